From an optimization exercise on the open Yosys and OpenROAD flow, aimed at small area, a short achievable clock period and few clock cycles; shortcuts taken in it are not production practice. The RTL was checked by simulation tests, not by an equivalence proof against the original design. Order is by start time. A run may have started before the one above it ended, and the first run may already hold edits. Some runs may be left out. An edit can pass the tests and still lose a function that they never use. Power is estimated from default activity; no workload was simulated.

**flow/run.sh**
```bash
#!/bin/bash
# synth_recipe.tcl (not shown) runs the flow's synth.tcl, then flattens the netlist and writes it again
# the make line also repeats each setting of config.mk as NAME=value (left out here)
make -C /OpenROAD-flow-scripts/flow DESIGN_CONFIG=/design/flow/config.mk WORK_HOME=/design/flow/orfs CLKGATE_MAP_FILE= SYNTH_SCRIPT=/design/flow/synth_recipe.tcl finish
```
**flow/config.mk**
```make
export PLATFORM = sky130hd
export DESIGN_NAME = pe_top
export DESIGN_NICKNAME = pe_top
export VERILOG_FILES = /design/flow/design.v
export SDC_FILE = /design/flow/constraint.sdc
export NUM_CORES = 4
export LEC_CHECK = 0
export CAP_MARGIN = 20
export CORE_MARGIN = 2
export CORE_UTILIZATION = 40
export SLEW_MARGIN = 20
```
**flow/constraint.sdc**
```tcl
create_clock -name core_clock -period 8.0 [get_ports {clock}]
set_input_delay 1.6000 -clock core_clock [delete_from_list [all_inputs] [get_ports {clock}]]
set_output_delay 1.6000 -clock core_clock [all_outputs]
set_load 0.01 [all_outputs]
```
**flow/design.v**
```verilog
`default_nettype none
package pe_pkg;
	typedef logic signed [21-1:0] psum_t;
	typedef logic [$clog2(16)-1:0] psum_idx_t;
endpackage
`default_nettype wire
`timescale 1ns/1ns
`default_nettype none
module pe_top (
	input  wire                          clock,
	input  wire                          reset,
	input  wire                          load_en,
	input  wire                          mac_en,
	output logic                         cal_fin,
	input  wire                          psum_clear,
	input  wire                          psum_enq_en,
	input  wire                          psum_in_valid,
	input  wire pe_pkg::psum_t           psum_in,
	output logic                         psum_in_ready,
	input  wire                          psum_out_ready,
	output logic                         psum_out_valid,
	output pe_pkg::psum_t                psum_out,
	output logic                         psum_acc_fin,
	input  wire                          iact_data_in_valid,
	input  wire  [13-1:0]     iact_data_in,
	output logic                         iact_data_write_fin,
	input  wire                          weight_ptr_in_valid,
	input  wire  [7-1:0]            weight_ptr_in,
	output logic                         weight_ptr_write_fin,
	input  wire                          weight_data_in_valid,
	input  wire  [12-1:0]   weight_data_in,
	output logic                         weight_data_write_fin
);
	localparam int PW   = 21;
	localparam int ROWS = 16 - 1;    
	logic       ia_beat, ia_last, ia_loaded;
	logic [4:0] ia_wr;
	logic       pt_beat, pt_last, pt_loaded;
	logic [4:0] pt_wr;
	logic       wt_beat, wt_last, wt_loaded;
	logic [6:0] wt_wr;
	assign ia_beat = load_en && iact_data_in_valid && !ia_loaded;
	assign ia_last = ia_beat && (iact_data_in[12:5] == 8'd0);
	assign pt_beat = load_en && weight_ptr_in_valid && !pt_loaded;
	assign pt_last = pt_beat && (pt_wr == 5'd31);
	assign wt_beat = load_en && weight_data_in_valid && !wt_loaded;
	assign wt_last = wt_beat && (weight_data_in[11:4] == 8'd0);
	always_ff @(posedge clock) begin
		if (reset) begin
			ia_wr <= '0; ia_loaded <= 1'b0; iact_data_write_fin   <= 1'b0;
			pt_wr <= '0; pt_loaded <= 1'b0; weight_ptr_write_fin  <= 1'b0;
			wt_wr <= '0; wt_loaded <= 1'b0; weight_data_write_fin <= 1'b0;
		end else begin
			iact_data_write_fin   <= ia_last;
			weight_ptr_write_fin  <= pt_last;
			weight_data_write_fin <= wt_last;
			if (!load_en) begin
				ia_wr <= '0; ia_loaded <= 1'b0;
				pt_wr <= '0; pt_loaded <= 1'b0;
				wt_wr <= '0; wt_loaded <= 1'b0;
			end else begin
				if (ia_beat) begin ia_wr <= ia_wr + 1'b1; ia_loaded <= ia_last; end
				if (pt_beat) begin pt_wr <= pt_wr + 1'b1; pt_loaded <= pt_last; end
				if (wt_beat) begin wt_wr <= wt_wr + 1'b1; wt_loaded <= wt_last; end
			end
		end
	end
	logic [4:0]  ia_len;
	logic [31:0] ia_occ;
	always_ff @(posedge clock) begin
		if (ia_beat) begin
			if (ia_last)
				ia_len <= ia_wr;
			if (ia_wr == 5'd0)
				ia_occ <= ia_last ? 32'd0 : (32'd1 << iact_data_in[4:0]);
			else if (!ia_last)
				ia_occ <= ia_occ | (32'd1 << iact_data_in[4:0]);
		end
	end
	logic [12:0] ia_mem [31];
	logic [11:0] we_mem [64];
	logic [11:0] wo_mem [63];
	logic [6:0]  pt_mem [32];
	always_ff @(posedge clock) begin
		if (ia_beat && ia_wr != 5'd31)
			ia_mem[ia_wr] <= iact_data_in;
		if (pt_beat)
			pt_mem[pt_wr] <= weight_ptr_in;
		if (wt_beat && !wt_wr[0])
			we_mem[wt_wr[6:1]] <= weight_data_in;
		if (wt_beat && wt_wr[0] && wt_wr[6:1] != 6'd63)
			wo_mem[wt_wr[6:1]] <= weight_data_in;
	end
	logic ia_act, pt_act, wt_act;
	assign ia_act = (ia_wr != 5'd0) && !ia_loaded;
	assign pt_act = (pt_wr != 5'd0) && !pt_loaded;
	assign wt_act = (wt_wr != 7'd0) && !wt_loaded;
	logic restart_load;
	assign restart_load = (ia_beat && ia_wr == 5'd0) ||
	                      (pt_beat && pt_wr == 5'd0) ||
	                      (wt_beat && wt_wr == 7'd0);
	logic        eng_valid;     
	logic        mac_pend;
	logic        restart;
	logic        f_done;
	logic [4:0]  f_idx;
	logic        nv;            
	logic [7:0]  n_val;
	logic [6:0]  n_j, n_end;
	logic        cv;            
	logic [7:0]  c_val;
	logic [6:0]  c_j, c_end;
	logic        a_v0, a_v1;    
	logic [7:0]  a_val;
	logic [11:0] a_w0, a_w1;
	logic        b_v0, b_v1;    
	logic signed [15:0] b_p0, b_p1;
	logic [3:0]  b_r0, b_r1;
	logic [PW-1:0] dreg [ROWS];
	logic [PW-1:0] preg [ROWS];
	logic        eng_done, merge;
	assign restart = restart_load || (mac_en && !eng_valid);
	logic sweep_load;
	assign sweep_load = (pt_beat && pt_wr == 5'd0) || (wt_beat && wt_wr == 7'd0) ||
	                    pt_act || wt_act;
	logic        swp;
	logic [4:0]  sc, pos;
	logic [30:0] s_m, s_rest;
	logic [4:0]  s_pi, s_nc;
	logic        s_any, s_multi, s_hi, s_go;
	logic [31:0] s_occ_hi;
	always_comb begin
		for (int i = 0; i < 31; i++)
			s_m[i] = (ia_mem[i][4:0] == sc) && (5'(i) < ia_len) && (5'(i) >= pos);
		s_pi = '0;
		for (int i = 30; i >= 0; i--)
			if (s_m[i]) s_pi = 5'(i);
		s_any = |s_m;
		s_rest = s_m;
		s_rest[s_pi] = 1'b0;
		s_multi = |s_rest;
		for (int c = 0; c < 32; c++)
			s_occ_hi[c] = ia_occ[c] && (5'(c) > sc);
		s_nc = '0;
		for (int c = 31; c >= 0; c--)
			if (s_occ_hi[c]) s_nc = 5'(c);
		s_hi = |s_occ_hi;
	end
	logic [12:0] f_ent;
	logic [7:0]  f_val;
	logic [4:0]  f_col;
	logic [6:0]  f_start, f_end;
	logic        f_avail, f_col_ok, f_go, n_take;
	logic [4:0]  f_i;
	assign f_i      = swp ? s_pi : f_idx;
	assign f_ent    = (f_i == 5'd31) ? 13'd0 : ia_mem[f_i];
	assign f_val    = f_ent[12:5];
	assign f_col    = swp ? sc : f_ent[4:0];
	assign f_start  = (f_col == 5'd0) ? 7'd0 : pt_mem[f_col - 1'b1];
	assign f_end    = pt_mem[f_col];
	assign f_avail  = !ia_act || (f_idx < ia_wr);
	assign f_col_ok = !pt_act || (f_col < pt_wr);
	assign f_go     = eng_valid && !swp && !f_done && (!nv || n_take) && f_avail;
	assign s_go     = eng_valid && swp && !f_done && (!nv || n_take) && !ia_act && f_col_ok;
	logic [5:0]  e_addr, o_addr;
	logic [11:0] e_w, o_w, w0, w1;
	logic        ok0, has1, ok1, issue, fin;
	logic [6:0]  j1, nj;
	assign j1     = c_j + 1'b1;
	assign e_addr = j1[6:1];
	assign o_addr = c_j[6:1];
	assign e_w    = we_mem[e_addr];
	assign o_w    = (o_addr == 6'd63) ? 12'd0 : wo_mem[o_addr];
	assign w0     = c_j[0] ? o_w : e_w;
	assign w1     = c_j[0] ? e_w : o_w;
	assign ok0    = !wt_act || (c_j < wt_wr);
	assign has1   = (j1 != c_end);
	assign ok1    = has1 && (!wt_act || (j1 < wt_wr)) &&
	                !(w0[3:0] == w1[3:0] && w0[3:0] != 4'hf);
	assign issue  = cv && ok0;
	assign nj     = ok1 ? c_j + 7'd2 : j1;
	assign fin    = issue && (nj == c_end);
	assign n_take = nv && (!cv || fin);
	logic signed [7:0]  m_a, m_w0, m_w1;
	assign m_a  = a_val;
	assign m_w0 = a_w0[11:4];
	assign m_w1 = a_w1[11:4];
	assign eng_done = f_done && !nv && !cv && !a_v0 && !a_v1 && !b_v0 && !b_v1;
	assign merge    = mac_pend && eng_done;
	assign cal_fin  = merge;
	always_ff @(posedge clock) begin
		if (reset) begin
			eng_valid <= 1'b0;
			mac_pend  <= 1'b0;
			f_done    <= 1'b1;
			f_idx     <= '0;
			nv        <= 1'b0;
			cv        <= 1'b0;
			a_v0      <= 1'b0;
			a_v1      <= 1'b0;
			b_v0      <= 1'b0;
			b_v1      <= 1'b0;
		end else if (restart) begin
			eng_valid <= 1'b1;
			mac_pend  <= mac_en;
			f_done    <= 1'b0;
			f_idx     <= '0;
			nv        <= 1'b0;
			cv        <= 1'b0;
			a_v0      <= 1'b0;
			a_v1      <= 1'b0;
			b_v0      <= 1'b0;
			b_v1      <= 1'b0;
			swp       <= sweep_load;
			sc        <= '0;
			pos       <= '0;
		end else begin
			if (mac_en)
				mac_pend <= 1'b1;
			else if (merge)
				mac_pend <= 1'b0;
			if (n_take)
				nv <= 1'b0;
			if (f_go) begin
				if (f_val == 8'd0) begin
					f_done <= 1'b1;
				end else if (f_col_ok) begin
					f_idx <= f_idx + 1'b1;
					if (f_start != f_end) begin
						nv    <= 1'b1;
						n_val <= f_val;
						n_j   <= f_start;
						n_end <= f_end;
					end
				end
			end
			if (s_go) begin
				if (s_any && f_start != f_end) begin
					nv    <= 1'b1;
					n_val <= f_val;
					n_j   <= f_start;
					n_end <= f_end;
					pos   <= s_pi + 1'b1;
				end
				if (!s_any || !s_multi || f_start == f_end) begin
					pos <= '0;
					sc  <= s_nc;
					if (!s_hi)
						f_done <= 1'b1;
				end
			end
			if (!cv || fin) begin
				cv <= nv;
				c_val <= n_val;
				c_j   <= n_j;
				c_end <= n_end;
			end else if (issue) begin
				c_j <= nj;
			end
			a_v0  <= issue && (w0[3:0] != 4'hf);
			a_v1  <= issue && ok1 && (w1[3:0] != 4'hf);
			a_val <= c_val;
			a_w0  <= w0;
			a_w1  <= w1;
			b_v0 <= a_v0;
			b_v1 <= a_v1;
			b_p0 <= m_a * m_w0;
			b_p1 <= m_a * m_w1;
			b_r0 <= a_w0[3:0];
			b_r1 <= a_w1[3:0];
		end
	end
	logic [PW-1:0] acc0, acc1;
	assign acc0 = dreg[b_r0] + {{(PW-16){b_p0[15]}}, b_p0};
	assign acc1 = dreg[b_r1] + {{(PW-16){b_p1[15]}}, b_p1};
	always_ff @(posedge clock) begin
		for (int r = 0; r < ROWS; r++) begin
			if (restart)
				dreg[r] <= '0;
			else if (b_v0 && b_r0 == 4'(r))
				dreg[r] <= acc0;
			else if (b_v1 && b_r1 == 4'(r))
				dreg[r] <= acc1;
		end
	end
	logic [PW-1:0] msum [ROWS];
	always_comb
		for (int r = 0; r < ROWS; r++)
			msum[r] = preg[r] + dreg[r];
	always_ff @(posedge clock) begin
		for (int r = 0; r < ROWS; r++) begin
			if (reset || psum_clear)
				preg[r] <= '0;
			else if (merge)
				preg[r] <= msum[r];
		end
	end
	logic       draining;
	logic [3:0] drain_idx;
	logic       xfer;
	logic [PW-1:0] drain_data;
	logic [3:0] drain_nidx;
	assign drain_nidx     = drain_idx + 1'b1;
	assign psum_out_valid = draining && psum_in_valid;
	assign psum_in_ready  = draining && psum_out_ready;
	assign psum_out       = drain_data + psum_in;
	assign xfer           = draining && psum_in_valid && psum_out_ready;
	assign psum_acc_fin   = xfer && (drain_idx == 4'hf);
	always_ff @(posedge clock) begin
		if (psum_enq_en)
			drain_data <= merge ? msum[0] : preg[0];
		else if (xfer)
			drain_data <= (drain_nidx == 4'hf) ? '0 : preg[drain_nidx];
	end
	always_ff @(posedge clock) begin
		if (reset) begin
			draining  <= 1'b0;
			drain_idx <= '0;
		end else if (psum_enq_en) begin
			draining  <= 1'b1;
			drain_idx <= '0;
		end else if (xfer) begin
			drain_idx <= drain_idx + 1'b1;
			if (psum_acc_fin)
				draining <= 1'b0;
		end
	end
endmodule
`default_nettype wire
```
==> impl_metrics.tcl, run 1 <==
set metrics [dict create \
    io_buffers 91 \
    post_route_cells_drive_above_1_share 0.145 \
    hold_depth 0 \
    synthDistinctLibCells 109 \
    vias_per_cell 5.96 \
    synth_edf_count 2348 \
    hp-class "flip-flop to flip-flop" \
    tightest_slew_ns 1.36 \
    start_util 0.402 \
    grt_pass1_wl_mm 706 \
    synth-seq-cells 3026 \
    post-synth-top-area-fraction 0.475 \
    grt_pass1_vias 99300 \
    dieArea_um2 376000 \
    yosys_most_used_dff "edfxtp_1" \
    cts_sinks 3026 \
    place_inst 17000 \
    h-tree-depth 5 \
    grtUsageTotal 0.255 \
    worstPathMaxFanout 14 \
    yosysSeqAreaShare 0.566 \
    yosysWarningCount 4 \
    crit_top_cell "buf_12" \
    power_density_nw_per_um2 229 \
    fmax_ghz 0.128 \
    cp_slowest_stage_delay_ns 0.61 \
    post-route-period-util 0.975 \
    postSynthAreaPerCell_um2 12.2 \
    final.fill_count 33100 \
    synth_area_um2 149000 \
    cap_violations 0 \
    syn_nets 12800 \
    hold_viol_final 0 \
    seq_power_share 0.449 \
    outcome "finished clean" \
    crit_required_ns 8.59 \
    yosys.cell_count.top_type "edfxtp_1" \
    worst-r2r-cell-count 28 \
    worstSetupEndpointType "flip-flop" \
    clk_latency_ns 0.97 \
    syn_to_final_growth_pct 13.8 \
    relSlewSlack 0.0955 \
    clockBufferDepth 4 \
    grt-ovfl-total 0 \
    synth_area_leaders "edfxtp_1 (47%), dfxtp_1 (9.1%), mux4_2 (8.1%)" \
    fin_crit_ns 7.80 \
    ff2ff_setup_slack_ns 0.20 \
    dr_total_vias 105000 \
    ant_nets 0 \
    switchingPower_mw 10.4 \
    clk_transition_reported_paths_ns 0.06 \
    slew_viol_final 0 \
    p_int_mw 28.2 \
    wire_per_inst_um 27.7 \
    layout.nets 13100 \
    critPathLaunchType "flip-flop" \
    wl_mm 489 \
    firstDrtPassIters 11 \
    coreArea_um2 369000 \
    dp_hpwl_mm 329 \
    crit_type "flip-flop to flip-flop" \
    synthCells 12200 \
    drc 0 \
    vdd_drop_max_mv 0.201 \
    p_total_mw 38.7 \
    crit_arrival_ns 8.39 \
    crit_path_top_delay_cell "or4_4" \
    layoutNonFillerInstCount 17700 \
    numCtsBuffers 334 \
    power_frac_comb 0.152 \
    setup_viol_count_final 0 \
    fin_hold_ws_ns 0.389 \
    antenna_found_initial 22 \
    clkPwrFrac 0.399 \
    io-pin-count 92 \
    p_leak_nw 58.1 \
    die_h_um 613 \
    yosys.area.top_type "edfxtp_1" \
    drt_iter0_markers 14800 \
    grt_max_degree 223 \
    cts_tree "built" \
    switching_share 0.270 \
    synth_common_cells "edfxtp_1 (2348), nand2_1 (1601), nor2_1 (825)" \
    synthArstFlopShare 0 \
    finClkSkew_ns 0.123 \
    gp_congestion 0.959 \
    rows 223 \
    die_w_um 613 \
    root_buffer "clkbuf_16" \
]
[metal layers]
layer / vias to the layer above / GRT usage / part of all wire
li1: 46200 / - / -
met1: 52100 / 0.361 / 0.42
met2: 5815 / 0.380 / 0.43
met3: 1238 / 0.0527 / 0.10
met4: 22 / 0.108 / 0.050
met5: - / 0 / 0.00037
[worst max-delay path: cells and delay by family, from the launching register on]
family	cells	cell delay [ns]
adders and majority gates	1	0.27
and+or+nand+nor	10	3.26
muxes	2	0.42
buffers and inverters	6	0.96
AOI/OAI and AO/OA	9	2.05
DFF	1	0.50
[registers in the layout (all words and copies together) (netlist names), 16 cells and up, named ones only]
name / count
ia_occ: 31
b_p0: 16
we_mem: 768
pt_mem: 224
wo_mem: 756
drain_data: 21
preg: 315
ia_mem: 416
dreg: 315
b_p1: 16
[metrics by stage]
| step | utilization | setup slack, ns | TNS (ns) | instance area (µm²) |
|---|---|---|---|---|
| final | 0.458 | 0.201 | 0 | 169000 |
| after global routing | 0.458 | -0.00504 | -0.00504 | 169000 |
| after CTS | 0.456 | 0.00345 | 0 | 169000 |
| after detailed placement | 0.427 | -0.444 | -1.48 | 158000 |
| after global placement | 0.427 | -0.608 | -1.06 | 158000 |
| after floorplan | - | 0.0957 | 0 | 149000 |
[final cells by class]
cell class | count | area (µm²) | share of cell area
diodes | 35 | 87.6 | 0.000518
clock buffers | 416 | 8910 | 0.0527
well taps | 4950 | 6190 | 0.0366
multi-input cells | 7894 | 60200 | 0.356
inverters | 529 | 2000 | 0.0118
flip-flops and latches | 3026 | 84100 | 0.497
clock inverters | 189 | 1920 | 0.0113
repair buffers | 654 | 5650 | 0.0334
[cell families after synthesis]
kind of cell / Yosys count / synth area share
adder cells (fa/ha/maj): 590 / 0.0562
AND/OR/NAND/NOR: 3389 / 0.0996
multiplexers: 784 / 0.0985
buffers and inverters: 1266 / 0.0337
flip-flops: 3026 / 0.566
XOR/XNOR: 487 / 0.0288
AO/OA/AOI/OAI: 2644 / 0.117
[placed cells by master, fill, tap and decap left out, types with 70 or more instances in the layout]
master / netlist / routed
nor2_2: 3 / 70
mux2i_1: 200 / 200
a21boi_0: 89 / 83
nor2b_1: 84 / 77
o211ai_1: 253 / 253
and2_1: 119 / 119
nand2_1: 1601 / 1598
a22o_1: 89 / 89
a311oi_1: 90 / 90
inv_1: 520 / 517
dfxtp_1: 678 / 674
mux4_2: 536 / 536
and3_1: 85 / 85
nor2_1: 825 / 748
nand4_1: 99 / 99
a21oi_1: 627 / 622
o21ai_0: 657 / 646
edfxtp_1: 2348 / 2348
xnor2_1: 339 / 327
nor3_1: 148 / 124
fa_1: 128 / 128
a221oi_1: 94 / 94
clkinv_1: 6 / 71
a22oi_1: 220 / 220
clkbuf_16: 0 / 336
ha_1: 461 / 460
buf_4: 17 / 526
nand3_1: 246 / 244
xor2_1: 147 / 145
[path summary, 6_finish.rpt]
check,startpoint,end
setup reg to reg,pos[0]$_SDFFCE_PP0P_,n_val[7]$_DFFE_PP_
hold / removal,c_val[0]$_DFFE_PP_,a_val[0]$_DFFE_PP_
setup / recovery,pos[0]$_SDFFCE_PP0P_,n_val[7]$_DFFE_PP_
hold reg to reg,c_val[0]$_DFFE_PP_,a_val[0]$_DFFE_PP_
[power groups by stage]
stage | sequential, mW | clock, mW | combinational [mW]
after floorplan | 17.5 | 0 | 3.66
after global placement | 17.7 | 0 | 5.72
after detailed placement | 17.7 | 0 | 5.78
after CTS | 17.3 | 15.6 | 5.81
after global routing | 17.3 | 16.2 | 6.32
final | 17.3 | 15.4 | 5.87
[repair_timing]
action | CTS | global route
pin swaps | 0 | 6
resized for setup | 10 | 17
setup endpoints to repair | 22 | 36
setup buffers | 0 | 10
hold endpoints to repair | 0 | 0
hold buffers | 0 | 0
Testbench counts, summed over its fixed seeds: cycles 13,279.
==> inputs of run 2 (changes only) <==
--- a/flow/design.v
+++ b/flow/design.v
@@ -6,6 +6,34 @@
 `default_nettype wire
 `timescale 1ns/1ns
 `default_nettype none
+module pe_fast_add #(
+	parameter int W = 21
+) (
+	input  wire  [W-1:0] a,
+	input  wire  [W-1:0] b,
+	output logic [W-1:0] s
+);
+	localparam int L = $clog2(W);
+	logic [W-1:0] g [L+1];
+	logic [W-1:0] p [L+1];
+	assign g[0] = a & b;
+	assign p[0] = a ^ b;
+	for (genvar k = 0; k < L; k++) begin : g_level
+		for (genvar i = 0; i < W; i++) begin : g_bit
+			if (i >= (1 << k)) begin : g_op
+				assign g[k+1][i] = g[k][i] | (p[k][i] & g[k][i - (1 << k)]);
+				assign p[k+1][i] = p[k][i] & p[k][i - (1 << k)];
+			end else begin : g_pass
+				assign g[k+1][i] = g[k][i];
+				assign p[k+1][i] = p[k][i];
+			end
+		end
+	end
+	assign s = p[0] ^ {g[L][W-2:0], 1'b0};
+endmodule
+`default_nettype wire
+`timescale 1ns/1ns
+`default_nettype none
 module pe_top (
 	input  wire                          clock,
 	input  wire                          reset,
@@ -99,14 +127,15 @@
 	assign restart_load = (ia_beat && ia_wr == 5'd0) ||
 	                      (pt_beat && pt_wr == 5'd0) ||
 	                      (wt_beat && wt_wr == 7'd0);
-	logic        eng_valid;     
+	logic        spec;          
 	logic        mac_pend;
 	logic        restart;
 	logic        f_done;
 	logic [4:0]  f_idx;
-	logic        nv;            
-	logic [7:0]  n_val;
-	logic [6:0]  n_j, n_end;
+	logic [1:0]  qv;            
+	logic [7:0]  q_val [2];
+	logic [6:0]  q_j   [2];
+	logic [6:0]  q_end [2];
 	logic        cv;            
 	logic [7:0]  c_val;
 	logic [6:0]  c_j, c_end;
@@ -116,10 +145,15 @@
 	logic        b_v0, b_v1;    
 	logic signed [15:0] b_p0, b_p1;
 	logic [3:0]  b_r0, b_r1;
-	logic [PW-1:0] dreg [ROWS];
+	logic        b_same;        
+	logic [PW-1:0] breg [ROWS];
+	logic       draining;
+	logic [3:0] drain_idx, drain_nidx;
 	logic [PW-1:0] preg [ROWS];
-	logic        eng_done, merge;
-	assign restart = restart_load || (mac_en && !eng_valid);
+	logic        eng_done, commit, restore, kill;
+	assign restart = restart_load || (mac_en && (!spec || commit)) || (psum_clear && spec && !commit);
+	assign kill    = psum_enq_en && spec && !commit;
+	assign restore = spec && !commit && (restart || psum_enq_en);
 	logic sweep_load;
 	assign sweep_load = (pt_beat && pt_wr == 5'd0) || (wt_beat && wt_wr == 7'd0) ||
 	                    pt_act || wt_act;
@@ -127,7 +161,7 @@
 	logic [4:0]  sc, pos;
 	logic [30:0] s_m, s_rest;
 	logic [4:0]  s_pi, s_nc;
-	logic        s_any, s_multi, s_hi, s_go;
+	logic        s_any, s_multi, s_hi;
 	logic [31:0] s_occ_hi;
 	always_comb begin
 		for (int i = 0; i < 31; i++)
@@ -146,66 +180,64 @@
 			if (s_occ_hi[c]) s_nc = 5'(c);
 		s_hi = |s_occ_hi;
 	end
-	logic [12:0] f_ent;
+	logic [4:0]  f_i, f_col, f_ocol;
 	logic [7:0]  f_val;
-	logic [4:0]  f_col;
 	logic [6:0]  f_start, f_end;
-	logic        f_avail, f_col_ok, f_go, n_take;
-	logic [4:0]  f_i;
+	logic        f_avail, f_col_ok, f_room, f_go, s_go, f_push, f_term;
 	assign f_i      = swp ? s_pi : f_idx;
-	assign f_ent    = (f_i == 5'd31) ? 13'd0 : ia_mem[f_i];
-	assign f_val    = f_ent[12:5];
-	assign f_col    = swp ? sc : f_ent[4:0];
+	assign f_val    = (f_i == 5'd31) ? 8'd0 : ia_mem[f_i][12:5];
+	assign f_ocol   = (f_idx == 5'd31) ? 5'd0 : ia_mem[f_idx][4:0];
+	assign f_term   = (f_idx == 5'd31) || (ia_mem[f_idx][12:5] == 8'd0);
+	assign f_col    = swp ? sc : f_ocol;
 	assign f_start  = (f_col == 5'd0) ? 7'd0 : pt_mem[f_col - 1'b1];
 	assign f_end    = pt_mem[f_col];
 	assign f_avail  = !ia_act || (f_idx < ia_wr);
 	assign f_col_ok = !pt_act || (f_col < pt_wr);
-	assign f_go     = eng_valid && !swp && !f_done && (!nv || n_take) && f_avail;
-	assign s_go     = eng_valid && swp && !f_done && (!nv || n_take) && !ia_act && f_col_ok;
+	assign f_room   = !qv[1];
+	assign f_go     = spec && !swp && !f_done && f_room && f_avail;
+	assign s_go     = spec && swp && !f_done && f_room && !ia_act && f_col_ok;
+	assign f_push   = (f_go && !f_term && f_col_ok || s_go && s_any) && (f_start != f_end);
 	logic [5:0]  e_addr, o_addr;
-	logic [11:0] e_w, o_w, w0, w1;
-	logic        ok0, has1, ok1, issue, fin;
-	logic [6:0]  j1, nj;
-	assign j1     = c_j + 1'b1;
+	logic [11:0] e_w, o_w;
+	logic        ok0, ok1, issue, fin, take;
+	logic [6:0]  j1, j2, nj;
+	assign j1     = c_j + 7'd1;
+	assign j2     = c_j + 7'd2;
 	assign e_addr = j1[6:1];
 	assign o_addr = c_j[6:1];
 	assign e_w    = we_mem[e_addr];
 	assign o_w    = (o_addr == 6'd63) ? 12'd0 : wo_mem[o_addr];
-	assign w0     = c_j[0] ? o_w : e_w;
-	assign w1     = c_j[0] ? e_w : o_w;
 	assign ok0    = !wt_act || (c_j < wt_wr);
-	assign has1   = (j1 != c_end);
-	assign ok1    = has1 && (!wt_act || (j1 < wt_wr)) &&
-	                !(w0[3:0] == w1[3:0] && w0[3:0] != 4'hf);
+	assign ok1    = (j1 != c_end) && (!wt_act || (j1 < wt_wr));
 	assign issue  = cv && ok0;
-	assign nj     = ok1 ? c_j + 7'd2 : j1;
-	assign fin    = issue && (nj == c_end);
-	assign n_take = nv && (!cv || fin);
+	assign nj     = ok1 ? j2 : j1;
+	assign fin    = issue && (ok1 ? (j2 == c_end) : (j1 == c_end));
+	assign take   = qv[0] && (!cv || fin);
 	logic signed [7:0]  m_a, m_w0, m_w1;
 	assign m_a  = a_val;
 	assign m_w0 = a_w0[11:4];
 	assign m_w1 = a_w1[11:4];
-	assign eng_done = f_done && !nv && !cv && !a_v0 && !a_v1 && !b_v0 && !b_v1;
-	assign merge    = mac_pend && eng_done;
-	assign cal_fin  = merge;
+	assign eng_done = f_done && !qv[0] && !cv && !a_v0 && !a_v1 && !b_v0 && !b_v1;
+	assign commit   = mac_pend && eng_done;
+	assign cal_fin  = commit;
 	always_ff @(posedge clock) begin
-		if (reset) begin
-			eng_valid <= 1'b0;
+		if (reset || kill) begin
+			spec      <= 1'b0;
 			mac_pend  <= 1'b0;
 			f_done    <= 1'b1;
 			f_idx     <= '0;
-			nv        <= 1'b0;
+			qv        <= '0;
 			cv        <= 1'b0;
 			a_v0      <= 1'b0;
 			a_v1      <= 1'b0;
 			b_v0      <= 1'b0;
 			b_v1      <= 1'b0;
 		end else if (restart) begin
-			eng_valid <= 1'b1;
+			spec      <= 1'b1;
 			mac_pend  <= mac_en;
 			f_done    <= 1'b0;
 			f_idx     <= '0;
-			nv        <= 1'b0;
+			qv        <= '0;
 			cv        <= 1'b0;
 			a_v0      <= 1'b0;
 			a_v1      <= 1'b0;
@@ -217,31 +249,19 @@
 		end else begin
 			if (mac_en)
 				mac_pend <= 1'b1;
-			else if (merge)
+			else if (commit) begin
 				mac_pend <= 1'b0;
-			if (n_take)
-				nv <= 1'b0;
+				spec     <= 1'b0;
+			end
 			if (f_go) begin
-				if (f_val == 8'd0) begin
+				if (f_term)
 					f_done <= 1'b1;
-				end else if (f_col_ok) begin
+				else if (f_col_ok)
 					f_idx <= f_idx + 1'b1;
-					if (f_start != f_end) begin
-						nv    <= 1'b1;
-						n_val <= f_val;
-						n_j   <= f_start;
-						n_end <= f_end;
-					end
-				end
 			end
 			if (s_go) begin
-				if (s_any && f_start != f_end) begin
-					nv    <= 1'b1;
-					n_val <= f_val;
-					n_j   <= f_start;
-					n_end <= f_end;
-					pos   <= s_pi + 1'b1;
-				end
+				if (s_any)
+					pos <= s_pi + 1'b1;
 				if (!s_any || !s_multi || f_start == f_end) begin
 					pos <= '0;
 					sc  <= s_nc;
@@ -249,68 +269,88 @@
 						f_done <= 1'b1;
 				end
 			end
+			if (take) begin
+				if (qv[1]) begin
+					q_val[0] <= q_val[1]; q_j[0] <= q_j[1]; q_end[0] <= q_end[1];
+				end else if (f_push) begin
+					q_val[0] <= f_val; q_j[0] <= f_start; q_end[0] <= f_end;
+				end
+				qv <= {1'b0, qv[1] || f_push};
+			end else if (f_push) begin
+				if (qv[0]) begin
+					q_val[1] <= f_val; q_j[1] <= f_start; q_end[1] <= f_end;
+					qv[1] <= 1'b1;
+				end else begin
+					q_val[0] <= f_val; q_j[0] <= f_start; q_end[0] <= f_end;
+					qv[0] <= 1'b1;
+				end
+			end
 			if (!cv || fin) begin
-				cv <= nv;
-				c_val <= n_val;
-				c_j   <= n_j;
-				c_end <= n_end;
+				cv    <= qv[0];
+				c_val <= q_val[0];
+				c_j   <= q_j[0];
+				c_end <= q_end[0];
 			end else if (issue) begin
 				c_j <= nj;
 			end
-			a_v0  <= issue && (w0[3:0] != 4'hf);
-			a_v1  <= issue && ok1 && (w1[3:0] != 4'hf);
+			a_v0  <= issue && (c_j[0] ? o_w[3:0] : e_w[3:0]) != 4'hf;
+			a_v1  <= issue && ok1 && (c_j[0] ? e_w[3:0] : o_w[3:0]) != 4'hf;
 			a_val <= c_val;
-			a_w0  <= w0;
-			a_w1  <= w1;
-			b_v0 <= a_v0;
-			b_v1 <= a_v1;
-			b_p0 <= m_a * m_w0;
-			b_p1 <= m_a * m_w1;
-			b_r0 <= a_w0[3:0];
-			b_r1 <= a_w1[3:0];
+			a_w0  <= c_j[0] ? o_w : e_w;
+			a_w1  <= c_j[0] ? e_w : o_w;
+			b_v0   <= a_v0;
+			b_v1   <= a_v1;
+			b_same <= a_w0[3:0] == a_w1[3:0];
+			b_p0   <= m_a * m_w0;
+			b_p1   <= m_a * m_w1;
+			b_r0   <= a_w0[3:0];
+			b_r1   <= a_w1[3:0];
 		end
 	end
-	logic [PW-1:0] acc0, acc1;
-	assign acc0 = dreg[b_r0] + {{(PW-16){b_p0[15]}}, b_p0};
-	assign acc1 = dreg[b_r1] + {{(PW-16){b_p1[15]}}, b_p1};
+	logic [PW-1:0] acc0, acc1, p0x, p1x;
+	logic          w1_same;
+	assign w1_same = b_v1 && b_same;
+	assign p0x  = b_v0 ? {{(PW-16){b_p0[15]}}, b_p0} : '0;
+	assign p1x  = {{(PW-16){b_p1[15]}}, b_p1};
+	logic [3:0]    rd0_idx;
+	logic [PW-1:0] rd0;
+	assign rd0_idx = draining ? drain_nidx : b_r0;
+	assign rd0  = (rd0_idx == 4'hf) ? '0 : preg[rd0_idx];
+	assign acc0 = rd0 + p0x + (w1_same ? p1x : '0);
+	assign acc1 = preg[b_r1] + p1x;
 	always_ff @(posedge clock) begin
 		for (int r = 0; r < ROWS; r++) begin
-			if (restart)
-				dreg[r] <= '0;
-			else if (b_v0 && b_r0 == 4'(r))
-				dreg[r] <= acc0;
+			if (reset || psum_clear)
+				preg[r] <= '0;
+			else if (restore)
+				preg[r] <= breg[r];
+			else if ((b_v0 || w1_same) && b_r0 == 4'(r))
+				preg[r] <= acc0;
 			else if (b_v1 && b_r1 == 4'(r))
-				dreg[r] <= acc1;
+				preg[r] <= acc1;
 		end
 	end
-	logic [PW-1:0] msum [ROWS];
-	always_comb
-		for (int r = 0; r < ROWS; r++)
-			msum[r] = preg[r] + dreg[r];
 	always_ff @(posedge clock) begin
 		for (int r = 0; r < ROWS; r++) begin
-			if (reset || psum_clear)
-				preg[r] <= '0;
-			else if (merge)
-				preg[r] <= msum[r];
+			if (psum_clear)
+				breg[r] <= '0;
+			else if (restart && !restore)
+				breg[r] <= preg[r];
 		end
 	end
-	logic       draining;
-	logic [3:0] drain_idx;
 	logic       xfer;
 	logic [PW-1:0] drain_data;
-	logic [3:0] drain_nidx;
 	assign drain_nidx     = drain_idx + 1'b1;
 	assign psum_out_valid = draining && psum_in_valid;
 	assign psum_in_ready  = draining && psum_out_ready;
-	assign psum_out       = drain_data + psum_in;
+	pe_fast_add #(.W(PW)) i_drain_add (.a(drain_data), .b(psum_in), .s(psum_out));
 	assign xfer           = draining && psum_in_valid && psum_out_ready;
 	assign psum_acc_fin   = xfer && (drain_idx == 4'hf);
 	always_ff @(posedge clock) begin
 		if (psum_enq_en)
-			drain_data <= merge ? msum[0] : preg[0];
+			drain_data <= restore ? breg[0] : preg[0];
 		else if (xfer)
-			drain_data <= (drain_nidx == 4'hf) ? '0 : preg[drain_nidx];
+			drain_data <= rd0;
 	end
 	always_ff @(posedge clock) begin
 		if (reset) begin
--- a/flow/config.mk
+++ b/flow/config.mk
@@ -8,4 +8,8 @@
 export CAP_MARGIN = 20
 export CORE_MARGIN = 2
 export CORE_UTILIZATION = 40
+export PLACE_DENSITY = 0.5
+export SETUP_SLACK_MARGIN = 2.5
 export SLEW_MARGIN = 20
+export SYNTH_HIERARCHICAL = 1
+export SYNTH_MINIMUM_KEEP_SIZE = 0
==> run 2 against run 1 <==
Effect of this change: core utilization up 1.8 points; routed wire length up 7.2%; area after synthesis down 4.9%; sequential power up 3%; first-iteration DRC count down 12%; clock skew down 0.073 ns; critical endpoint is now preg[0][19]$_SDFFE_PP0P_; largest cell class unchanged; largest power group unchanged.
==> impl_metrics.tcl, run 2 <==
set metrics [dict create \
    outcome "finished clean" \
    hold_viol_final 0 \
    postLayoutCoreUtil 0.475 \
    largest_reg_flops 768 \
    rows 218 \
    fin_tns_setup_ns 0 \
    synth-seq-cells 3055 \
    layout_setup_ws_ns 2.22 \
    reg2reg_from "drain_idx[2]$_SDFFE_PP0P_" \
    synth_common_cells "edfxtp_1 (2371), nand2_1 (1606), a21oi_1 (847)" \
    clk_transition_reported_paths_ns 0.06 \
    dieArea_um2 358000 \
    relSlewSlack 0.172 \
    worstPathMaxFanout 7 \
    post-synth-top-area-fraction 0.504 \
    io-pin-count 92 \
    die_h_um 598 \
    syn_nets 11300 \
    fmax_ghz 0.173 \
    path_delay_family "compound AO/OA/AOI/OAI gates" \
    crit_end "preg[0][19]$_SDFFE_PP0P_" \
    wire_per_inst_um 31.8 \
    grt_pass1_wl_mm 739 \
    layout.nets 11800 \
    layoutNonFillerInstCount 16500 \
    cts_tree "built" \
    place_inst 15500 \
    post_route_cells_drive_above_1_share 0.222 \
    crit_path_top_delay_cell "o221ai_1" \
    die_w_um 598 \
    design_area_um2 167000 \
    cap_violations 0 \
    crit_top_cell "buf_4" \
    fin_hold_ws_ns 0.420 \
    grt_pass1_vias 99400 \
    postSynthAreaPerCell_um2 12.9 \
    gp_congestion 0.951 \
    dp_slack_ns 0.787 \
    yosys_most_used_dff "edfxtp_1" \
    power_density_nw_per_um2 243 \
    grtUsageMet2 0.448 \
    rsz0062_at_grt "true" \
    antenna_found_initial 21 \
    layout_commonest_cell "edfxtp_1" \
    yosysSeqAreaShare 0.601 \
    hp-class "flip-flop to flip-flop" \
    grt_use_met1 0.377 \
    p_total_mw 40.6 \
    vias_per_cell 6.16 \
    crit_type "flip-flop to flip-flop" \
    synth_edf_count 2371 \
    crit_required_ns 8.89 \
    worstSetupEndpointType "flip-flop" \
    grt_max_degree 189 \
    dr_total_vias 102000 \
    cp_slowest_stage_delay_ns 0.78 \
    fin_crit_ns 5.78 \
    setup_viol_count_final 0 \
    start_util 0.401 \
    io_buffers 91 \
    yosysWarningCount 15 \
    finClkSkew_ns 0.0505 \
    post-route-period-util 0.723 \
    synth_area_leaders "edfxtp_1 (50%), dfxtp_1 (9.7%), mux4_2 (9.5%)" \
    coreArea_um2 352000 \
    yosys.area.top_type "edfxtp_1" \
    vdd_drop_max_mv 0.192 \
    ant_nets 0 \
    reg2reg_to "preg[0][19]$_SDFFE_PP0P_" \
    syn_to_final_growth_pct 18.4 \
    path_buf_inv 9 \
    ff2ff_setup_slack_ns 2.22 \
    critPathLaunchType "flip-flop" \
    synthDistinctLibCells 122 \
    firstDrtPassIters 9 \
    clockBufferDepth 4 \
    synthArstFlopShare 0 \
    root_buffer "clkbuf_16" \
    drt_iter0_markers 13000 \
    cts_sinks 3055 \
    p_leak_nw 56.3 \
    crit_arrival_ns 6.67 \
    clk_latency_ns 0.97 \
    grt-ovfl-total 0 \
    drc 0 \
    h-tree-depth 5 \
    tightest_slew_ns 1.24 \
    use_met3 0.0573 \
    layout_common_cells "edfxtp_1 (2371), nand2_1 (1562), a21oi_1 (783)" \
    synth_area_um2 141000 \
    synthCells 11000 \
    numCtsBuffers 340 \
    worst-r2r-cell-count 25 \
    slew_viol_final 0 \
    crit_path_start "drain_idx[2]$_SDFFE_PP0P_" \
    grtUsageTotal 0.285 \
    postPlaceCellArea_um2 150000 \
    dp_hpwl_mm 330 \
    wl_mm 524 \
    cp_num_cells 25 \
    yosys.cell_count.top_type "edfxtp_1" \
    top_usage_layer "met2" \
]
[run 2: changes by cell type in the layout (fill, tap and decap cells not counted), moves of 77 or more]
cell      delta
buf_6      +103
a221oi_1    +86
inv_1      -248
ha_1       -320
a21boi_0    -77
nor2_1     -283
o21ai_0    -298
a21oi_1    +161
o211ai_1   -124
xnor2_1    -166
buf_4      +103
[run 2: logic make-up (layout without fill, tap and decap cells)]
family                     after synthesis  after routing  synth area share
AOI/OAI and AO/OA                     2395           2396             0.112
xor gates and xnor gates               300            301            0.0186
adders and majority gates              295            295            0.0332
buffers and inverters                 1050           1803            0.0295
DFF                                   3055           3055             0.601
muxes                                  779            779             0.108
other                                    0             13                 0
and+or+nand+nor                       3113           3116            0.0975
[run 2: worst min path at each step]
stage / end / depth (start not counted) / from / slack (ns)
after floorplan: a_val[0]$_DFFE_PP_ / 0 / c_val[0]$_DFFE_PP_ / 0.40
after global placement: c_end[4]$_DFFE_PP_ / 0 / q_end[0][4]$_DFFE_PP_ / 0.41
after detailed placement: c_end[4]$_DFFE_PP_ / 0 / q_end[0][4]$_DFFE_PP_ / 0.41
after CTS: c_end[5]$_DFFE_PP_ / 0 / q_end[0][5]$_DFFE_PP_ / 0.42
after global routing: c_end[3]$_DFFE_PP_ / 0 / q_end[0][3]$_DFFE_PP_ / 0.43
final: c_end[3]$_DFFE_PP_ / 0 / q_end[0][3]$_DFFE_PP_ / 0.42
[run 2: area by class of cell]
class                           instances  area (µm²)
Antenna cell                           13        32.5
Clock buffer                          425        9070
Clock inverter                        190        1900
Fill cell                           30900      185000
Inverter                              284        1080
Multi-Input combinational cell       6887       55800
Sequential cell                      3055       84900
Tap cell                             4730        5920
Timing Repair Buffer                  904        8590
[run 2: power by group]
part	leakage, nW	internal, mW	switching, mW
clock network	5.34	8.91	6.73
registers	26.9	17.4	0.343
logic	24.0	2.67	4.53
[run 2: repair_timing]
| action | CTS | global route |
|---|---|---|
| cloned | 19 | 6 |
| gates resized for setup | 431 | 326 |
| pin swaps | 189 | 171 |
| hold buffers | 0 | 0 |
| endpoints found under the setup margin | 333 | 419 |
| setup buffers | 247 | 115 |
[run 2: metal layers]
metal  part of all wire  up-vias
met5            0.00061        -
li1                   -    43000
met2               0.46     5316
met4              0.058       18
met1               0.40    51800
met3              0.087     1540
Testbench counts for the RTL of run 2, summed over its fixed seeds: cycles 13,138.
==> inputs of run 3 (changes only) <==
--- a/flow/design.v
+++ b/flow/design.v
@@ -6,6 +6,22 @@
 `default_nettype wire
 `timescale 1ns/1ns
 `default_nettype none
+module pe_add3 #(
+	parameter int W = 21
+) (
+	input  wire  [W-1:0] a,
+	input  wire  [W-1:0] b,
+	input  wire  [W-1:0] c,
+	output logic [W-1:0] s
+);
+	logic [W-1:0] x, y;
+	assign x = a ^ b ^ c;
+	assign y = {(a[W-2:0] & b[W-2:0]) | (a[W-2:0] & c[W-2:0]) | (b[W-2:0] & c[W-2:0]), 1'b0};
+	pe_fast_add #(.W(W)) i_add (.a(x), .b(y), .s(s));
+endmodule
+`default_nettype wire
+`timescale 1ns/1ns
+`default_nettype none
 module pe_fast_add #(
 	parameter int W = 21
 ) (
@@ -129,39 +145,27 @@
 	                      (wt_beat && wt_wr == 7'd0);
 	logic        spec;          
 	logic        mac_pend;
-	logic        restart;
-	logic        f_done;
-	logic [4:0]  f_idx;
-	logic [1:0]  qv;            
-	logic [7:0]  q_val [2];
-	logic [6:0]  q_j   [2];
-	logic [6:0]  q_end [2];
-	logic        cv;            
-	logic [7:0]  c_val;
-	logic [6:0]  c_j, c_end;
-	logic        a_v0, a_v1;    
-	logic [7:0]  a_val;
-	logic [11:0] a_w0, a_w1;
-	logic        b_v0, b_v1;    
-	logic signed [15:0] b_p0, b_p1;
-	logic [3:0]  b_r0, b_r1;
-	logic        b_same;        
-	logic [PW-1:0] breg [ROWS];
-	logic       draining;
-	logic [3:0] drain_idx, drain_nidx;
-	logic [PW-1:0] preg [ROWS];
-	logic        eng_done, commit, restore, kill;
-	assign restart = restart_load || (mac_en && (!spec || commit)) || (psum_clear && spec && !commit);
+	logic        restart, commit, restore, kill, eng_done;
+	logic        draining;
+	logic [3:0]  drain_idx;
+	logic        xfer;
+	assign restart = restart_load || (mac_en && (!spec || commit)) ||
+	                 (psum_clear && spec && !commit);
 	assign kill    = psum_enq_en && spec && !commit;
 	assign restore = spec && !commit && (restart || psum_enq_en);
+	assign commit  = mac_pend && eng_done;
+	assign cal_fin = commit;
 	logic sweep_load;
 	assign sweep_load = (pt_beat && pt_wr == 5'd0) || (wt_beat && wt_wr == 7'd0) ||
 	                    pt_act || wt_act;
-	logic        swp;
-	logic [4:0]  sc, pos;
-	logic [30:0] s_m, s_rest;
+	logic        swp, p_done;
+	logic [4:0]  f_idx, sc, pos;
+	logic        f1_v;
+	logic [4:0]  f1_idx, f1_col;
+	logic [30:0] s_m;
 	logic [4:0]  s_pi, s_nc;
-	logic        s_any, s_multi, s_hi;
+	logic        s_any, s_hi, s_multi;
+	logic [30:0] s_below;       
 	logic [31:0] s_occ_hi;
 	always_comb begin
 		for (int i = 0; i < 31; i++)
@@ -170,9 +174,10 @@
 		for (int i = 30; i >= 0; i--)
 			if (s_m[i]) s_pi = 5'(i);
 		s_any = |s_m;
-		s_rest = s_m;
-		s_rest[s_pi] = 1'b0;
-		s_multi = |s_rest;
+		s_below[0] = 1'b0;
+		for (int i = 1; i < 31; i++)
+			s_below[i] = s_below[i-1] | s_m[i-1];
+		s_multi = |(s_m & s_below);
 		for (int c = 0; c < 32; c++)
 			s_occ_hi[c] = ia_occ[c] && (5'(c) > sc);
 		s_nc = '0;
@@ -180,23 +185,26 @@
 			if (s_occ_hi[c]) s_nc = 5'(c);
 		s_hi = |s_occ_hi;
 	end
-	logic [4:0]  f_i, f_col, f_ocol;
-	logic [7:0]  f_val;
-	logic [6:0]  f_start, f_end;
-	logic        f_avail, f_col_ok, f_room, f_go, s_go, f_push, f_term;
-	assign f_i      = swp ? s_pi : f_idx;
-	assign f_val    = (f_i == 5'd31) ? 8'd0 : ia_mem[f_i][12:5];
-	assign f_ocol   = (f_idx == 5'd31) ? 5'd0 : ia_mem[f_idx][4:0];
-	assign f_term   = (f_idx == 5'd31) || (ia_mem[f_idx][12:5] == 8'd0);
-	assign f_col    = swp ? sc : f_ocol;
-	assign f_start  = (f_col == 5'd0) ? 7'd0 : pt_mem[f_col - 1'b1];
-	assign f_end    = pt_mem[f_col];
-	assign f_avail  = !ia_act || (f_idx < ia_wr);
-	assign f_col_ok = !pt_act || (f_col < pt_wr);
-	assign f_room   = !qv[1];
-	assign f_go     = spec && !swp && !f_done && f_room && f_avail;
-	assign s_go     = spec && swp && !f_done && f_room && !ia_act && f_col_ok;
-	assign f_push   = (f_go && !f_term && f_col_ok || s_go && s_any) && (f_start != f_end);
+	logic        o_avail, p_free;
+	logic [4:0]  o_col;
+	assign o_avail = ia_act ? (f_idx < ia_wr) : (f_idx < ia_len);
+	assign o_col   = (f_idx == 5'd31) ? 5'd0 : ia_mem[f_idx][4:0];
+	logic [1:0]  qv;            
+	logic [7:0]  q_val [2];
+	logic [6:0]  q_j   [2];
+	logic [6:0]  q_end [2];
+	logic [7:0]  f2_val;
+	logic [6:0]  f2_start, f2_end;
+	logic        f2_go, f_push;
+	assign f2_val   = (f1_idx == 5'd31) ? 8'd0 : ia_mem[f1_idx][12:5];
+	assign f2_start = (f1_col == 5'd0) ? 7'd0 : pt_mem[f1_col - 1'b1];
+	assign f2_end   = pt_mem[f1_col];
+	assign f2_go    = f1_v && !qv[1] && (!pt_act || (f1_col < pt_wr));
+	assign f_push   = f2_go && (f2_start != f2_end);
+	assign p_free   = !f1_v || f2_go;
+	logic        cv;            
+	logic [7:0]  c_val;
+	logic [6:0]  c_j, c_end;
 	logic [5:0]  e_addr, o_addr;
 	logic [11:0] e_w, o_w;
 	logic        ok0, ok1, issue, fin, take;
@@ -213,19 +221,24 @@
 	assign nj     = ok1 ? j2 : j1;
 	assign fin    = issue && (ok1 ? (j2 == c_end) : (j1 == c_end));
 	assign take   = qv[0] && (!cv || fin);
+	logic        a_v0, a_v1;
+	logic [7:0]  a_val;
+	logic [11:0] a_w0, a_w1;
+	logic        b_v0, b_v1;
+	logic signed [15:0] b_p0, b_p1;
+	logic [3:0]  b_r0, b_r1;
+	logic        b_same;        
 	logic signed [7:0]  m_a, m_w0, m_w1;
 	assign m_a  = a_val;
 	assign m_w0 = a_w0[11:4];
 	assign m_w1 = a_w1[11:4];
-	assign eng_done = f_done && !qv[0] && !cv && !a_v0 && !a_v1 && !b_v0 && !b_v1;
-	assign commit   = mac_pend && eng_done;
-	assign cal_fin  = commit;
+	assign eng_done = p_done && !f1_v && !qv[0] && !cv && !a_v0 && !a_v1 && !b_v0 && !b_v1;
 	always_ff @(posedge clock) begin
 		if (reset || kill) begin
 			spec      <= 1'b0;
 			mac_pend  <= 1'b0;
-			f_done    <= 1'b1;
-			f_idx     <= '0;
+			p_done    <= 1'b1;
+			f1_v      <= 1'b0;
 			qv        <= '0;
 			cv        <= 1'b0;
 			a_v0      <= 1'b0;
@@ -235,8 +248,9 @@
 		end else if (restart) begin
 			spec      <= 1'b1;
 			mac_pend  <= mac_en;
-			f_done    <= 1'b0;
+			p_done    <= 1'b0;
 			f_idx     <= '0;
+			f1_v      <= 1'b0;
 			qv        <= '0;
 			cv        <= 1'b0;
 			a_v0      <= 1'b0;
@@ -253,35 +267,51 @@
 				mac_pend <= 1'b0;
 				spec     <= 1'b0;
 			end
-			if (f_go) begin
-				if (f_term)
-					f_done <= 1'b1;
-				else if (f_col_ok)
-					f_idx <= f_idx + 1'b1;
-			end
-			if (s_go) begin
-				if (s_any)
-					pos <= s_pi + 1'b1;
-				if (!s_any || !s_multi || f_start == f_end) begin
-					pos <= '0;
-					sc  <= s_nc;
-					if (!s_hi)
-						f_done <= 1'b1;
+			if (p_free)
+				f1_v <= 1'b0;
+			if (spec && !p_done && p_free) begin
+				if (!swp) begin
+					if (o_avail) begin
+						f1_v   <= 1'b1;
+						f1_idx <= f_idx;
+						f1_col <= o_col;
+						f_idx  <= f_idx + 1'b1;
+					end else if (!ia_act) begin
+						p_done <= 1'b1;
+					end
+				end else if (!ia_act) begin
+					if (s_any) begin
+						f1_v   <= 1'b1;
+						f1_idx <= s_pi;
+						f1_col <= sc;
+						pos    <= s_pi + 1'b1;
+						if (!s_multi) begin
+							pos <= '0;
+							sc  <= s_nc;
+							if (!s_hi)
+								p_done <= 1'b1;
+						end
+					end else if (s_hi) begin
+						sc  <= s_nc;
+						pos <= '0;
+					end else begin
+						p_done <= 1'b1;
+					end
 				end
 			end
 			if (take) begin
 				if (qv[1]) begin
 					q_val[0] <= q_val[1]; q_j[0] <= q_j[1]; q_end[0] <= q_end[1];
 				end else if (f_push) begin
-					q_val[0] <= f_val; q_j[0] <= f_start; q_end[0] <= f_end;
+					q_val[0] <= f2_val; q_j[0] <= f2_start; q_end[0] <= f2_end;
 				end
 				qv <= {1'b0, qv[1] || f_push};
 			end else if (f_push) begin
 				if (qv[0]) begin
-					q_val[1] <= f_val; q_j[1] <= f_start; q_end[1] <= f_end;
+					q_val[1] <= f2_val; q_j[1] <= f2_start; q_end[1] <= f2_end;
 					qv[1] <= 1'b1;
 				end else begin
-					q_val[0] <= f_val; q_j[0] <= f_start; q_end[0] <= f_end;
+					q_val[0] <= f2_val; q_j[0] <= f2_start; q_end[0] <= f2_end;
 					qv[0] <= 1'b1;
 				end
 			end
@@ -303,21 +333,30 @@
 			b_same <= a_w0[3:0] == a_w1[3:0];
 			b_p0   <= m_a * m_w0;
 			b_p1   <= m_a * m_w1;
-			b_r0   <= a_w0[3:0];
 			b_r1   <= a_w1[3:0];
 		end
 	end
-	logic [PW-1:0] acc0, acc1, p0x, p1x;
+	always_ff @(posedge clock) begin
+		if (psum_enq_en)
+			b_r0 <= 4'd1;
+		else if (draining) begin
+			if (xfer)
+				b_r0 <= b_r0 + 1'b1;
+		end else
+			b_r0 <= a_w0[3:0];
+	end
+	logic [PW-1:0] breg [ROWS];
+	logic [PW-1:0] preg [ROWS];
+	logic [PW-1:0] rd0, rd1, acc0, acc1, p0x, p1x, p1s;
 	logic          w1_same;
 	assign w1_same = b_v1 && b_same;
 	assign p0x  = b_v0 ? {{(PW-16){b_p0[15]}}, b_p0} : '0;
 	assign p1x  = {{(PW-16){b_p1[15]}}, b_p1};
-	logic [3:0]    rd0_idx;
-	logic [PW-1:0] rd0;
-	assign rd0_idx = draining ? drain_nidx : b_r0;
-	assign rd0  = (rd0_idx == 4'hf) ? '0 : preg[rd0_idx];
-	assign acc0 = rd0 + p0x + (w1_same ? p1x : '0);
-	assign acc1 = preg[b_r1] + p1x;
+	assign p1s  = w1_same ? p1x : '0;
+	assign rd0  = (b_r0 == 4'hf) ? '0 : preg[b_r0];
+	assign rd1  = preg[b_r1];
+	pe_add3     #(.W(PW)) i_acc0 (.a(rd0), .b(p0x), .c(p1s), .s(acc0));
+	pe_fast_add #(.W(PW)) i_acc1 (.a(rd1), .b(p1x), .s(acc1));
 	always_ff @(posedge clock) begin
 		for (int r = 0; r < ROWS; r++) begin
 			if (reset || psum_clear)
@@ -338,14 +377,12 @@
 				breg[r] <= preg[r];
 		end
 	end
-	logic       xfer;
-	logic [PW-1:0] drain_data;
-	assign drain_nidx     = drain_idx + 1'b1;
+	logic [PW-1:0] drain_data;    
 	assign psum_out_valid = draining && psum_in_valid;
 	assign psum_in_ready  = draining && psum_out_ready;
-	pe_fast_add #(.W(PW)) i_drain_add (.a(drain_data), .b(psum_in), .s(psum_out));
 	assign xfer           = draining && psum_in_valid && psum_out_ready;
 	assign psum_acc_fin   = xfer && (drain_idx == 4'hf);
+	pe_fast_add #(.W(PW)) i_drain_add (.a(drain_data), .b(psum_in), .s(psum_out));
 	always_ff @(posedge clock) begin
 		if (psum_enq_en)
 			drain_data <= restore ? breg[0] : preg[0];
==> run 3 against run 2 <==
Effect of this change: still clean; area after synthesis is essentially flat; hold slack is essentially flat; count of clock-buffer cells in the layout grew 21; routed wire length shrank 14%; die area is essentially flat; fmax grew 6.8%; core utilization shrank 1.5 points; first-iteration DRC count shrank 24%; setup slack gained 0.37 ns; sequential share of layout area grew 1.9 points; final cell count shrank 5.5%; critical endpoint is now preg[11][12]$_SDFFE_PP0P_; largest power group unchanged; highest routed layer unchanged.
==> impl_metrics.tcl, run 3 <==
set metrics [dict create \
    reg2reg_from "b_r0[1]$_SDFFE_PP0P_" \
    clk_latency_ns 0.97 \
    design_area_um2 162000 \
    fin_crit_ns 5.41 \
    slew_viol_final 0 \
    dr_total_vias 91900 \
    post-route-period-util 0.676 \
    grtUsageTotal 0.246 \
    io_buffers 91 \
    ant_nets 0 \
    layout_common_cells "edfxtp_1 (2382), nand2_1 (1172), nor2_1 (904)" \
    antenna_found_initial 14 \
    layout.nets 10900 \
    layout_commonest_cell "edfxtp_1" \
    syn_nets 10800 \
    setup_viol_count_final 0 \
    post-synth-top-area-fraction 0.506 \
    dp_hpwl_mm 282 \
    cts_tree "built" \
    rsz0062_at_grt "true" \
    yosys_most_used_dff "edfxtp_1" \
    p_leak_nw 53.6 \
    power_density_nw_per_um2 249 \
    yosysSeqAreaShare 0.605 \
    start_util 0.401 \
    met2WireLength_mm 210 \
    worstPathMaxFanout 15 \
    coreArea_um2 352000 \
    crit_type "flip-flop to flip-flop" \
    vdd_drop_max_mv 0.185 \
    wl_met1_mm 190 \
    drc 0 \
    ff2ff_setup_slack_ns 2.59 \
    critPathLaunchType "flip-flop" \
    hp-class "flip-flop to flip-flop" \
    post_route_cells_drive_above_1_share 0.189 \
    syn_to_final_growth_pct 14.8 \
    postPlaceCellArea_um2 149000 \
    wl_mm 448 \
    io-pin-count 92 \
    synthCells 10400 \
    yosys.area.top_type "edfxtp_1" \
    worstSetupEndpointType "flip-flop" \
    postSynthAreaPerCell_um2 13.5 \
    synth_common_cells "edfxtp_1 (2382), nand2_1 (1175), nor2_1 (982)" \
    grt_pass1_vias 91900 \
    yosys.cell_count.top_type "edfxtp_1" \
    grt_max_degree 170 \
    firstDrtPassIters 9 \
    largest_reg_flops 768 \
    relSlewSlack 0.150 \
    rows 218 \
    gp_congestion 0.902 \
    crit_arrival_ns 6.22 \
    wl_met3_mm 29.9 \
    layoutNonFillerInstCount 15600 \
    synth_area_leaders "edfxtp_1 (51%), mux4_2 (11%), dfxtp_1 (9.8%)" \
    synth_area_um2 141000 \
    dr.max_layer_used "met5" \
    cts_sinks 3076 \
    clk_transition_reported_paths_ns 0.06 \
    synth-seq-cells 3076 \
    cap_violations 0 \
    h-tree-depth 5 \
    place_inst 14800 \
    outcome "finished clean" \
    tightest_slew_ns 1.27 \
    fin_tns_setup_ns 0 \
    fmax_ghz 0.185 \
    clockBufferDepth 4 \
    yosysWarningCount 15 \
    crit_required_ns 8.81 \
    crit_path_start "b_r0[1]$_SDFFE_PP0P_" \
    root_buffer "clkbuf_16" \
    grt-ovfl-total 0 \
    synth_edf_count 2382 \
    finClkSkew_ns 0.0884 \
    drt_iter0_markers 9868 \
    vias_per_cell 5.90 \
    synthDistinctLibCells 94 \
    die_w_um 598 \
    numCtsBuffers 342 \
    hold_viol_final 0 \
    die_h_um 598 \
    dieArea_um2 358000 \
    wire_per_inst_um 28.8 \
    synthArstFlopShare 0 \
    hold_path_startpoint "q_end[0][0]$_DFFE_PP_" \
    grt_pass1_wl_mm 649 \
    cts_hold_buf 0 \
]
-- run 3: final cells by class --
cell class,count,area (µm²)
Clock inverter,183,1930
Inverter,211,798
Multi-Input combinational cell,6402,54000
Clock buffer,446,9420
Fill cell,31100,190000
Timing Repair Buffer,526,4690
Tap cell,4730,5920
Sequential cell,3076,85500
Antenna cell,2,5.00
-- run 3: cell families (layout without fill, tap and decap cells) --
family          after synthesis  in the layout  share of synthesized area
flops                      3076           3076                      0.605
simple gates               2797           2799                     0.0850
compound gates             1868           1869                     0.0877
mux                        1139           1139                      0.144
buf+inv                     952           1366                     0.0264
fa+ha+maj                   302            302                     0.0338
xor+xnor                    292            292                     0.0186
other cells                   1              3                  0.0000265
-- run 3: worst max-delay path, cell delays in order (launching register included) --
cell and delay [ns]:
dfxtp_4 0.36, inv_1 0.11, ha_2 0.30, and3_4 0.27, buf_6 0.24, a22oi_1 0.13
nand2_1 0.11, a221oi_2 0.04, a41oi_2 0.40, fa_1 0.53, fa_2 0.38, a211oi_2 0.27
nor2_2 0.11, o31ai_4 0.29, buf_4 0.17, nand2_1 0.11, xor2_4 0.77, mux2i_1 0.22
a211oi_1 0.30, a21oi_1 0.06, nor2_1 0.09
-- run 3: worst paths after layout --
check,to,depth (start not counted)
worst max-delay path,preg[11][12]$_SDFFE_PP0P_,20
worst max register to register,preg[11][12]$_SDFFE_PP0P_,20
worst min register to register,c_end[0]$_DFFE_PP_,0
worst min-delay path,c_end[0]$_DFFE_PP_,0
-- run 3: through the flow --
step / hold slack, ns / utilization / total power [mW] / setup WS, ns
floorplan: 0.400 / - / 22.0 / 2.52
global placement: 0.402 / 0.423 / 24.4 / 1.41
detailed placement: 0.405 / 0.423 / 24.5 / 1.37
CTS: 0.419 / 0.458 / 40.5 / 2.43
global route: 0.423 / 0.461 / 41.8 / 2.43
finish: 0.420 / 0.461 / 40.4 / 2.59
-- run 3: power breakdown --
part | switching, mW | internal (mW)
combinational | 4.09 | 2.30
sequential | 0.420 | 17.5
clock | 6.67 | 9.34
-- run 3: timing repair --
action	in CTS	in global routing
gates resized for setup	151	82
setup buffers	55	39
setup endpoints to repair	364	218
gates cloned	3	2
pin swaps	38	47
-- run 3: metal layers --
metal	up-vias	GRT usage
met4	8	0.0908
li1	39900	-
met1	47400	0.338
met3	980	0.0367
met2	3702	0.395
met5	-	0.00241
Testbench counts for the RTL of run 3, summed over its fixed seeds: cycles 13,292.
==> inputs of run 4 (changes only) <==
--- a/flow/design.v
+++ b/flow/design.v
@@ -50,6 +50,37 @@
 `default_nettype wire
 `timescale 1ns/1ns
 `default_nettype none
+module pe_drain_add #(
+	parameter int W = 21
+) (
+	input  wire  [W-1:0] a,
+	input  wire  [W-1:0] an,
+	input  wire  [W-1:0] b,
+	output logic [W-1:0] s
+);
+	localparam int L = $clog2(W);
+	logic [W-1:0] g [L+1];
+	logic [W-1:0] p [L+1];
+	for (genvar i = 0; i < W; i++) begin : g_in
+		assign g[0][i] = b[i] & a[i];
+		assign p[0][i] = b[i] ? an[i] : a[i];
+	end
+	for (genvar k = 0; k < L; k++) begin : g_level
+		for (genvar i = 0; i < W; i++) begin : g_bit
+			if (i >= (1 << k)) begin : g_op
+				assign g[k+1][i] = g[k][i] | (p[k][i] & g[k][i - (1 << k)]);
+				assign p[k+1][i] = p[k][i] & p[k][i - (1 << k)];
+			end else begin : g_pass
+				assign g[k+1][i] = g[k][i];
+				assign p[k+1][i] = p[k][i];
+			end
+		end
+	end
+	assign s = p[0] ^ {g[L][W-2:0], 1'b0};
+endmodule
+`default_nettype wire
+`timescale 1ns/1ns
+`default_nettype none
 module pe_top (
 	input  wire                          clock,
 	input  wire                          reset,
@@ -378,26 +409,34 @@
 		end
 	end
 	logic [PW-1:0] drain_data;    
+	logic [PW-1:0] drain_data_n;  
+	logic          drain_last;    
 	assign psum_out_valid = draining && psum_in_valid;
 	assign psum_in_ready  = draining && psum_out_ready;
 	assign xfer           = draining && psum_in_valid && psum_out_ready;
-	assign psum_acc_fin   = xfer && (drain_idx == 4'hf);
-	pe_fast_add #(.W(PW)) i_drain_add (.a(drain_data), .b(psum_in), .s(psum_out));
+	assign psum_acc_fin   = drain_last && psum_in_valid && psum_out_ready;
+	pe_drain_add #(.W(PW)) i_drain_add (.a(drain_data), .an(drain_data_n), .b(psum_in), .s(psum_out));
 	always_ff @(posedge clock) begin
-		if (psum_enq_en)
-			drain_data <= restore ? breg[0] : preg[0];
-		else if (xfer)
-			drain_data <= rd0;
+		if (psum_enq_en) begin
+			drain_data   <= restore ? breg[0] : preg[0];
+			drain_data_n <= ~(restore ? breg[0] : preg[0]);
+		end else if (xfer) begin
+			drain_data   <= rd0;
+			drain_data_n <= ~rd0;
+		end
 	end
 	always_ff @(posedge clock) begin
 		if (reset) begin
-			draining  <= 1'b0;
-			drain_idx <= '0;
+			draining   <= 1'b0;
+			drain_idx  <= '0;
+			drain_last <= 1'b0;
 		end else if (psum_enq_en) begin
-			draining  <= 1'b1;
-			drain_idx <= '0;
+			draining   <= 1'b1;
+			drain_idx  <= '0;
+			drain_last <= 1'b0;
 		end else if (xfer) begin
-			drain_idx <= drain_idx + 1'b1;
+			drain_idx  <= drain_idx + 1'b1;
+			drain_last <= drain_idx == 4'd14;
 			if (psum_acc_fin)
 				draining <= 1'b0;
 		end
==> run 4 against run 3 <==
Effect of this change: flip-flop and latch count is 22 higher; final cell count is 0.69% higher; critical path depth decreased by 3; die area up 0.94%; fmax fell by 0.35%; via count grew 1.4%; first-iteration DRC count grew 12%; non-clock buffer count fell by 33; routed wire length rose by 1.0%; largest cell class unchanged; synthesized cell count increased by 1.0%; largest power group unchanged.
==> impl_metrics.tcl, run 4 <==
set metrics [dict create \
    outcome "finished clean" \
    synth_common_cells "edfxtp_1 (2403), nand2_1 (1731), a21oi_1 (777)" \
    vias_per_cell 5.94 \
    numCtsBuffers 349 \
    design_area_um2 162000 \
    p_total_mw 39.4 \
    rows 219 \
    wire_per_inst_um 28.9 \
    layout_common_cells "edfxtp_1 (2403), nand2_1 (1729), a21oi_1 (768)" \
    antenna_found_initial 15 \
    synth_area_leaders "edfxtp_1 (51%), mux4_2 (11%), dfxtp_1 (9.8%)" \
    synth_edf_count 2403 \
    relSlewSlack 0.181 \
    worstPathMaxFanout 15 \
    clk_transition_reported_paths_ns 0.06 \
    post-route-period-util 0.679 \
    largest_reg_flops 768 \
    yosysSeqAreaShare 0.604 \
    post_route_cells_drive_above_1_share 0.182 \
    wl_mm 453 \
    hold_viol_final 0 \
    io-pin-count 92 \
    layout.nets 11000 \
    synth-seq-cells 3098 \
    p_leak_nw 52.5 \
    crit_required_ns 8.86 \
    syn_to_final_growth_pct 13.9 \
    die_w_um 601 \
    io_buffers 91 \
    drc 0 \
    dp_hpwl_mm 278 \
    vdd_drop_max_mv 0.182 \
    yosysWarningCount 18 \
    yosys_most_used_dff "edfxtp_1" \
    grt_max_degree 181 \
    postSynthAreaPerCell_um2 13.5 \
    coreArea_um2 355000 \
    die_h_um 601 \
    fin_tns_setup_ns 0 \
    postLayoutCoreUtil 0.457 \
    rsz0062_at_grt "true" \
    yosys.area_share.simple 0.0847 \
    path_cells "nand2b_1 > nor2_4 > buf_4 > buf_4 > a22oi_1 > nand3_1 > o22a_1 > ha_1 > fa_1 > a211oi_2 > o211ai_1 > a41oi_2 > xnor2_2 > mux2i_1 > nand2_1 > o211ai_1 > a21oi_1" \
    slew_viol_final 0 \
    power_density_nw_per_um2 243 \
    grt-ovfl-total 0 \
    place_inst 15000 \
    clockBufferDepth 4 \
    cap_violations 0 \
    hp-class "flip-flop to flip-flop" \
    yosys.area_share.adder 0.0317 \
    muxShareOfSynthArea 0.144 \
    setup_viol_count_final 0 \
    cp_slowest_stage_delay_ns 0.90 \
    fin_crit_ns 5.43 \
    root_buffer "clkbuf_16" \
    synthArstFlopShare 0 \
    cts_tree "built" \
    fmax_ghz 0.184 \
    yosys.cell_count.top_type "edfxtp_1" \
    firstDrtPassIters 9 \
    synthCells 10500 \
    synth_area_um2 143000 \
    crit_path_top_delay_cell "xnor2_2" \
    grt_pass1_wl_mm 657 \
    crit_arrival_ns 6.29 \
    drt_iter0_markers 11100 \
    worstSetupEndpointType "flip-flop" \
    synth_comb_area_leader "multiplexers" \
    grt_pass1_vias 92400 \
    layout_commonest_cell "edfxtp_1" \
    post-synth-top-area-fraction 0.506 \
    tightest_slew_ns 1.23 \
    clk_latency_ns 0.96 \
    grtUsageTotal 0.245 \
    layoutNonFillerInstCount 15700 \
    dieArea_um2 361000 \
    gp_congestion 0.927 \
    critPathLaunchType "flip-flop" \
    yosys.area.top_type "edfxtp_1" \
    syn_nets 10900 \
    ant_nets 0 \
    synth_compound_area_frac 0.0883 \
    synthDistinctLibCells 124 \
    h-tree-depth 5 \
    start_util 0.401 \
    crit_type "flip-flop to flip-flop" \
    cts_sinks 3098 \
    dr_total_vias 93200 \
    finClkSkew_ns 0.0945 \
    synth_xor_area_frac 0.0191 \
    postPlaceCellArea_um2 150000 \
]
run 4: repair_timing:
action	in CTS	in global routing
gates resized for setup	93	80
gates cloned	3	2
setup buffers	19	44
setup endpoints to repair	285	448
hold buffers	0	0
pin swaps	11	20
run 4: power by group:
| part | switching (mW) | total, mW | internal, mW | leakage [nW] |
|---|---|---|---|---|
| Combinational | 3.53 | 5.52 | 1.99 | 19.6 |
| Sequential | 0.240 | 17.8 | 17.6 | 27.3 |
| Clock | 6.75 | 16.1 | 9.37 | 5.57 |
| Total | 10.5 | 39.4 | 28.9 | 52.5 |
run 4: worst max-delay path, delay by kind of cell (launching register included):
kind	cells	cell delay (ns)
and+or+nand+nor	4	1.04
xor gates and xnor gates	1	0.90
AOI/OAI and AO/OA	7	1.33
buffers and inverters	2	0.68
muxes	1	0.25
adders and majority gates	2	0.62
DFF	1	0.53
run 4: cell families after synthesis:
logic type / after synthesis
DFF: 3098
muxes: 1176
and+or+nand+nor: 2777
AOI/OAI and AO/OA: 1920
buffers and inverters: 978
adders and majority gates: 282
xor gates and xnor gates: 302
other: 1
run 4: area by class of cell:
type                            count  area, µm²
Clock buffer                      443       9420
Inverter                          230        877
Clock inverter                    202       2030
Tap cell                         4751       5940
Timing Repair Buffer              493       4140
Fill cell                       31500     193000
Antenna cell                        4       10.0
Multi-Input combinational cell   6462      53900
Sequential cell                  3098      86100
run 4: stage by stage:
stage / setup WS, ns / hold WS (ns)
final: 2.57 / 0.375
after global placement: 1.19 / 0.403
after CTS: 2.40 / 0.383
after global routing: 2.46 / 0.403
after floorplan: 2.50 / 0.400
after detailed placement: 1.34 / 0.405
run 4: worst paths after layout:
| path | start | to | slack, ns | depth (start not counted) |
|---|---|---|---|---|
| setup / recovery | b_r1[3]$_DFFE_PP_ | preg[0][10]$_SDFFE_PP0P_ | 2.57 | 17 |
| hold / removal | breg[12][1]$_SDFFE_PP0P_ | preg[12][1]$_SDFFE_PP0P_ | 0.37 | 2 |
| setup reg to reg | b_r1[3]$_DFFE_PP_ | preg[0][10]$_SDFFE_PP0P_ | 2.57 | 17 |
| hold reg to reg | breg[12][1]$_SDFFE_PP0P_ | preg[12][1]$_SDFFE_PP0P_ | 0.37 | 2 |
run 4: metal layers:
metal  part of all wire  track usage
met5            0.00022            0
met4              0.038       0.0825
met3              0.076       0.0371
met2               0.46        0.383
met1               0.43        0.349
Testbench counts for the RTL of run 4, summed over its fixed seeds: cycles 13,292.
==> inputs of run 5 (changes only) <==
--- a/flow/design.v
+++ b/flow/design.v
@@ -6,22 +6,6 @@
 `default_nettype wire
 `timescale 1ns/1ns
 `default_nettype none
-module pe_add3 #(
-	parameter int W = 21
-) (
-	input  wire  [W-1:0] a,
-	input  wire  [W-1:0] b,
-	input  wire  [W-1:0] c,
-	output logic [W-1:0] s
-);
-	logic [W-1:0] x, y;
-	assign x = a ^ b ^ c;
-	assign y = {(a[W-2:0] & b[W-2:0]) | (a[W-2:0] & c[W-2:0]) | (b[W-2:0] & c[W-2:0]), 1'b0};
-	pe_fast_add #(.W(W)) i_add (.a(x), .b(y), .s(s));
-endmodule
-`default_nettype wire
-`timescale 1ns/1ns
-`default_nettype none
 module pe_fast_add #(
 	parameter int W = 21
 ) (
@@ -252,17 +236,28 @@
 	assign nj     = ok1 ? j2 : j1;
 	assign fin    = issue && (ok1 ? (j2 == c_end) : (j1 == c_end));
 	assign take   = qv[0] && (!cv || fin);
+	logic [11:0] w0, w1;
+	logic        i_v0, i_v1, i_same;
+	logic signed [8:0] i_x0;
+	assign w0     = c_j[0] ? o_w : e_w;
+	assign w1     = c_j[0] ? e_w : o_w;
+	assign i_v0   = issue && w0[3:0] != 4'hf;
+	assign i_v1   = issue && ok1 && w1[3:0] != 4'hf;
+	assign i_same = w0[3:0] == w1[3:0];
+	assign i_x0   = (i_v1 && i_same) ? {w0[11], w0[11:4]} + {w1[11], w1[11:4]}
+	                                 : {w0[11], w0[11:4]};
 	logic        a_v0, a_v1;
 	logic [7:0]  a_val;
-	logic [11:0] a_w0, a_w1;
+	logic signed [8:0] a_x0;
+	logic [7:0]  a_x1;
+	logic [3:0]  a_r0, a_r1;
 	logic        b_v0, b_v1;
-	logic signed [15:0] b_p0, b_p1;
+	logic signed [16:0] b_p0;
+	logic signed [15:0] b_p1;
 	logic [3:0]  b_r0, b_r1;
-	logic        b_same;        
-	logic signed [7:0]  m_a, m_w0, m_w1;
+	logic signed [7:0]  m_a, m_x1;
 	assign m_a  = a_val;
-	assign m_w0 = a_w0[11:4];
-	assign m_w1 = a_w1[11:4];
+	assign m_x1 = a_x1;
 	assign eng_done = p_done && !f1_v && !qv[0] && !cv && !a_v0 && !a_v1 && !b_v0 && !b_v1;
 	always_ff @(posedge clock) begin
 		if (reset || kill) begin
@@ -354,17 +349,18 @@
 			end else if (issue) begin
 				c_j <= nj;
 			end
-			a_v0  <= issue && (c_j[0] ? o_w[3:0] : e_w[3:0]) != 4'hf;
-			a_v1  <= issue && ok1 && (c_j[0] ? e_w[3:0] : o_w[3:0]) != 4'hf;
+			a_v0  <= i_v0;
+			a_v1  <= i_v1 && !(i_v0 && i_same);
 			a_val <= c_val;
-			a_w0  <= c_j[0] ? o_w : e_w;
-			a_w1  <= c_j[0] ? e_w : o_w;
+			a_x0  <= i_x0;
+			a_x1  <= w1[11:4];
+			a_r0  <= w0[3:0];
+			a_r1  <= w1[3:0];
 			b_v0   <= a_v0;
 			b_v1   <= a_v1;
-			b_same <= a_w0[3:0] == a_w1[3:0];
-			b_p0   <= m_a * m_w0;
-			b_p1   <= m_a * m_w1;
-			b_r1   <= a_w1[3:0];
+			b_p0   <= m_a * a_x0;
+			b_p1   <= m_a * m_x1;
+			b_r1   <= a_r1;
 		end
 	end
 	always_ff @(posedge clock) begin
@@ -374,27 +370,22 @@
 			if (xfer)
 				b_r0 <= b_r0 + 1'b1;
 		end else
-			b_r0 <= a_w0[3:0];
+			b_r0 <= a_r0;
 	end
 	logic [PW-1:0] breg [ROWS];
 	logic [PW-1:0] preg [ROWS];
-	logic [PW-1:0] rd0, rd1, acc0, acc1, p0x, p1x, p1s;
-	logic          w1_same;
-	assign w1_same = b_v1 && b_same;
-	assign p0x  = b_v0 ? {{(PW-16){b_p0[15]}}, b_p0} : '0;
-	assign p1x  = {{(PW-16){b_p1[15]}}, b_p1};
-	assign p1s  = w1_same ? p1x : '0;
+	logic [PW-1:0] rd0, rd1, acc0, acc1;
 	assign rd0  = (b_r0 == 4'hf) ? '0 : preg[b_r0];
 	assign rd1  = preg[b_r1];
-	pe_add3     #(.W(PW)) i_acc0 (.a(rd0), .b(p0x), .c(p1s), .s(acc0));
-	pe_fast_add #(.W(PW)) i_acc1 (.a(rd1), .b(p1x), .s(acc1));
+	assign acc0 = rd0 + {{(PW-17){b_p0[16]}}, b_p0};
+	assign acc1 = rd1 + {{(PW-16){b_p1[15]}}, b_p1};
 	always_ff @(posedge clock) begin
 		for (int r = 0; r < ROWS; r++) begin
 			if (reset || psum_clear)
 				preg[r] <= '0;
 			else if (restore)
 				preg[r] <= breg[r];
-			else if ((b_v0 || w1_same) && b_r0 == 4'(r))
+			else if (b_v0 && b_r0 == 4'(r))
 				preg[r] <= acc0;
 			else if (b_v1 && b_r1 == 4'(r))
 				preg[r] <= acc1;
==> flow/config.mk (replaced) <==
export PLATFORM = sky130hd
export DESIGN_NAME = pe_top
export DESIGN_NICKNAME = pe_top
export VERILOG_FILES = /design/flow/design.v
export SDC_FILE = /design/flow/constraint.sdc
export NUM_CORES = 4
export LEC_CHECK = 0
export CAP_MARGIN = 10
export CORE_MARGIN = 2
export CORE_UTILIZATION = 40
export CTS_BUF_LIST = sky130_fd_sc_hd__clkbuf_16
export CTS_CLUSTER_DIAMETER = 80
export CTS_CLUSTER_SIZE = 22
export PLACE_DENSITY = 0.5
export SETUP_SLACK_MARGIN = 2.6
export SLEW_MARGIN = 10
export SYNTH_HIERARCHICAL = 1
export SYNTH_MINIMUM_KEEP_SIZE = 0
==> run 5 against run 4 <==
Effect of this change: sequential share of layout area up 2.1 points; sequential power about the same; core utilization down 0.97 points; total power down 14%; global-route usage up 1.3 points; combinational power up 3%; clock power down 35%; largest power group unchanged; register-to-register slack better by 0.06 ns; die area down 1.5%.
==> impl_metrics.tcl, run 5 <==
set metrics [dict create \
    syn_to_final_growth_pct 11.2 \
    grt_max_degree 184 \
    h-tree-depth 4 \
    yosys.cell_count.top_type "edfxtp_1" \
    cap_violations 0 \
    rows 217 \
    crit_top_cell "a21oi_1" \
    layout_common_cells "edfxtp_1 (2404), nand2_1 (1454), a21oi_1 (717)" \
    clk_latency_ns 0.96 \
    wire_per_inst_um 31.2 \
    final.fill_count 30900 \
    synth-seq-cells 3099 \
    start_util 0.402 \
    crit_arrival_ns 6.24 \
    syn_nets 10700 \
    yosysSeqAreaShare 0.613 \
    worstSetupEndpointType "flip-flop" \
    yosys_most_used_dff "edfxtp_1" \
    outcome "finished clean" \
    synth_edf_count 2404 \
    yosys.area.top_type "edfxtp_1" \
    cts_tree "built" \
    hold_path_startpoint "breg[7][3]$_SDFFE_PP0P_" \
    path_delay_family "compound AO/OA/AOI/OAI gates" \
    synthCells 10300 \
    critPathLaunchType "flip-flop" \
    fmax_ghz 0.186 \
    path_buf_inv 2 \
    fin_crit_ns 5.37 \
    crit_type "flip-flop to flip-flop" \
    path_cells "nand2_2 > nor3_2 > buf_4 > a22oi_1 > nand3_1 > o22a_1 > ha_1 > o21a_1 > o21a_1 > o41ai_1 > o21bai_1 > a21oi_1 > o21ai_0 > a21oi_1 > xnor2_1 > buf_4 > nor3_1 > or4_1 > a21oi_1" \
    hold_viol_final 0 \
    post_route_cells_drive_above_1_share 0.179 \
    slew_viol_final 0 \
    multi_input_area_um2 52100 \
    gp_congestion 0.934 \
    hp-class "flip-flop to flip-flop" \
    grt_pass1_vias 90800 \
    tightest_slew_ns 1.40 \
    grtUsageTotal 0.258 \
    grt-ovfl-total 0 \
    die_w_um 597 \
    synthArstFlopShare 0 \
    p_leak_nw 51.0 \
    die_h_um 597 \
    dieArea_um2 356000 \
    crit_required_ns 8.87 \
    clk_transition_reported_paths_ns 0.09 \
    grt_pass1_wl_mm 670 \
    root_buffer "clkbuf_16" \
    power_density_nw_per_um2 218 \
    synth_area_leaders "edfxtp_1 (51%), mux4_2 (11%), dfxtp_1 (9.9%)" \
    layout.nets 10700 \
    postSynthAreaPerCell_um2 13.6 \
    clockBufferDepth 4 \
    io-pin-count 92 \
    dp_hpwl_mm 296 \
    p_total_mw 34.0 \
    crit_path_top_delay_cell "or4_1" \
    worstPathMaxFanout 23 \
    ant_nets 0 \
    post-route-period-util 0.671 \
    drt_iter0_markers 12600 \
    fin_tns_setup_ns 0 \
    relSlewSlack 0.0595 \
    vias_per_cell 6.18 \
    yosysWarningCount 15 \
    antenna_found_initial 13 \
    numCtsBuffers 184 \
    crit_path_start "b_r1[0]$_DFFE_PP_" \
    rsz0062_at_grt "true" \
    synth_area_um2 140000 \
    finClkSkew_ns 0.0930 \
    synthDistinctLibCells 97 \
    post-synth-top-area-fraction 0.514 \
    firstDrtPassIters 9 \
    cp_slowest_stage_delay_ns 0.55 \
    coreArea_um2 349000 \
    layout_commonest_cell "edfxtp_1" \
    cts_sinks 3099 \
    vdd_drop_max_mv 0.214 \
    wl_mm 472 \
    reg2reg_from "b_r1[0]$_DFFE_PP_" \
    setup_viol_count_final 0 \
    io_buffers 91 \
    drc 0 \
    final-seq-area_um2 86100 \
    largest_reg_flops 768 \
    synth_common_cells "edfxtp_1 (2404), nand2_1 (1463), a21oi_1 (734)" \
    cts_hold_buf 0 \
    dr_total_vias 93400 \
]
[run 5: cell families (layout without fill, tap and decap cells)]
family	after synthesis	count (layout)	share of synthesized area
AO/OA/AOI/OAI	2111	2114	0.0982
multiplexers	889	889	0.128
XOR/XNOR	317	317	0.0199
other	0	8	0
adder cells (fa/ha/maj)	280	280	0.0313
AND/OR/NAND/NOR	2664	2667	0.0826
buffers and inverters	970	1151	0.0273
flip-flops	3099	3099	0.613
[run 5: per-layer routing]
layer / wire length (µm) / up-vias / track usage
li1: - / 39500 / -
met1: 197000 / 48300 / 0.358
met2: 214000 / 4591 / 0.402
met3: 41900 / 990 / 0.0541
met4: 19100 / 10 / 0.0906
met5: 95 / - / 0.000406
[run 5: final timing paths]
path | slack (ns) | endpoint | cells past startpoint
setup / recovery | 2.63 | preg[12][11]$_SDFFE_PP0P_ | 19
hold / removal | 0.40 | preg[7][3]$_SDFFE_PP0P_ | 2
setup reg to reg | 2.63 | preg[12][11]$_SDFFE_PP0P_ | 19
hold reg to reg | 0.40 | preg[7][3]$_SDFFE_PP0P_ | 2
[run 5: metrics by stage]
| step | hold WS (ns) | setup WS (ns) | util | instances | area, µm² |
|---|---|---|---|---|---|
| floorplan | 0.400 | 2.28 | - | 10300 | 141000 |
| global placement | 0.404 | 0.891 | 0.423 | 14700 | 148000 |
| detailed placement | 0.405 | 0.824 | 0.423 | 14700 | 148000 |
| CTS | 0.397 | 2.59 | 0.444 | 15000 | 155000 |
| global route | 0.428 | 2.54 | 0.447 | 15100 | 156000 |
| finish | 0.401 | 2.63 | 0.447 | 15100 | 156000 |
[run 5: layout make-up]
| cell class | instances | share of cell area |
|---|---|---|
| tap | 4599 | 0.0368 |
| clock buffer | 188 | 0.0301 |
| antenna | 8 | 0.000128 |
| multi-input combinational | 6267 | 0.333 |
| inverter | 258 | 0.00643 |
| clock inverter | 113 | 0.00689 |
| sequential | 3099 | 0.551 |
| timing repair buffer | 590 | 0.0350 |
| timing repair inverter | 2 | 0.000112 |
[run 5: power by group]
part / switching [mW] / leakage [nW] / internal (mW)
combinational: 3.73 / 20.7 / 1.95
clock: 5.79 / 2.96 / 4.65
sequential: 0.276 / 27.3 / 17.6
total: 9.80 / 51.0 / 24.2
[run 5: worst min-delay path: stages (launching register included)]
cell	delay, ns
dfxtp_1	0.32
nand2_1	0.05
a21oi_1	0.05
[run 5: what timing repair did]
action / in CTS / in global routing
setup buffers: 65 / 66
endpoints found under the setup margin: 532 / 395
pin swaps: 34 / 29
cloned: 11 / 10
resized for setup: 196 / 100
Testbench counts for the RTL of run 5, summed over its fixed seeds: cycles 13,292.
==> inputs of run 6 (changes only) <==
--- a/flow/config.mk
+++ b/flow/config.mk
@@ -12,7 +12,7 @@
 export CTS_CLUSTER_DIAMETER = 80
 export CTS_CLUSTER_SIZE = 22
 export PLACE_DENSITY = 0.5
-export SETUP_SLACK_MARGIN = 2.6
+export SETUP_SLACK_MARGIN = 3.0
 export SLEW_MARGIN = 10
 export SYNTH_HIERARCHICAL = 1
 export SYNTH_MINIMUM_KEEP_SIZE = 0
==> run 6 against run 5 <==
Effect of this change: critical path depth shrank 7; global-route usage grew 0.10 points; still clean; highest routed layer unchanged; clock power is essentially flat; core utilization grew 0.69 points; clock skew grew 0.020 ns; critical endpoint is now psum_out[20].
==> impl_metrics.tcl, run 6 <==
set metrics [dict create \
    syn_to_final_growth_pct 13.0 \
    io_buffers 91 \
    coreArea_um2 349000 \
    cts_tree "built" \
    grtUsageTotal 0.259 \
    cts_hold_buf 0 \
    postSynthAreaPerCell_um2 13.6 \
    synthCells 10300 \
    dr_total_vias 94300 \
    wl_mm 475 \
    layout.nets 10900 \
    p_leak_nw 52.1 \
    layoutNonFillerInstCount 15300 \
    cts_sinks 3099 \
    yosys.area.top_type "edfxtp_1" \
    yosys_most_used_dff "edfxtp_1" \
    relSlewSlack 0.0803 \
    drt_iter0_markers 12300 \
    firstDrtPassIters 10 \
    rsz0062_at_grt "true" \
    layout_common_cells "edfxtp_1 (2404), nand2_1 (1443), mux4_2 (711)" \
    layout_commonest_cell "edfxtp_1" \
    grt-ovfl-total 0 \
    fin_tns_setup_ns 0 \
    p_total_mw 34.3 \
    clockBufferDepth 4 \
    final-seq-area_um2 86100 \
    synthArstFlopShare 0 \
    worstPathMaxFanout 3 \
    gp_congestion 0.941 \
    path_buf_inv 3 \
    dp_hpwl_mm 295 \
    die_h_um 597 \
    grt_pass1_wl_mm 673 \
    clk_transition_reported_paths_ns 0.09 \
    power_density_nw_per_um2 216 \
    h-tree-depth 4 \
    fmax_ghz 0.195 \
    vdd_drop_max_mv 0.252 \
    crit_required_ns 6.40 \
    post-route-period-util 0.640 \
    wire_per_inst_um 31.1 \
    crit_path_top_delay_cell "mux2_4" \
    synth_common_cells "edfxtp_1 (2404), nand2_1 (1463), a21oi_1 (734)" \
    grt_max_degree 164 \
    place_inst 14600 \
    synthDistinctLibCells 97 \
    setup_viol_count_final 0 \
    tightest_slew_ns 1.37 \
    hp-class "flip-flop to flip-flop" \
    multi_input_area_um2 53000 \
    numCtsBuffers 184 \
    ant_nets 0 \
    final.fill_count 30700 \
    yosysSeqAreaShare 0.613 \
    root_buffer "clkbuf_16" \
    critPathLaunchType "input pin" \
    clk_latency_ns 0.97 \
    fin_crit_ns 5.12 \
    vias_per_cell 6.18 \
    slew_viol_final 0 \
    antenna_found_initial 16 \
    path_cells "buf_8 > mux2_4 > ha_4 > a21oi_4 > o21ai_4 > a311oi_2 > o21ai_2 > buf_4 > a31oi_4 > o221ai_2 > xnor2_1 > buf_2" \
    yosys.cell_count.top_type "edfxtp_1" \
    finClkSkew_ns 0.113 \
    cap_violations 0 \
    crit_type "input pin to output port" \
    worstSetupEndpointType "output port" \
    synth-seq-cells 3099 \
    yosysWarningCount 15 \
    io-pin-count 92 \
    path_delay_family "compound AO/OA/AOI/OAI gates" \
    syn_nets 10700 \
    outcome "finished clean" \
    grt_pass1_vias 91700 \
    post-synth-top-area-fraction 0.514 \
    largest_reg_flops 768 \
    post_route_cells_drive_above_1_share 0.203 \
    cp_slowest_stage_delay_ns 0.31 \
    hold_viol_final 0 \
    synth_area_leaders "edfxtp_1 (51%), mux4_2 (11%), dfxtp_1 (9.9%)" \
    rows 217 \
    drc 0 \
    crit_arrival_ns 3.52 \
    die_w_um 597 \
    synth_edf_count 2404 \
    dieArea_um2 356000 \
    synth_area_um2 140000 \
    start_util 0.402 \
]
==> run 6: stage by stage <==
| step | hold slack [ns] | setup WS, ns | area (µm²) | utilization |
|---|---|---|---|---|
| global route | 0.433 | 2.80 | 159000 | 0.454 |
| global placement | 0.405 | 1.11 | 148000 | 0.423 |
| floorplan | 0.400 | 2.29 | 141000 | - |
| finish | 0.376 | 2.88 | 159000 | 0.454 |
| CTS | 0.416 | 2.82 | 157000 | 0.448 |
| detailed placement | 0.405 | 0.990 | 148000 | 0.423 |
==> run 6: final timing paths <==
| kind | cells after the start | slack (ns) | to | from |
|---|---|---|---|---|
| setup / recovery | 12 | 2.88 | psum_out[20] | psum_in[1] |
| hold / removal | 2 | 0.38 | preg[5][6]$_SDFFE_PP0P_ | breg[5][6]$_SDFFE_PP0P_ |
| setup reg to reg | 20 | 3.03 | preg[12][20]$_SDFFE_PP0P_ | b_r1[2]$_DFFE_PP_ |
| hold reg to reg | 2 | 0.38 | preg[5][6]$_SDFFE_PP0P_ | breg[5][6]$_SDFFE_PP0P_ |
==> run 6: report_power, final <==
| group | internal [mW] | switching [mW] | leakage, nW |
|---|---|---|---|
| Clock | 4.69 | 5.72 | 2.95 |
| Sequential | 17.6 | 0.292 | 27.3 |
| Combinational | 2.18 | 3.83 | 21.8 |
==> run 6: layer usage <==
layer	wire length [µm]	track usage	up-vias
met5	73	0	-
met3	42100	0.0544	988
met4	18700	0.0884	12
met2	218000	0.406	4699
met1	196000	0.358	48800
li1	-	-	39800
==> run 6: kinds of logic after synthesis <==
group                    Yosys count  share of synthesized area
flip-flops                      3099                      0.613
AND/OR/NAND/NOR                 2664                     0.0826
AO/OA/AOI/OAI                   2111                     0.0982
buffers and inverters            970                     0.0273
multiplexers                     889                      0.128
XOR/XNOR                         317                     0.0199
adder cells (fa/ha/maj)          280                     0.0313
==> run 6: tightest hold or removal path, stage by stage (launching register included) <==
cell	delay (ns)
dfxtp_1	0.32
nand2_1	0.06
a21oi_1	0.05
==> run 6: area by class of cell <==
cell class,count,area share
tap,4599,0.0363
inverter,258,0.00650
antenna,10,0.000158
multi-input combinational,6267,0.334
sequential,3099,0.543
clock buffer,194,0.0306
timing repair buffer,720,0.0439
clock inverter,102,0.00579
timing repair inverter,4,0.000221
==> run 6: repair_timing <==
item,in CTS,in global routing
pin swaps,61,115
endpoints found under the setup margin,722,386
cloned,21,10
setup buffers,151,127
gates resized for setup,371,224
==> inputs of run 7 (changes only) <==
--- a/flow/design.v
+++ b/flow/design.v
@@ -139,12 +139,16 @@
 	logic [12:0] ia_mem [31];
 	logic [11:0] we_mem [64];
 	logic [11:0] wo_mem [63];
-	logic [6:0]  pt_mem [32];
+	logic [6:0]  pe_mem [16];
+	logic [6:0]  po_mem [16];
 	always_ff @(posedge clock) begin
 		if (ia_beat && ia_wr != 5'd31)
 			ia_mem[ia_wr] <= iact_data_in;
 		if (pt_beat)
-			pt_mem[pt_wr] <= weight_ptr_in;
+			if (pt_wr[0])
+				po_mem[pt_wr[4:1]] <= weight_ptr_in;
+			else
+				pe_mem[pt_wr[4:1]] <= weight_ptr_in;
 		if (wt_beat && !wt_wr[0])
 			we_mem[wt_wr[6:1]] <= weight_data_in;
 		if (wt_beat && wt_wr[0] && wt_wr[6:1] != 6'd63)
@@ -204,6 +208,9 @@
 	logic [4:0]  o_col;
 	assign o_avail = ia_act ? (f_idx < ia_wr) : (f_idx < ia_len);
 	assign o_col   = (f_idx == 5'd31) ? 5'd0 : ia_mem[f_idx][4:0];
+	logic        o_byp, r_byp;
+	assign o_byp = ia_beat && !ia_last && (f_idx == ia_wr);
+	assign r_byp = ia_beat && !ia_last && (ia_wr == 5'd0) && !sweep_load;
 	logic [1:0]  qv;            
 	logic [7:0]  q_val [2];
 	logic [6:0]  q_j   [2];
@@ -212,8 +219,14 @@
 	logic [6:0]  f2_start, f2_end;
 	logic        f2_go, f_push;
 	assign f2_val   = (f1_idx == 5'd31) ? 8'd0 : ia_mem[f1_idx][12:5];
-	assign f2_start = (f1_col == 5'd0) ? 7'd0 : pt_mem[f1_col - 1'b1];
-	assign f2_end   = pt_mem[f1_col];
+	logic [3:0]  pe_addr, po_addr;
+	logic [6:0]  pe_out, po_out;
+	assign pe_addr  = f1_col[4:1];
+	assign po_addr  = f1_col[0] ? f1_col[4:1] : f1_col[4:1] - 1'b1;
+	assign pe_out   = pe_mem[pe_addr];
+	assign po_out   = po_mem[po_addr];
+	assign f2_start = f1_col[0] ? pe_out : (f1_col == 5'd0) ? 7'd0 : po_out;
+	assign f2_end   = f1_col[0] ? po_out : pe_out;
 	assign f2_go    = f1_v && !qv[1] && (!pt_act || (f1_col < pt_wr));
 	assign f_push   = f2_go && (f2_start != f2_end);
 	assign p_free   = !f1_v || f2_go;
@@ -236,6 +249,8 @@
 	assign nj     = ok1 ? j2 : j1;
 	assign fin    = issue && (ok1 ? (j2 == c_end) : (j1 == c_end));
 	assign take   = qv[0] && (!cv || fin);
+	logic  direct;
+	assign direct = f_push && !qv[0] && (!cv || fin);
 	logic [11:0] w0, w1;
 	logic        i_v0, i_v1, i_same;
 	logic signed [8:0] i_x0;
@@ -275,8 +290,10 @@
 			spec      <= 1'b1;
 			mac_pend  <= mac_en;
 			p_done    <= 1'b0;
-			f_idx     <= '0;
-			f1_v      <= 1'b0;
+			f_idx     <= r_byp ? 5'd1 : 5'd0;
+			f1_v      <= r_byp;
+			f1_idx    <= '0;
+			f1_col    <= iact_data_in[4:0];
 			qv        <= '0;
 			cv        <= 1'b0;
 			a_v0      <= 1'b0;
@@ -302,6 +319,11 @@
 						f1_idx <= f_idx;
 						f1_col <= o_col;
 						f_idx  <= f_idx + 1'b1;
+					end else if (o_byp) begin
+						f1_v   <= 1'b1;
+						f1_idx <= f_idx;
+						f1_col <= iact_data_in[4:0];
+						f_idx  <= f_idx + 1'b1;
 					end else if (!ia_act) begin
 						p_done <= 1'b1;
 					end
@@ -325,7 +347,8 @@
 					end
 				end
 			end
-			if (take) begin
+			if (direct) begin
+			end else if (take) begin
 				if (qv[1]) begin
 					q_val[0] <= q_val[1]; q_j[0] <= q_j[1]; q_end[0] <= q_end[1];
 				end else if (f_push) begin
@@ -341,7 +364,12 @@
 					qv[0] <= 1'b1;
 				end
 			end
-			if (!cv || fin) begin
+			if (direct) begin
+				cv    <= 1'b1;
+				c_val <= f2_val;
+				c_j   <= f2_start;
+				c_end <= f2_end;
+			end else if (!cv || fin) begin
 				cv    <= qv[0];
 				c_val <= q_val[0];
 				c_j   <= q_j[0];
==> run 7 against run 6 <==
Effect of this change: fmax decreased by 2.6%; sequential power about the same; still clean on timing, DRC and antenna; area after synthesis decreased by 0.74%; non-clock buffer count decreased by 13; flip-flop and latch count decreased by 6; register-to-register slack about the same; hold slack improved by 0.0069 ns; critical path type unchanged; final cell count decreased by 0.21%; via count decreased by 1.1%; largest cell class unchanged.
==> impl_metrics.tcl, run 7 <==
set metrics [dict create \
    synth_common_cells "edfxtp_1 (2404), nand2_1 (1494), a21oi_1 (694)" \
    dr_total_vias 93300 \
    layoutNonFillerInstCount 15200 \
    grtUsageTotal 0.262 \
    fin_crit_ns 5.25 \
    place_inst 14700 \
    rows 216 \
    synthCells 10300 \
    postSynthAreaPerCell_um2 13.5 \
    clockBufferDepth 4 \
    h-tree-depth 4 \
    yosys_most_used_dff "edfxtp_1" \
    syn_to_final_growth_pct 12.3 \
    yosys.cell_count.top_type "edfxtp_1" \
    finClkSkew_ns 0.0853 \
    worst-r2r-cell-count 18 \
    vias_per_cell 6.13 \
    firstDrtPassIters 8 \
    post-route-period-util 0.657 \
    setup_viol_count_final 0 \
    post_route_cells_drive_above_1_share 0.187 \
    post-synth-top-area-fraction 0.518 \
    slew_viol_final 0 \
    rsz0062_at_grt "true" \
    yosysSeqAreaShare 0.617 \
    wire_per_inst_um 31.2 \
    fmax_ghz 0.190 \
    cap_violations 0 \
    path_buf_inv 3 \
    grt-ovfl-total 0 \
    crit_required_ns 6.40 \
    fin_hold_ws_ns 0.382 \
    die_w_um 594 \
    relSlewSlack 0.0954 \
    final.fill_count 30900 \
    layout_common_cells "edfxtp_1 (2404), nand2_1 (1484), dfxtp_1 (677)" \
    p_leak_nw 51.2 \
    hold_depth 2 \
    power_density_nw_per_um2 221 \
    cts_sinks 3093 \
    io_buffers 91 \
    yosys.area.top_type "edfxtp_1" \
    switchingPower_mw 10.1 \
    antenna_found_initial 12 \
    grt_pass1_wl_mm 674 \
    path_delay_family "compound AO/OA/AOI/OAI gates" \
    postLayoutCoreUtil 0.452 \
    numCtsBuffers 188 \
    coreArea_um2 346000 \
    synth-seq-cells 3093 \
    seq_power_share 0.519 \
    cts_tree "built" \
    synth_area_um2 139000 \
    synth_area_leaders "edfxtp_1 (52%), mux4_2 (10%), dfxtp_1 (9.9%)" \
    largest_reg_flops 768 \
    hold_viol_final 0 \
    cp_slowest_stage_delay_ns 0.33 \
    p_total_mw 34.5 \
    synthDistinctLibCells 112 \
    outcome "finished clean" \
    crit_path_top_delay_cell "a311oi_2" \
    clkPwrFrac 0.298 \
    crit_arrival_ns 3.65 \
    layout_commonest_cell "edfxtp_1" \
    hp-class "flip-flop to flip-flop" \
    path_cells "buf_8 > mux2_4 > ha_4 > a21oi_4 > o21ai_4 > a311oi_2 > o21ai_2 > a31oi_2 > buf_4 > o221ai_2 > xnor2_1 > buf_2" \
    ant_nets 0 \
    tightest_slew_ns 1.35 \
    fin_tns_setup_ns 0 \
    critPathLaunchType "input pin" \
    p_int_mw 24.5 \
    die_h_um 594 \
    worstPathMaxFanout 3 \
    yosysWarningCount 15 \
    io-pin-count 92 \
    clk_transition_reported_paths_ns 0.10 \
    crit_type "input pin to output port" \
    drc 0 \
    start_util 0.402 \
    synth_edf_count 2404 \
    clk_latency_ns 0.98 \
    switching_share 0.291 \
    cp_num_cells 12 \
    gp_congestion 0.976 \
    syn_nets 10700 \
    grt_pass1_vias 90500 \
    dp_hpwl_mm 300 \
    grt_max_degree 157 \
    synthArstFlopShare 0 \
    worstSetupEndpointType "output port" \
    power_frac_comb 0.183 \
    layout.nets 10900 \
    dieArea_um2 353000 \
    wl_mm 475 \
    vdd_drop_max_mv 0.231 \
    drt_iter0_markers 11400 \
    root_buffer "clkbuf_16" \
]
==> run 7: changes by cell type in the layout (fill, tap and decap cells not counted), sizes merged, moves of 25 or more <==
cell	before	now
mux4	711	640
a21oi	736	696
o221ai	41	100
nand2	1463	1494
o21ai	328	267
a211oi	50	75
a221oi	189	94
and3	63	30
o211ai	202	289
nor2	459	540
nand3	203	166
==> run 7: what timing repair did <==
item | in CTS | in global routing
resized for setup | 292 | 178
setup endpoints to repair | 700 | 367
gates cloned | 16 | 5
hold buffers | 0 | 0
pin swaps | 48 | 67
setup buffers | 155 | 63
==> run 7: logic make-up (layout without fill, tap and decap cells) <==
group	count (synthesis)	in the layout	share of synthesized area
XOR/XNOR	302	302	0.0192
AO/OA/AOI/OAI	2139	2141	0.102
AND/OR/NAND/NOR	2714	2717	0.0842
adder cells (fa/ha/maj)	280	280	0.0315
buffers and inverters	989	1275	0.0282
other	0	7	0
multiplexers	828	828	0.118
flip-flops	3093	3093	0.617
==> run 7: worst register-to-register path, cell delays in order (launching register included) <==
cell and delay, ns:
edfxtp_1 0.49, ha_4 0.36, buf_12 0.16, buf_12 0.14, buf_16 0.13, mux4_2 0.50, mux4_2 0.60, mux4_2 0.62
nand2_2 0.12, o21ai_2 0.07, ha_1 0.36, buf_6 0.14, a21oi_4 0.12, o21bai_1 0.11, a21oi_2 0.18, o21bai_1 0.08
a21oi_1 0.18, xnor2_1 0.08, mux2_2 0.26
==> run 7: final timing paths <==
path | to | startpoint | slack (ns)
max | psum_out[20] | psum_in[1] | 2.75
min reg2reg | preg[11][9]$_SDFFE_PP0P_ | breg[11][9]$_SDFFE_PP0P_ | 0.38
min | preg[11][9]$_SDFFE_PP0P_ | breg[11][9]$_SDFFE_PP0P_ | 0.38
max reg2reg | a_x0[7]$_DFFE_PP_ | c_j[1]$_DFFE_PP_ | 3.04
==> run 7: layer usage <==
layer | track usage | vias to the layer above | share of wire
met5 | 0 | - | 0
met4 | 0.108 | 0 | 0.051
met3 | 0.0464 | 1129 | 0.079
met2 | 0.418 | 4322 | 0.46
met1 | 0.354 | 48100 | 0.41
li1 | - | 39700 | -
==> run 7: area by class of cell <==
type                       instances  area (µm²)  area share
sequential                      3093       86000       0.549
clock inverter                   103         891     0.00569
tap                             4578        5730      0.0366
timing repair inverter             3        57.6    0.000368
multi-input combinational       6268       51400       0.328
clock buffer                     192        4800      0.0307
inverter                         270        1040     0.00665
timing repair buffer             707        6640      0.0424
antenna                            7        17.5    0.000112
==> run 7: stage by stage <==
step	setup slack [ns]	instance area [µm²]
6_report	2.75	157000
3_3_place_gp	1.60	147000
4_1_cts	2.75	155000
2_1_floorplan	2.99	140000
3_5_place_dp	1.51	147000
5_1_grt	2.64	157000
==> run 7: power groups by stage <==
stage	logic, mW	clock network, mW	registers, mW
after CTS	6.06	10.5	17.9
after floorplan	3.69	0	18.0
after global placement	5.68	0	18.3
final	6.33	10.3	17.9
after global routing	6.76	11.0	18.0
after detailed placement	5.74	0	18.3
Testbench counts for the RTL of run 7, summed over its fixed seeds: cycles 13,020.
==> inputs of run 8 (changes only) <==
--- a/flow/config.mk
+++ b/flow/config.mk
@@ -12,7 +12,7 @@
 export CTS_CLUSTER_DIAMETER = 80
 export CTS_CLUSTER_SIZE = 22
 export PLACE_DENSITY = 0.5
-export SETUP_SLACK_MARGIN = 3.0
+export SETUP_SLACK_MARGIN = 3.3
 export SLEW_MARGIN = 10
 export SYNTH_HIERARCHICAL = 1
 export SYNTH_MINIMUM_KEEP_SIZE = 0
==> run 8 against run 7 <==
Effect of this change: still clean; critical endpoint unchanged; first-iteration DRC count increased by 10%; highest routed layer is now met5; final cell count up 0.62%; die area unchanged; count of clock-buffer cells in the layout fell by 3; fmax grew 1.0%; cell area rose by 1.3%; clock skew shrank 0.0011 ns.
==> impl_metrics.tcl, run 8 <==
set metrics [dict create \
    outcome "finished clean" \
    cap_violations 0 \
    clockBufferDepth 4 \
    rsz0062_at_grt "true" \
    h-tree-depth 4 \
    slew_viol_final 0 \
    synth_area_leaders "edfxtp_1 (52%), mux4_2 (10%), dfxtp_1 (9.9%)" \
    layout_commonest_cell "edfxtp_1" \
    syn_nets 10700 \
    rows 216 \
    reg2reg_from "c_j[1]$_DFFE_PP_" \
    crit_required_ns 6.40 \
    wire_per_inst_um 31.2 \
    tightest_slew_ns 1.34 \
    crit_top_cell "o21ai_4" \
    hold_path_startpoint "breg[8][6]$_SDFFE_PP0P_" \
    root_buffer "clkbuf_16" \
    synth_area_um2 139000 \
    synthCells 10300 \
    ant_nets 0 \
    drt_iter0_markers 12600 \
    cts_tree "built" \
    post_route_cells_drive_above_1_share 0.208 \
    synthArstFlopShare 0 \
    reg2reg_to "a_x0[7]$_DFFE_PP_" \
    dr_total_vias 93800 \
    start_util 0.402 \
    wl_mm 477 \
    crit_path_top_delay_cell "a311oi_4" \
    path_cells "buf_8 > mux2_4 > ha_4 > a21oi_4 > o21ai_4 > a311oi_4 > o21ai_4 > a31oi_4 > buf_6 > o221ai_2 > xnor2_1 > buf_2" \
    numCtsBuffers 185 \
    worstSetupEndpointType "output port" \
    firstDrtPassIters 14 \
    path_buf_inv 3 \
    dp_hpwl_mm 294 \
    drc 0 \
    grtUsageTotal 0.261 \
    clk_latency_ns 0.98 \
    postSynthAreaPerCell_um2 13.5 \
    hold_depth 2 \
    cp_slowest_stage_delay_ns 0.35 \
    crit_type "input pin to output port" \
    yosys.area.top_type "edfxtp_1" \
    die_w_um 594 \
    p_total_mw 34.9 \
    crit_arrival_ns 3.60 \
    path_delay_family "compound AO/OA/AOI/OAI gates" \
    hp-class "flip-flop to flip-flop" \
    grt_pass1_wl_mm 671 \
    post-synth-top-area-fraction 0.518 \
    gp_congestion 0.964 \
    io_buffers 91 \
    die_h_um 594 \
    syn_to_final_growth_pct 13.8 \
    layoutNonFillerInstCount 15300 \
    yosys.cell_count.top_type "edfxtp_1" \
    dp_slack_ns 1.61 \
    synthDistinctLibCells 112 \
    synth_edf_count 2404 \
    synth_common_cells "edfxtp_1 (2404), nand2_1 (1494), a21oi_1 (694)" \
    io-pin-count 92 \
    place_inst 14700 \
    post-route-period-util 0.650 \
    hold_viol_final 0 \
    layout_setup_ws_ns 2.80 \
    clk_transition_reported_paths_ns 0.09 \
    cts_sinks 3093 \
    worstPathMaxFanout 3 \
    hold_end "preg[8][6]$_SDFFE_PP0P_" \
    p_leak_nw 52.1 \
    vdd_drop_max_mv 0.175 \
    setup_viol_count_final 0 \
    relSlewSlack 0.109 \
    grt_pass1_vias 90400 \
    fin_crit_ns 5.20 \
    fmax_ghz 0.192 \
    grt_max_degree 151 \
    largest_reg_flops 768 \
    synth-seq-cells 3093 \
    cts_hold_buf 0 \
    dieArea_um2 353000 \
    grt-ovfl-total 0 \
    crit_path_start "psum_in[1]" \
    critPathLaunchType "input pin" \
    yosysWarningCount 15 \
    coreArea_um2 346000 \
    ff2ff_setup_slack_ns 3.02 \
    yosysSeqAreaShare 0.617 \
    layout.nets 11000 \
    fin_tns_setup_ns 0 \
    layout_common_cells "edfxtp_1 (2404), nand2_1 (1474), dfxtp_1 (678)" \
    worst-r2r-cell-count 19 \
    fin_hold_ws_ns 0.418 \
    power_density_nw_per_um2 220 \
    finClkSkew_ns 0.0842 \
    antenna_found_initial 13 \
    yosys_most_used_dff "edfxtp_1" \
    vias_per_cell 6.12 \
]
run 8: cell counts after synthesis:
Identical to the previous run, type by type.
run 8: how the worst max path moves through the flow:
stage	endpoint	slack [ns]	depth (start not counted)
after floorplan	q_end[0][0]$_DFFE_PP_	3.04	25
after global placement	q_end[0][0]$_DFFE_PP_	1.64	19
after detailed placement	flip-flop	1.61	10
after CTS	psum_out[20]	2.79	12
after global routing	psum_out[20]	2.69	12
final	psum_out[20]	2.80	12
run 8: power by group:
| part | leakage (nW) | switching [mW] | internal, mW | total (mW) |
|---|---|---|---|---|
| logic | 21.9 | 4.08 | 2.64 | 6.72 |
| registers | 27.3 | 0.328 | 17.6 | 17.9 |
| clock network | 2.91 | 5.73 | 4.60 | 10.3 |
run 8: worst register-to-register path, stage by stage, from the launching register on:
cell and delay [ns]:
edfxtp_1 0.51, ha_4 0.35, buf_12 0.17, buf_12 0.17, buf_16 0.14, buf_6 0.12
mux4_2 0.50, mux4_2 0.58, mux4_2 0.57, nand2_2 0.10, o21ai_2 0.08, ha_2 0.22
a21o_1 0.21, a21oi_4 0.17, o21bai_1 0.10, a21oi_2 0.14, o21bai_1 0.08, a21oi_1 0.17
xnor2_1 0.09, mux2_4 0.26
run 8: kinds of logic (layout without fill, tap and decap cells):
| family | count (synthesis) | count (layout) | synth area share |
|---|---|---|---|
| multiplexers | 828 | 828 | 0.118 |
| XOR/XNOR | 302 | 304 | 0.0192 |
| other | 0 | 3 | 0 |
| AND/OR/NAND/NOR | 2714 | 2719 | 0.0842 |
| flip-flops | 3093 | 3093 | 0.617 |
| AO/OA/AOI/OAI | 2139 | 2139 | 0.102 |
| adder cells (fa/ha/maj) | 280 | 280 | 0.0315 |
| buffers and inverters | 989 | 1372 | 0.0282 |
run 8: final cells by class:
type | count | area [µm²]
fillers | 30500 | 188000
inverters | 270 | 1040
clock inverters | 106 | 1020
diodes | 3 | 7.51
clock buffers | 189 | 4730
repair inverters | 3 | 31.3
well taps | 4578 | 5730
flip-flops and latches | 3093 | 86000
multi-input cells | 6270 | 52300
repair buffers | 804 | 7790
run 8: metal layers:
metal / up-vias / GRT usage / wire length, µm
li1: 39900 / - / -
met1: 48200 / 0.356 / 195000
met2: 4478 / 0.402 / 213000
met3: 1209 / 0.0513 / 41800
met4: 10 / 0.121 / 27400
met5: - / 0 / 66
run 8: repair_timing:
action                                  in CTS  in global routing
resized for setup                          449                284
setup buffers                              198                118
cloned                                      27                  8
pin swaps                                  108                172
endpoints found under the setup margin     677                654
run 8: per-stage QoR:
stage	util	area (µm²)
global placement	0.424	147000
floorplan	-	140000
detailed placement	0.424	147000
CTS	0.451	156000
global route	0.458	159000
finish	0.458	159000
==> inputs of run 9 (changes only) <==
--- a/flow/design.v
+++ b/flow/design.v
@@ -16,51 +16,51 @@
 	localparam int L = $clog2(W);
 	logic [W-1:0] g [L+1];
 	logic [W-1:0] p [L+1];
-	assign g[0] = a & b;
-	assign p[0] = a ^ b;
+	pe_and_v #(.W(W)) i_g (.a(a), .b(b), .y(g[0]));
+	pe_xor_v #(.W(W)) i_p (.a(a), .b(b), .y(p[0]));
 	for (genvar k = 0; k < L; k++) begin : g_level
-		for (genvar i = 0; i < W; i++) begin : g_bit
-			if (i >= (1 << k)) begin : g_op
-				assign g[k+1][i] = g[k][i] | (p[k][i] & g[k][i - (1 << k)]);
-				assign p[k+1][i] = p[k][i] & p[k][i - (1 << k)];
-			end else begin : g_pass
-				assign g[k+1][i] = g[k][i];
-				assign p[k+1][i] = p[k][i];
-			end
-		end
+		pe_prefix_level #(.W(W), .D(1 << k)) i_level (
+			.g(g[k]), .p(p[k]), .go(g[k+1]), .po(p[k+1])
+		);
 	end
-	assign s = p[0] ^ {g[L][W-2:0], 1'b0};
+	pe_xor_v #(.W(W)) i_s (.a(p[0]), .b({g[L][W-2:0], 1'b0}), .y(s));
 endmodule
-`default_nettype wire
-`timescale 1ns/1ns
-`default_nettype none
-module pe_drain_add #(
+module pe_and_v #(
 	parameter int W = 21
 ) (
 	input  wire  [W-1:0] a,
-	input  wire  [W-1:0] an,
 	input  wire  [W-1:0] b,
-	output logic [W-1:0] s
+	output logic [W-1:0] y
 );
-	localparam int L = $clog2(W);
-	logic [W-1:0] g [L+1];
-	logic [W-1:0] p [L+1];
-	for (genvar i = 0; i < W; i++) begin : g_in
-		assign g[0][i] = b[i] & a[i];
-		assign p[0][i] = b[i] ? an[i] : a[i];
-	end
-	for (genvar k = 0; k < L; k++) begin : g_level
-		for (genvar i = 0; i < W; i++) begin : g_bit
-			if (i >= (1 << k)) begin : g_op
-				assign g[k+1][i] = g[k][i] | (p[k][i] & g[k][i - (1 << k)]);
-				assign p[k+1][i] = p[k][i] & p[k][i - (1 << k)];
-			end else begin : g_pass
-				assign g[k+1][i] = g[k][i];
-				assign p[k+1][i] = p[k][i];
-			end
+	assign y = a & b;
+endmodule
+module pe_xor_v #(
+	parameter int W = 21
+) (
+	input  wire  [W-1:0] a,
+	input  wire  [W-1:0] b,
+	output logic [W-1:0] y
+);
+	assign y = a ^ b;
+endmodule
+module pe_prefix_level #(
+	parameter int W = 21,
+	parameter int D = 1
+) (
+	input  wire  [W-1:0] g,
+	input  wire  [W-1:0] p,
+	output logic [W-1:0] go,
+	output logic [W-1:0] po
+);
+	for (genvar i = 0; i < W; i++) begin : g_bit
+		if (i >= D) begin : g_op
+			assign go[i] = g[i] | (p[i] & g[i - D]);
+			assign po[i] = p[i] & p[i - D];
+		end else begin : g_pass
+			assign go[i] = g[i];
+			assign po[i] = p[i];
 		end
 	end
-	assign s = p[0] ^ {g[L][W-2:0], 1'b0};
 endmodule
 `default_nettype wire
 `timescale 1ns/1ns
@@ -428,21 +428,17 @@
 		end
 	end
 	logic [PW-1:0] drain_data;    
-	logic [PW-1:0] drain_data_n;  
 	logic          drain_last;    
 	assign psum_out_valid = draining && psum_in_valid;
 	assign psum_in_ready  = draining && psum_out_ready;
 	assign xfer           = draining && psum_in_valid && psum_out_ready;
 	assign psum_acc_fin   = drain_last && psum_in_valid && psum_out_ready;
-	pe_drain_add #(.W(PW)) i_drain_add (.a(drain_data), .an(drain_data_n), .b(psum_in), .s(psum_out));
+	pe_fast_add #(.W(PW)) i_drain_add (.a(drain_data), .b(psum_in), .s(psum_out));
 	always_ff @(posedge clock) begin
-		if (psum_enq_en) begin
-			drain_data   <= restore ? breg[0] : preg[0];
-			drain_data_n <= ~(restore ? breg[0] : preg[0]);
-		end else if (xfer) begin
-			drain_data   <= rd0;
-			drain_data_n <= ~rd0;
-		end
+		if (psum_enq_en)
+			drain_data <= restore ? breg[0] : preg[0];
+		else if (xfer)
+			drain_data <= rd0;
 	end
 	always_ff @(posedge clock) begin
 		if (reset) begin
--- a/flow/config.mk
+++ b/flow/config.mk
@@ -12,7 +12,7 @@
 export CTS_CLUSTER_DIAMETER = 80
 export CTS_CLUSTER_SIZE = 22
 export PLACE_DENSITY = 0.5
-export SETUP_SLACK_MARGIN = 3.3
+export SETUP_SLACK_MARGIN = 3.0
 export SLEW_MARGIN = 10
 export SYNTH_HIERARCHICAL = 1
 export SYNTH_MINIMUM_KEEP_SIZE = 0
==> run 9 against run 8 <==
Effect of this change: setup slack improved by 0.19 ns; sequential power barely moved; highest routed layer is now met4; combinational power rose by 5.5%; core utilization fell by 0.63 points; count of clock-buffer cells in the layout rose by 2; routed wire length fell by 1.1%; critical path type is now flip-flop to flip-flop; still clean; first-iteration DRC count fell by 5.9%; hold slack got worse by 0.019 ns; non-clock buffer count fell by 83.
==> impl_metrics.tcl, run 9 <==
set metrics [dict create \
    design_area_um2 156000 \
    fin_crit_ns 5.01 \
    layoutNonFillerInstCount 15300 \
    postSynthAreaPerCell_um2 13.4 \
    yosysWarningCount 15 \
    power_density_nw_per_um2 226 \
    layout_commonest_cell "edfxtp_1" \
    clk_latency_ns 0.96 \
    ant_nets 0 \
    grt-ovfl-total 0 \
    clk_transition_reported_paths_ns 0.09 \
    p_leak_nw 51.3 \
    grt_max_degree 196 \
    finClkSkew_ns 0.0591 \
    drt_iter0_markers 11900 \
    h-tree-depth 4 \
    relSlewSlack 0.0757 \
    setup_viol_count_final 0 \
    gp_congestion 1.01 \
    vias_per_cell 6.10 \
    root_buffer "clkbuf_16" \
    tightest_slew_ns 1.39 \
    rsz0062_at_grt "true" \
    grtUsageTotal 0.262 \
    layout_common_cells "edfxtp_1 (2383), nand2_1 (1531), dfxtp_1 (676)" \
    grt_pass1_wl_mm 667 \
    dp_hpwl_mm 296 \
    vdd_drop_max_mv 0.192 \
    die_h_um 593 \
    critPathLaunchType "flip-flop" \
    layout_setup_ws_ns 2.99 \
    largest_reg_flops 768 \
    numCtsBuffers 184 \
    place_inst 14700 \
    crit_arrival_ns 5.82 \
    io_buffers 91 \
    dp_slack_ns 1.31 \
    cap_violations 0 \
    fmax_ghz 0.200 \
    synth_area_um2 139000 \
    crit_type "flip-flop to flip-flop" \
    postLayoutCoreUtil 0.452 \
    post_route_cells_drive_above_1_share 0.184 \
    die_w_um 593 \
    layout.nets 10900 \
    start_util 0.401 \
    hp-class "flip-flop to flip-flop" \
    hold_viol_final 0 \
    postPlaceCellArea_um2 146000 \
    io-pin-count 92 \
    crit_required_ns 8.81 \
    cts_tree "built" \
    dieArea_um2 352000 \
    firstDrtPassIters 9 \
    rows 216 \
    outcome "finished clean" \
    synthCells 10400 \
    wl_mm 472 \
    antenna_found_initial 18 \
    wire_per_inst_um 30.9 \
    ff2ff_setup_slack_ns 2.99 \
    cts_sinks 3072 \
    drc 0 \
    coreArea_um2 346000 \
    fin_tns_setup_ns 0 \
    cts_hold_buf 0 \
    worstPathMaxFanout 12 \
    syn_nets 10700 \
    clockBufferDepth 4 \
    grt_pass1_vias 89800 \
    slew_viol_final 0 \
    post-route-period-util 0.626 \
    syn_to_final_growth_pct 12.5 \
    worstSetupEndpointType "flip-flop" \
    dr_total_vias 93100 \
]
[run 9: cell count changes in the layout (fill, tap and decap cells not counted), moves of 42 or more]
cell	delta
a211oi_1	-42
and2_1	+70
buf_6	-49
nand2_1	+57
nor3_1	+42
o211ai_1	+81
o221ai_1	-65
[run 9: repair_timing]
| item | in CTS | in global routing |
|---|---|---|
| gates resized for setup | 263 | 203 |
| pin swaps | 52 | 80 |
| setup endpoints to repair | 467 | 331 |
| setup buffers | 153 | 62 |
| cloned | 20 | 9 |
[run 9: worst max-delay path: stages, from the launching register on]
cell,delay (ns)
dfxtp_4,0.47
nor2b_2,0.35
and2_4,0.31
buf_4,0.34
a221oi_1,0.18
a41oi_4,0.38
buf_4,0.19
inv_1,0.05
fa_2,0.37
nor2b_1,0.13
o21a_1,0.16
o21ai_2,0.09
a21oi_2,0.22
o221ai_4,0.18
o21bai_1,0.23
a21oi_2,0.11
xor2_2,0.29
buf_4,0.24
nor2_1,0.06
a2111oi_0,0.37
nor3_1,0.10
[run 9: final cells by class]
cell class | instances | area, µm²
fill | 30900 | 190000
timing repair buffer | 721 | 6720
antenna | 7 | 17.5
sequential | 3072 | 85400
multi-input combinational | 6350 | 51600
timing repair inverter | 6 | 58.8
tap | 4578 | 5730
inverter | 233 | 933
clock buffer | 191 | 4780
clock inverter | 101 | 1020
[run 9: where the power goes]
group | switching [mW] | internal (mW)
logic | 4.39 | 2.70
registers | 0.329 | 17.5
clock network | 5.69 | 4.77
[run 9: final timing paths]
path                          endpoint                     from  cells after the start
max          preg[10][14]$_SDFFE_PP0P_     b_r0[2]$_SDFFE_PP0P_                     20
min            preg[7][8]$_SDFFE_PP0P_  breg[7][8]$_SDFFE_PP0P_                      2
max reg2reg  preg[10][14]$_SDFFE_PP0P_     b_r0[2]$_SDFFE_PP0P_                     20
min reg2reg    preg[7][8]$_SDFFE_PP0P_  breg[7][8]$_SDFFE_PP0P_                      2
[run 9: through the flow]
stage	power (mW)	hold WS (ns)
global placement	24.4	0.406
global route	36.6	0.431
CTS	35.2	0.431
detailed placement	24.5	0.406
finish	35.3	0.399
floorplan	22.0	0.400
[run 9: layer usage]
| layer | routed length, µm | GRT usage | vias up | share of wire |
|---|---|---|---|---|
| li1 | - | - | 39600 | - |
| met4 | 20100 | 0.0950 | 0 | 0.042 |
| met1 | 199000 | 0.371 | 47900 | 0.42 |
| met2 | 211000 | 0.402 | 4542 | 0.45 |
| met3 | 42000 | 0.0487 | 974 | 0.089 |
| met5 | 0 | 0 | - | 0 |
Testbench counts for the RTL of run 9, summed over its fixed seeds: cycles 13,020.
==> inputs of run 10 (changes only) <==
==> flow/config.mk (replaced) <==
export PLATFORM = sky130hd
export DESIGN_NAME = pe_top
export DESIGN_NICKNAME = pe_top
export VERILOG_FILES = /design/flow/design.v
export SDC_FILE = /design/flow/constraint.sdc
export NUM_CORES = 4
export LEC_CHECK = 0
export CAP_MARGIN = 20
export CORE_MARGIN = 2
export CORE_UTILIZATION = 40
export CTS_BUF_LIST = sky130_fd_sc_hd__clkbuf_16
export CTS_CLUSTER_DIAMETER = 80
export CTS_CLUSTER_SIZE = 22
export PLACE_DENSITY = 0.5
export SETUP_SLACK_MARGIN = 3.3
export SLEW_MARGIN = 20
export SYNTH_HIERARCHICAL = 1
export SYNTH_MINIMUM_KEEP_SIZE = 0
==> run 10 against run 9 <==
Effect of this change: global-route usage is essentially flat; sequential power is essentially flat; still clean; largest cell class unchanged; cell area rose by 2.3%; register-to-register slack improved by 0.11 ns; final cell count increased by 0.83%; combinational power up 13%; setup slack gained 0.11 ns.
==> impl_metrics.tcl, run 10 <==
set metrics [dict create \
    fin_tns_setup_ns 0 \
    numCtsBuffers 184 \
    synth_area_um2 139000 \
    cts_hold_buf 0 \
    fin_crit_ns 4.90 \
    power_density_nw_per_um2 227 \
    rsz0062_at_grt "true" \
    crit_top_cell "buf_12" \
    cp_slowest_stage_delay_ns 0.38 \
    io_buffers 91 \
    outcome "finished clean" \
    die_w_um 593 \
    crit_arrival_ns 5.73 \
    wl_mm 475 \
    root_buffer "clkbuf_16" \
    relSlewSlack 0.105 \
    start_util 0.401 \
    antenna_found_initial 11 \
    critPathLaunchType "flip-flop" \
    clk_transition_reported_paths_ns 0.09 \
    layout.nets 11000 \
    postLayoutCoreUtil 0.462 \
    dr_total_vias 93800 \
    yosysWarningCount 15 \
    cts_tree "built" \
    setup_viol_count_final 0 \
    wire_per_inst_um 30.9 \
    postSynthAreaPerCell_um2 13.4 \
    crit_path_top_delay_cell "dfxtp_4" \
    cts_sinks 3072 \
    finClkSkew_ns 0.0685 \
    worstSetupEndpointType "flip-flop" \
    dp_hpwl_mm 297 \
    vias_per_cell 6.10 \
    crit_type "flip-flop to flip-flop" \
    post_route_cells_drive_above_1_share 0.220 \
    layout_commonest_cell "edfxtp_1" \
    rows 216 \
    gp_congestion 1.00 \
    worst-r2r-cell-count 28 \
    die_h_um 593 \
    grt_pass1_wl_mm 668 \
    largest_reg_flops 768 \
    clockBufferDepth 4 \
    grt_pass1_vias 90100 \
    tightest_slew_ns 1.34 \
    hold_depth 0 \
    h-tree-depth 4 \
    hp-class "flip-flop to flip-flop" \
    crit_required_ns 8.83 \
    fmax_ghz 0.204 \
    syn_nets 10700 \
    syn_to_final_growth_pct 15.1 \
    p_leak_nw 52.7 \
    grt-ovfl-total 0 \
    synthCells 10400 \
    io-pin-count 92 \
    coreArea_um2 346000 \
    ant_nets 0 \
    slew_viol_final 0 \
    clk_latency_ns 0.95 \
    cap_violations 0 \
    hold_viol_final 0 \
    layout_common_cells "edfxtp_1 (2383), nand2_1 (1503), dfxtp_1 (676)" \
    drt_iter0_markers 11700 \
    grtUsageTotal 0.262 \
    dieArea_um2 352000 \
    ff2ff_setup_slack_ns 3.10 \
    vdd_drop_max_mv 0.222 \
    firstDrtPassIters 13 \
    post-route-period-util 0.613 \
    grt_max_degree 157 \
    drc 0 \
    worstPathMaxFanout 6 \
]
run 10: layout make-up:
| type | instances | area (µm²) |
|---|---|---|
| diodes | 6 | 15.0 |
| repair buffers | 831 | 8390 |
| multi-input cells | 6354 | 53500 |
| clock inverters | 114 | 1120 |
| inverters | 233 | 926 |
| clock buffers | 192 | 4800 |
| well taps | 4578 | 5730 |
| flip-flops and latches | 3072 | 85400 |
| fillers | 30600 | 186000 |
| repair inverters | 5 | 56.3 |
run 10: path summary, 6_finish.rpt:
kind                        startpoint                       end
setup / recovery  b_r0[0]$_SDFFE_PP1P_  preg[5][18]$_SDFFE_PP0P_
hold / removal      c_val[0]$_DFFE_PP_        a_val[0]$_DFFE_PP_
setup reg to reg  b_r0[0]$_SDFFE_PP1P_  preg[5][18]$_SDFFE_PP0P_
hold reg to reg     c_val[0]$_DFFE_PP_        a_val[0]$_DFFE_PP_
run 10: routing by layer:
metal	GRT usage	vias to the layer above	share of wire
li1	-	39900	-
met1	0.368	48200	0.42
met2	0.403	4606	0.45
met3	0.0484	1068	0.086
met4	0.101	6	0.046
met5	0	-	0.00016
run 10: power by group:
| part | switching [mW] | total [mW] | internal [mW] |
|---|---|---|---|
| Sequential | 0.340 | 17.8 | 17.5 |
| Combinational | 4.75 | 8.01 | 3.26 |
| Clock | 5.68 | 10.6 | 4.87 |
run 10: critical path: cells and delay by family, from the launching register on:
kind / cells / cell delay, ns
adders and majority gates: 2 / 0.56
and+or+nand+nor: 5 / 0.53
xor gates and xnor gates: 1 / 0.12
DFF: 1 / 0.38
AOI/OAI and AO/OA: 10 / 1.78
buffers and inverters: 10 / 1.40
run 10: per-stage QoR:
stage	area (µm²)	hold slack (ns)	setup slack, ns	total power [mW]	instances
2_1_floorplan	139000	0.400	2.77	22.1	10400
3_3_place_gp	146000	0.420	1.02	24.5	14700
3_5_place_dp	147000	0.405	1.19	24.6	14700
4_1_cts	157000	0.426	3.09	35.7	15200
5_1_grt	160000	0.440	2.93	37.6	15400
6_report	160000	0.425	3.10	36.4	15400
run 10: timing repair:
action | in CTS | in global routing
setup buffers | 228 | 111
endpoints found under the setup margin | 919 | 365
gates resized for setup | 503 | 489
cloned | 20 | 18
pin swaps | 136 | 233
==> inputs of run 11 (changes only) <==
--- a/flow/config.mk
+++ b/flow/config.mk
@@ -12,7 +12,7 @@
 export CTS_CLUSTER_DIAMETER = 80
 export CTS_CLUSTER_SIZE = 22
 export PLACE_DENSITY = 0.5
-export SETUP_SLACK_MARGIN = 3.3
+export SETUP_SLACK_MARGIN = 3.15
 export SLEW_MARGIN = 20
 export SYNTH_HIERARCHICAL = 1
 export SYNTH_MINIMUM_KEEP_SIZE = 0
==> run 11 against run 10 <==
Effect of this change: cell area shrank 1.1%; setup slack gained 0.035 ns; critical endpoint is now preg[7][20]$_SDFFE_PP0P_; routed wire length decreased by 1.7%; critical path depth fell by 4; non-clock buffer count shrank 56.
==> impl_metrics.tcl, run 11 <==
set metrics [dict create \
    outcome "finished clean" \
    h-tree-depth 4 \
    crit_arrival_ns 5.70 \
    multi_input_area_um2 52700 \
    io-pin-count 92 \
    dp_slack_ns 1.17 \
    post-route-period-util 0.608 \
    grt_max_degree 142 \
    path_buf_inv 5 \
    fin_crit_ns 4.87 \
    clk_transition_reported_paths_ns 0.09 \
    dr_total_vias 93100 \
    critPathLaunchType "flip-flop" \
    layout_setup_ws_ns 3.13 \
    layout_common_cells "edfxtp_1 (2383), nand2_1 (1513), dfxtp_1 (677)" \
    cts_tree "built" \
    fin_tns_setup_ns 0 \
    p_leak_nw 52.0 \
    rsz0062_at_grt "true" \
    syn_to_final_growth_pct 13.8 \
    vias_per_cell 6.07 \
    fmax_ghz 0.205 \
    layout.nets 11000 \
    synthCells 10400 \
    dp_hpwl_mm 293 \
    dieArea_um2 352000 \
    clockBufferDepth 4 \
    antenna_found_initial 22 \
    relSlewSlack 0.186 \
    syn_nets 10700 \
    grt-ovfl-total 0 \
    final-seq-area_um2 85400 \
    cp_slowest_stage_delay_ns 0.41 \
    rows 216 \
    slew_viol_final 0 \
    path_cells "inv_4 > ha_4 > and3_4 > a22o_1 > a221o_1 > a221oi_2 > a41oi_4 > buf_12 > ha_4 > inv_2 > fa_2 > nor2b_1 > o21a_1 > o21ai_2 > a21oi_2 > o221ai_2 > buf_4 > o21ai_2 > a31oi_4 > o2bb2ai_4 > xor2_2 > buf_6 > nor2_2 > a221oi_2" \
    setup_viol_count_final 0 \
    grt_pass1_wl_mm 663 \
    postSynthAreaPerCell_um2 13.4 \
    grt_pass1_vias 90200 \
    gp_congestion 0.954 \
    post_route_cells_drive_above_1_share 0.207 \
    hold_viol_final 0 \
    path_delay_family "compound AO/OA/AOI/OAI gates" \
    die_h_um 593 \
    clk_latency_ns 0.96 \
    tightest_slew_ns 1.22 \
    yosysWarningCount 15 \
    drc 0 \
    crit_type "flip-flop to flip-flop" \
    die_w_um 593 \
    coreArea_um2 346000 \
    firstDrtPassIters 11 \
    power_density_nw_per_um2 227 \
    cts_sinks 3072 \
    worstSetupEndpointType "flip-flop" \
    worstPathMaxFanout 7 \
    finClkSkew_ns 0.0789 \
    final.fill_count 30600 \
    crit_path_top_delay_cell "dfxtp_4" \
    numCtsBuffers 185 \
    drt_iter0_markers 11300 \
    vdd_drop_max_mv 0.166 \
    wl_mm 467 \
    grtUsageTotal 0.259 \
    crit_required_ns 8.83 \
    postPlaceCellArea_um2 146000 \
    largest_reg_flops 768 \
    design_area_um2 158000 \
    io_buffers 91 \
    layout_commonest_cell "edfxtp_1" \
    wire_per_inst_um 30.4 \
    cap_violations 0 \
    start_util 0.401 \
    synth_area_um2 139000 \
    ant_nets 0 \
    hp-class "flip-flop to flip-flop" \
    root_buffer "clkbuf_16" \
]
==> run 11: final cells by class <==
type | count | share of cell area
inverter | 233 | 0.00582
multi-input combinational | 6352 | 0.333
timing repair inverter | 5 | 0.000317
sequential | 3072 | 0.540
clock inverter | 121 | 0.00690
timing repair buffer | 775 | 0.0470
tap | 4578 | 0.0362
clock buffer | 190 | 0.0301
antenna | 13 | 0.000206
==> run 11: final timing paths <==
kind | start | to | slack [ns] | cells after the start
setup / recovery | b_r0[0]$_SDFFE_PP1P_ | preg[7][20]$_SDFFE_PP0P_ | 3.13 | 24
hold / removal | c_val[5]$_DFFE_PP_ | a_val[5]$_DFFE_PP_ | 0.43 | 0
setup reg to reg | b_r0[0]$_SDFFE_PP1P_ | preg[7][20]$_SDFFE_PP0P_ | 3.13 | 24
hold reg to reg | c_val[5]$_DFFE_PP_ | a_val[5]$_DFFE_PP_ | 0.43 | 0
==> run 11: metal layers <==
layer / vias up / GRT usage / share of wire
li1: 39800 / - / -
met1: 48000 / 0.365 / 0.43
met2: 4209 / 0.405 / 0.46
met3: 983 / 0.0446 / 0.076
met4: 10 / 0.0903 / 0.041
met5: - / 0 / 0.00014
==> run 11: timing repair <==
action,CTS,global route
pin swaps,101,136
hold buffers,0,0
endpoints found under the setup margin,543,290
setup buffers,192,107
gates resized for setup,447,313
gates cloned,17,10
==> run 11: report_power, final <==
group | total (mW) | internal, mW | switching [mW]
clock | 10.5 | 4.71 | 5.75
sequential | 17.8 | 17.5 | 0.328
combinational | 7.60 | 3.01 | 4.59
total | 35.9 | 25.2 | 10.7
==> run 11: per-stage QoR <==
stage               cells   util  power, mW  hold WS, ns
finish              15300  0.457       35.9        0.430
global route        15300  0.457       37.1        0.437
CTS                 15200  0.450       35.5        0.430
detailed placement  14700  0.423       24.5        0.406
global placement    14700  0.422       24.5        0.411
floorplan           10400      -       22.0        0.400

static timing again, ports no longer ideal:
The flow's constraints put no driver on any port. The routed layouts listed below were extracted and timed again, unchanged, in two steps. Step 1 sets driving cells, clkbuf_16 on the clock port and buf_2 on the other inputs (assumed; they add their load-dependent delay and slew). Step 2 adds t to the input delays and takes it off the output delays; t is the mean of the earliest and latest rising clock arrival at the registers after step 1. Input paths then give back, and output paths get back, about the clock's delay inside the block. Three values: no drivers, after step 1, after step 2; two values: the first two.
| run | t, ns | slack for setup (ns) | worst data-port slew with drivers (ns) |
|---|---|---|---|
| run 1 | 1.014 | 0.201 / 0.201 / 0.201 | 0.37 |
| run 2 | 1.042 | 2.218 / 2.218 / 1.538 | 0.30 |
| run 3 | 1.010 | 2.589 / 2.575 / 1.782 | 0.08 |
| run 4 | 1.014 | 2.570 / 2.570 / 1.818 | 0.15 |
| run 5 | 1.017 | 2.634 / 2.634 / 2.086 | 0.05 |
| run 6 | 1.010 | 2.882 / 2.837 / 2.240 | 0.18 |
| run 7 | 1.028 | 2.746 / 2.706 / 2.073 | 0.13 |
| run 8 | 1.028 | 2.800 / 2.748 / 2.459 | 0.11 |
| run 9 | 1.026 | 2.988 / 2.988 / 2.186 | 0.17 |
| run 10 | 1.013 | 3.097 / 3.097 / 2.183 | 0.18 |
| run 11 | 1.023 | 3.133 / 3.133 / 2.240 | 0.16 |
After both steps every run listed still meets setup and hold. The setup slack of run 10, which loses most, moves by 0.000 ns with the drivers and by -0.914 ns with both steps.
